From an optimization exercise on the open Yosys and OpenROAD flow, aimed at small area and a short achievable clock period; shortcuts taken in it are not production practice.
Where RTL was checked, it was by simulation tests only, not by an equivalence proof against the original.
Order is by start time. A run may have started before the one above it ended, and the first run may already hold edits.
The series may have gaps, and a smaller design here may also do less where the tests do not look.
For run 3, only the layout was checked, not whether the RTL still works.
Power and IR drop assume default switching activity.

### flow/design.v
package mips_reg_file_pkg;
  localparam int DATA_W   = 32;
  localparam int ADDR_W   = 5;
  localparam int DEPTH    = 1 << ADDR_W;
  localparam int CNT_W    = 16;
  localparam int REG_ZERO = 0;
  localparam int AT = 1;
  localparam int V0 = 2;
  localparam int A0 = 4;
  localparam int T0 = 8;
  localparam int T1 = 9;
  localparam int T2 = 10;
  localparam int S0 = 16;
  localparam int SP = 29;
  localparam int RA = 31;
endpackage
module mips_reg_file #(
  parameter int DATA_W = mips_reg_file_pkg::DATA_W,
  parameter int ADDR_W = mips_reg_file_pkg::ADDR_W
) (
  input  logic              clk,
  input  logic              rst_n,
  input  logic [ADDR_W-1:0] rs_addr,
  input  logic [ADDR_W-1:0] rt_addr,
  input  logic [ADDR_W-1:0] rd_addr,
  input  logic              wr_en,
  input  logic [DATA_W-1:0] wr_data,
  output logic [DATA_W-1:0] rs_data,
  output logic [DATA_W-1:0] rt_data,
  input  logic [ADDR_W-1:0] dbg_addr,
  output logic [DATA_W-1:0] dbg_data,
  output logic [15:0]       wr_count
);
  localparam int NREGS = 1 << ADDR_W;
  localparam logic [ADDR_W-1:0] ZERO_ADDR = ADDR_W'(mips_reg_file_pkg::REG_ZERO);
  logic [DATA_W-1:0] regs [NREGS];
  logic              wr_commit;
  assign wr_commit = wr_en && (rd_addr != ZERO_ADDR);
  always_ff @(posedge clk or negedge rst_n) begin
    if (!rst_n) begin
      for (int i = 0; i < NREGS; i++) begin
        regs[i] <= '0;
      end
    end else if (wr_commit) begin
      regs[rd_addr] <= wr_data;
    end
  end
  always_comb begin
    rs_data = '0;
    rt_data = '0;
    if (rs_addr != ZERO_ADDR) rs_data = regs[rs_addr];
    if (rt_addr != ZERO_ADDR) rt_data = regs[rt_addr];
  end
  always_ff @(posedge clk or negedge rst_n) begin
    if (!rst_n) begin
      dbg_data <= '0;
    end else if (dbg_addr == ZERO_ADDR) begin
      dbg_data <= '0;
    end else begin
      dbg_data <= regs[dbg_addr];
    end
  end
  always_ff @(posedge clk or negedge rst_n) begin
    if (!rst_n) begin
      wr_count <= '0;
    end else if (wr_commit) begin
      wr_count <= wr_count + 16'd1;
    end
  end
endmodule
### flow/run.sh
#!/bin/bash
# synth_recipe.tcl (not shown) runs the flow's synth.tcl, then flattens the netlist and writes it again
# the make line also repeats each setting of config.mk as NAME=value (left out here)
make -C /OpenROAD-flow-scripts/flow DESIGN_CONFIG=/design/flow/config.mk WORK_HOME=/design/flow/orfs CLKGATE_MAP_FILE= SYNTH_SCRIPT=/design/flow/synth_recipe.tcl finish
### flow/config.mk
export PLATFORM = sky130hd
export DESIGN_NAME = mips_reg_file
export DESIGN_NICKNAME = mips_reg_file
export VERILOG_FILES = /design/flow/design.v
export SDC_FILE = /design/flow/constraint.sdc
export NUM_CORES = 4
export LEC_CHECK = 0
export CAP_MARGIN = 20
export CORE_MARGIN = 2
export CORE_UTILIZATION = 25
export PLACE_DENSITY = 0.3
export SETUP_SLACK_MARGIN = 0.4
export SLEW_MARGIN = 20
### flow/constraint.sdc
create_clock -name core_clock -period 7.0 [get_ports {clk}]
set_input_delay 1.4000 -clock core_clock [delete_from_list [all_inputs] [get_ports {clk}]]
set_output_delay 1.4000 -clock core_clock [all_outputs]
set_load 0.01 [all_outputs]
==> results of run 1 <==
==> power by group <==
group	leakage (nW)	internal [W]	switching (W)
clock	2.23	0.00438	0.00307
combinational	13.4	0.00151	0.00168
sequential	13.3	0.00719	0.00198
total	28.9	0.0131	0.00673
==> layer usage <==
| layer | up-vias | GRT usage, % | share of wire [%] |
|---|---|---|---|
| met5 | - | 0 | 0.034 |
| met4 | 20 | 22.7 | 6.8 |
| met3 | 1486 | 11.0 | 10 |
| met2 | 5164 | 56.3 | 41 |
| met1 | 30500 | 52.7 | 42 |
| li1 | 20600 | - | - |
==> placed cells by master (no fill, tap or decap), drive strengths merged, types with 14 or more instances in the layout <==
cell type      Yosys  layout
a22oi           1155    1155
dfrtp           1040    1040
mux2            1006    1006
buf              337     452
nand2            319     319
clkbuf           180     202
nor2             188     188
clkdlybuf4s50      0     137
nand4            130     130
nand3             88      88
a21oi             85      85
a22o              71      71
a222oi            68      68
nor3              65      65
a221oi            45      45
nor4              42      42
mux2i             38      38
and3              29      29
o21ai             23      23
a31oi             22      22
diode              0      21
nand2b            20      20
and4              17      17
or3               17      17
a2111oi           15      15
or4               14      14
clkinvlp           0      14
==> per-stage QoR <==
stage | worst slack, ns | instances | hold slack [ns]
after floorplan | 2.66 | 5132 | 0.505
after global placement | 0.0791 | 8187 | 0.469
after detailed placement | 0.0425 | 8190 | 0.479
after CTS | 0.452 | 8447 | 0.484
after global routing | 0.404 | 8464 | 0.511
final | 0.276 | 8479 | 0.478
==> registers in the layout, summed over array words and instances (netlist names) <==
| signal | flops |
|---|---|
| regs | 992 |
| wr_count | 16 |
| dbg_data | 32 |
==> cell families after synthesis <==
group                    Yosys count  synth area share (%)
multiplexers                    1044                  20.6
adder cells (fa/ha/maj)            1                0.0220
XOR/XNOR                          15                 0.231
buffers and inverters            523                  4.38
AND/OR/NAND/NOR                  989                  8.76
AO/OA/AOI/OAI                   1520                  20.2
flip-flops                      1040                  45.8
==> repair_timing <==
| item | in CTS | in global routing |
|---|---|---|
| setup buffers | 13 | 10 |
| pin swaps | 5 | 3 |
| setup endpoints to repair | 33 | 8 |
| gates resized for setup | 2 | 1 |
==> layout make-up <==
cell class / instances / area, µm² / share of cell area, %
Clock buffer: 202 / 4130 / 5.94
Timing Repair Buffer: 590 / 5900 / 8.47
Clock inverter: 42 / 487 / 0.699
Multi-Input combinational cell: 3569 / 29200 / 42.0
Inverter: 6 / 22.5 / 0.0324
Antenna cell: 21 / 52.6 / 0.0755
Sequential cell: 1040 / 26000 / 37.4
Tap cell: 3009 / 3760 / 5.41
==> worst max-delay path by stage <==
stage          startpoint          end  slack [ns]  cells after the start
2_1_floorplan  rs_addr[4]  rs_data[14]        2.66                      8
3_3_place_gp   rs_addr[4]  rs_data[13]        0.08                      9
3_5_place_dp   rs_addr[4]  rs_data[13]        0.04                      9
4_1_cts        rt_addr[2]   rt_data[5]        0.45                     10
5_1_grt        rs_addr[2]  rs_data[28]        0.40                      9
6_report       rt_addr[2]   rt_data[0]        0.28                      9
==> results by group, run 1 <==
Clock network
  – H-tree depth: 4
  – Clk sinks: 1040
  – Num CTS Buffers: 140
  – TritonCTS clock tree: built
  – Clock Path Buffers: 3
  – Clk root buf: clkbuf_16
  – Clock Latency Late Sink: 0.84 ns
  – Clock slew at reported path FFs: 0.05 ns
  – Post-cts hold buffer count: 0

Synthesis
  – Largest area contributor in the netlist: dfrtp_1
  – Yosys top cell area share: 45.8%
  – Mapped Nets: 5188
  – FFs w/ async S/R, synth: 100%
  – Dominant cells by area after synthesis: dfrtp_1 (46%), mux2_2 (20%), a22oi_1 (15%)
  – Synth Instances: 5132
  – Post-synth EDFFs: 0
  – Synth warn: 2
  – Mapped Avg Cell Area: 11.1 µm²
  – List of most frequent post-synthesis cells: a22oi_1 (1155), dfrtp_1 (1040), mux2_2 (995)
  – Synth Cell Area: 0.0568 mm²
  – Dominant synthesized flop cell: dfrtp_1
  – Post-synthesis sequential area ratio: 45.8%
  – Library cells used by synthesis: 74
  – Most instantiated library cell after synthesis: a22oi_1
  – Seq cells post-synth: 1040

Worst hold path
  – HP Class: reg2reg
  – Hold path depth: 1
  – Hold Path End: wr_count[15]
  – Critical hold path startpoint: wr_count[15]

Timing
  – Clock Skews: 0.0296 ns
  – Slew @ Worst Pin: 1.31 ns
  – Setup TNS: 0 ns
  – F_max: 0.149 GHz
  – Fin crit share: 96.1%
  – Setup violators final: 0
  – Final hold violations: 0
  – Tmin final: 6.72 ns
  – Rel. slew slack: 12.4%
  – Unrepaired setup endpoints after global routing: no
  – Slew Viols, Final: 0

Die
  – Die X: 481 µm
  – DIE AREA: 0.231 mm²
  – FP Rows: 175
  – Core footprint: 0.227 mm²
  – Chip Height: 481 µm
  – Starting Density: 25.1%
  – I/O pin total: 167

Finish
  – Final Util: 30.7%
  – Nets: 5403
  – Filler cells: 23300
  – Final instance area: 0.0696 mm²
  – Area delta synth->final: 22.5%
  – Share of cells above drive strength 1: 33.3%

Global route
  – Number of global-route vias before repair: 54700
  – First-pass GRT wire length: 597 mm
  – Overall routing resource usage: 39.3%
  – Largest net degree at the start of global routing: 160
  – Initial antenna violation count: 65
  – Total grt overflow: 0

Route
  – Drt initial violations: 10500
  – Antenna-violating nets left: 0
  – Vias per cell: 6.82
  – Detailed Routing Iterations Pass 1: 10
  – Drt drc: 0
  – Vias: 57800
  – Routed len/inst: 55.1 µm
  – DRT Wirelength: 467 mm

Critical path
  – Arr. time, crit path: 5.32 ns
  – Reg2reg setup slack: 4.33 ns
  – Crit Path Category: in2out
  – CP cell instances: clkdlybuf4s50_1, buf_12, nand3b_1, nor2_4, buf_4, a22oi_1, and3_1, nand3_1, clkdlybuf4s50_1
  – Buf/Inv on CP: 4
  – Slowest cell on crit path: nor2_4
  – R2R Path End: dbg_data[31]
  – Reg2reg start: regs[10][31]
  – Cell family with most CP delay: buffers and inverters
  – Peak per-stage delay on the critical path: 0.84 ns
  – Crit. End Element: primary output
  – Cell mode on critical path: clkdlybuf4s50_1
  – CP max FO: 13
  – Startpoint types: input pin
  – R2R cell count: 7
  – Worst EP required: 5.60 ns

Run
  – Max cap viols: 0

Placement
  – Placed inst area: 0.0647 mm²
  – PortBufs: 166
  – Dpl hpwl: 299 mm
  – Final GP Congestion: 0.952

Power
  – PD cells: 285 mW/mm²
  – Leakage: 28.9 nW
  – Maximum vdd drop: 0.209 mV
  – Total Power: 0.0198 W

Outcome
  – Status: no timing/DRC/antenna violations
==> run 2: changes to the inputs <==
--- a/flow/design.v
+++ b/flow/design.v
@@ -34,13 +34,26 @@
   localparam int NREGS = 1 << ADDR_W;
-  localparam logic [ADDR_W-1:0] ZERO_ADDR = ADDR_W'(mips_reg_file_pkg::REG_ZERO);
-  logic [DATA_W-1:0] regs [NREGS];
+  logic [DATA_W-1:0] regs  [1:NREGS-1];
+  logic [NREGS-1:1]  valid;
+  logic [NREGS-1:1]  we;
+  logic [NREGS-1:1]  sel_rs, sel_rt, sel_dbg;
   logic              wr_commit;
-  assign wr_commit = wr_en && (rd_addr != ZERO_ADDR);
+  assign wr_commit = wr_en && (rd_addr != '0);
+  always_comb begin
+    for (int i = 1; i < NREGS; i++) begin
+      we[i]      = wr_en && (rd_addr == ADDR_W'(i));
+      sel_rs[i]  = valid[i] && (rs_addr  == ADDR_W'(i));
+      sel_rt[i]  = valid[i] && (rt_addr  == ADDR_W'(i));
+      sel_dbg[i] = valid[i] && (dbg_addr == ADDR_W'(i));
+    end
+  end
+  always_ff @(posedge clk) begin
+    for (int i = 1; i < NREGS; i++) begin
+      if (we[i]) regs[i] <= wr_data;
+    end
+  end
   always_ff @(posedge clk or negedge rst_n) begin
     if (!rst_n) begin
-      for (int i = 0; i < NREGS; i++) begin
-        regs[i] <= '0;
-      end
-    end else if (wr_commit) begin
-      regs[rd_addr] <= wr_data;
+      valid <= '0;
+    end else begin
+      valid <= valid | we;
     end
@@ -50,4 +63,13 @@
     rt_data = '0;
-    if (rs_addr != ZERO_ADDR) rs_data = regs[rs_addr];
-    if (rt_addr != ZERO_ADDR) rt_data = regs[rt_addr];
+    for (int i = 1; i < NREGS; i++) begin
+      rs_data = rs_data | ({DATA_W{sel_rs[i]}} & regs[i]);
+      rt_data = rt_data | ({DATA_W{sel_rt[i]}} & regs[i]);
+    end
+  end
+  logic [DATA_W-1:0] dbg_next;
+  always_comb begin
+    dbg_next = '0;
+    for (int i = 1; i < NREGS; i++) begin
+      dbg_next = dbg_next | ({DATA_W{sel_dbg[i]}} & regs[i]);
+    end
   end
@@ -56,6 +78,4 @@
       dbg_data <= '0;
-    end else if (dbg_addr == ZERO_ADDR) begin
-      dbg_data <= '0;
     end else begin
-      dbg_data <= regs[dbg_addr];
+      dbg_data <= dbg_next;
     end
==> run 2 against run 1 <==
Still clean. Hold slack worse by 0.00098 ns. Maximum frequency shrank 1.7%. Combinational power is 31% higher. First-iteration DRC count grew 22%. Final area decreased by 1.4%. Flip-flop and latch count grew 31. Synthesized area shrank 1.9%. Via count rose by 9.4%.
==> results by group, run 2 <==
Worst hold path
  – Critical hold path startpoint: wr_count[15] (unchanged)
  – Hold Path End: wr_count[15] (unchanged)
  – HP Class: reg2reg (unchanged)
  – Hold path depth: 1 (unchanged)

Placement
  – PortBufs: 166 (unchanged)
  – Placed inst area: 0.0640 mm² (was 0.0647 mm²)
  – Dpl hpwl: 363 mm (was 299 mm)
  – Final GP Congestion: 1.05 (was 0.952)

Synthesis
  – Synth warn: 2 (unchanged)
  – Dominant synthesized flop cell: edfxtp_1 (was dfrtp_1)
  – Main combinational cell family by area after synthesis: simple AND/OR/NAND/NOR gates (was multiplexers)
  – Synth Cell Area: 0.0557 mm² (was 0.0568 mm²)
  – Largest area contributor in the netlist: edfxtp_1 (was dfrtp_1)
  – Dominant cells by area after synthesis: edfxtp_1 (53%), o22ai_1 (8.4%), nand2_1 (6.5%) (was dfrtp_1 (46%), mux2_2 (20%), a22oi_1 (15%))
  – Synth Instances: 5466 (was 5132)
  – Post-synthesis adder-cell area fraction: 0.0224% (was 0.0220%)
  – FFs w/ async S/R, synth: 7.38% (was 100%)
  – Simple logic cell fraction of the synthesized area: 21.7% (was 8.76%)
  – Post-synthesis sequential area ratio: 57.0% (was 45.8%)
  – Yosys top cell area share: 53.4% (was 45.8%)
  – Mux share of post-synthesis cell area: 0.444% (was 20.6%)
  – Most instantiated library cell after synthesis: edfxtp_1 (was a22oi_1)
  – Mapped Nets: 5522 (was 5188)
  – Mapped Avg Cell Area: 10.2 µm² (was 11.1 µm²)
  – Seq cells post-synth: 1071 (was 1040)
  – List of most frequent post-synthesis cells: edfxtp_1 (992), nand2_1 (961), o22ai_1 (749) (was a22oi_1 (1155), dfrtp_1 (1040), mux2_2 (995))
  – Xor and xnor area share after synthesis: 0.236% (was 0.231%)
  – Library cells used by synthesis: 70 (was 74)
  – Compound-Gate Fraction of Synth Area: 16.8% (was 20.2%)
  – Post-synth EDFFs: 992 (was 0)

Finish
  – Filler cells: 22900 (was 23300)
  – Register area: 0.0318 mm² (was 0.0260 mm²)
  – Largest registers: regs (992), dbg_data (32), valid (31) (was regs (992), dbg_data (32), wr_count (16))
  – Multi-input logic area: 0.0224 mm² (was 0.0292 mm²)
  – Largest Register: regs (unchanged)
  – Area delta synth->final: 23.1% (was 22.5%)
  – Nets: 5781 (was 5403)
  – Final instance area: 0.0686 mm² (was 0.0696 mm²)
  – Most common cell after layout, fill and taps aside: edfxtp_1 (was a22oi_1)
  – Max reg flops: 992 (unchanged)
  – Final Util: 30.9% (was 30.7%)
  – Most frequent cells in the layout: edfxtp_1 (992), nand2_1 (926), o22ai_1 (749), nor3_1 (477), buf_4 (416) (was a22oi_1 (1155), dfrtp_1 (1040), mux2_2 (995), buf_4 (334), nand2_1 (308))
  – Share of cells above drive strength 1: 16.5% (was 33.3%)

Power
  – Maximum vdd drop: 0.250 mV (was 0.209 mV)
  – Leakage: 22.2 nW (was 28.9 nW)
  – PD cells: 284 mW/mm² (was 285 mW/mm²)
  – Total Power: 0.0195 W (was 0.0198 W)

Route
  – Drt drc: 0 (unchanged)
  – Detailed Routing Iterations Pass 1: 7 (was 10)
  – Vias per cell: 7.13 (was 6.82)
  – Antenna-violating nets left: 0 (unchanged)
  – DRT Wirelength: 534 mm (was 467 mm)
  – Vias: 63200 (was 57800)
  – Drt initial violations: 12900 (was 10500)
  – Routed len/inst: 60.3 µm (was 55.1 µm)

Clock network
  – Clk sinks: 1071 (was 1040)
  – Num CTS Buffers: 141 (was 140)
  – Post-cts hold buffer count: 0 (unchanged)
  – Clock Latency Late Sink: 0.82 ns (was 0.84 ns)
  – Clk root buf: clkbuf_16 (unchanged)
  – TritonCTS clock tree: built (unchanged)
  – H-tree depth: 4 (unchanged)
  – Clock slew at reported path FFs: 0.05 ns (about the same)
  – Clock Path Buffers: 3 (unchanged)

Global route
  – Largest net degree at the start of global routing: 59 (was 160)
  – First-pass GRT wire length: 661 mm (was 597 mm)
  – GRT met1 Usage: 58.7% (was 52.7%)
  – Number of global-route vias before repair: 57400 (was 54700)
  – Overall routing resource usage: 45.2% (was 39.3%)
  – GR met2 Demand/Resource: 63.9% (was 56.3%)
  – Initial antenna violation count: 69 (was 65)
  – Total grt overflow: 0 (unchanged)
  – Gr busiest metal: met2 (unchanged)
  – Global-route track usage on met3: 14.4% (was 11.0%)

Timing
  – Slew @ Worst Pin: 1.32 ns (was 1.31 ns)
  – Tmin final: 6.84 ns (was 6.72 ns)
  – Clock Skews: 0.0226 ns (was 0.0296 ns)
  – Fin crit share: 97.8% (was 96.1%)
  – Final hold violations: 0 (unchanged)
  – Unrepaired setup endpoints after global routing: yes (was no)
  – Setup TNS: 0 ns (unchanged)
  – Worst Hold Margin: 0.477 ns (was 0.478 ns)
  – Setup violators final: 0 (unchanged)
  – Slew Viols, Final: 0 (unchanged)
  – F_max: 0.146 GHz (was 0.149 GHz)
  – Rel. slew slack: 11.8% (was 12.4%)

Critical path
  – Crit. End Element: primary output (unchanged)
  – Arr. time, crit path: 5.44 ns (was 5.32 ns)
  – R2R cell count: 7 (unchanged)
  – Reg2reg setup slack: 3.65 ns (was 4.33 ns)
  – Worst EP required: 5.60 ns (about the same)
  – Reg2reg start: valid[13] (was regs[10][31])
  – Startpoint types: input pin (unchanged)
  – Setup crit start: rt_addr[1] (was rt_addr[2])
  – Crit Path Category: in2out (unchanged)
  – R2R Path End: dbg_data[27] (was dbg_data[31])
  – CP max FO: 16 (was 13)

Die
  – I/O pin total: 167 (unchanged)
  – DIE AREA: 0.227 mm² (was 0.231 mm²)
  – Die X: 476 µm (was 481 µm)
  – Starting Density: 25.1% (about the same)
  – Chip Height: 476 µm (was 481 µm)
  – Core footprint: 0.222 mm² (was 0.227 mm²)
  – FP Rows: 173 (was 175)

Run
  – Max cap viols: 0 (unchanged)

Outcome
  – Status: no timing/DRC/antenna violations (unchanged)
## run 2: final cells by class
| type | count | share of cell area [%] |
|---|---|---|
| clock inverter | 59 | 0.815 |
| timing repair buffer | 644 | 8.64 |
| clock buffer | 198 | 5.86 |
| tap | 2975 | 5.42 |
| sequential | 1071 | 46.4 |
| multi-input combinational | 3862 | 32.7 |
| inverter | 5 | 0.0273 |
| antenna | 47 | 0.171 |
## run 2: routing by layer
layer  wire, µm  up-vias
met5        132        -
met1     210000    32700
met4      44400       20
met2     217000     6429
li1           -    22100
met3      62200     1932
## run 2: critical path: stages
cell	delay, ns
clkdlybuf4s50_1	0.68
nor3_1	0.97
nand2_2	0.66
buf_12	0.43
o2bb2ai_1	0.16
nor4_1	0.08
nand4_1	0.38
clkdlybuf4s50_1	0.64
## run 2: repair_timing
action                     4_1_cts  5_1_grt
pin swaps                        1        0
setup endpoints to repair       20       17
setup buffers                    0        0
resized for setup                9        3
## run 2: power breakdown
group          switching [W]  internal, W
registers           0.000668      0.00717
clock network        0.00320      0.00431
logic                0.00326     0.000902
## run 2: kinds of logic after synthesis
kind of cell	count (synthesis)
AOI/OAI and AO/OA	1368
buffers and inverters	533
xor gates and xnor gates	15
adders and majority gates	1
DFF	1071
muxes	22
and+or+nand+nor	2456
## run 2: how the worst max path moves through the flow
stage	endpoint	cells past startpoint
after global placement	rt_data[27]	8
after CTS	rt_data[14]	8
after floorplan	rs_data[20]	7
final	rt_data[27]	8
after global routing	rt_data[5]	8
after detailed placement	rt_data[27]	8
## run 2: per-stage QoR
stage,instances,setup WS [ns]
after CTS,8814,0.409
after global placement,8554,-0.0592
after global routing,8823,0.285
after detailed placement,8557,0.0998
after floorplan,5466,2.27
final,8861,0.157
==> run 3: changes to the inputs <==
--- a/flow/design.v
+++ b/flow/design.v
@@ -60,16 +60,15 @@
   end
+  logic [DATA_W-1:0] dbg_next;
+  logic [NREGS-1:1]  col [DATA_W];
   always_comb begin
-    rs_data = '0;
-    rt_data = '0;
-    for (int i = 1; i < NREGS; i++) begin
-      rs_data = rs_data | ({DATA_W{sel_rs[i]}} & regs[i]);
-      rt_data = rt_data | ({DATA_W{sel_rt[i]}} & regs[i]);
+    for (int b = 0; b < DATA_W; b++) begin
+      for (int i = 1; i < NREGS; i++) begin
+        col[b][i] = regs[i][b];
+      end
     end
   end
-  logic [DATA_W-1:0] dbg_next;
-  always_comb begin
-    dbg_next = '0;
-    for (int i = 1; i < NREGS; i++) begin
-      dbg_next = dbg_next | ({DATA_W{sel_dbg[i]}} & regs[i]);
-    end
+  for (genvar b = 0; b < DATA_W; b++) begin : g_bit
+    mips_reg_file_sel u_rs  (.sel(sel_rs),  .d(col[b]), .y(rs_data[b]));
+    mips_reg_file_sel u_rt  (.sel(sel_rt),  .d(col[b]), .y(rt_data[b]));
+    mips_reg_file_sel u_dbg (.sel(sel_dbg), .d(col[b]), .y(dbg_next[b]));
   end
@@ -90 +89,26 @@
 endmodule
+module mips_reg_file_sel (
+  input  logic [31:1] sel,
+  input  logic [31:1] d,
+  output logic        y
+);
+  logic [10:0] t;
+  for (genvar g = 0; g < 10; g++) begin : g_grp
+    mips_reg_file_aoi3 u_aoi (.s(sel[3*g+3:3*g+1]), .d(d[3*g+3:3*g+1]), .y(t[g]));
+  end
+  assign t[10] = ~(sel[31] & d[31]);
+  mips_reg_file_nand11 u_nand (.t(t), .y(y));
+endmodule
+module mips_reg_file_aoi3 (
+  input  logic [2:0] s,
+  input  logic [2:0] d,
+  output logic       y
+);
+  assign y = ~|(s & d);
+endmodule
+module mips_reg_file_nand11 (
+  input  logic [10:0] t,
+  output logic        y
+);
+  assign y = ~&t;
+endmodule
--- a/flow/config.mk
+++ b/flow/config.mk
@@ -11,3 +11,4 @@
 export PLACE_DENSITY = 0.3
-export SETUP_SLACK_MARGIN = 0.4
+export SETUP_SLACK_MARGIN = 2.5
 export SLEW_MARGIN = 20
+export SYNTH_HIERARCHICAL = 1
==> run 3 against run 2 <==
Cell count fell by 32%. Synthesized area fell by 18%. Worst setup slack gained 1.7 ns. Synthesized cell count down 49%. Register-to-register slack improved by 0.37 ns. Sequential share of layout area rose by 5.7 points. Maximum frequency increased by 32%. Flip-flop and latch count unchanged. Critical endpoint is now rt_data[7]. Highest routed layer unchanged.
==> results by group, run 3 <==
Route
  – Drt initial violations: 10900 (was 12900)
  – Detailed Routing Iterations Pass 1: 15 (was 7)
  – Antenna-violating nets left: 0 (unchanged)
  – Drt drc: 0 (unchanged)
  – DRT Wirelength: 295 mm (was 534 mm)
  – Vias per cell: 7.07 (was 7.13)
  – Vias: 42400 (was 63200)
  – Routed len/inst: 49.2 µm (was 60.3 µm)

Critical path
  – R2R cell count: 5 (was 7)
  – Peak per-stage delay on the critical path: 0.50 ns (was 0.97 ns)
  – Reg2reg setup slack: 4.02 ns (was 3.65 ns)
  – Crit Path Category: in2out (unchanged)
  – Slowest cell on crit path: or3_4 (was nor3_1)
  – Startpoint types: input pin (unchanged)
  – Worst EP required: 5.60 ns (about the same)
  – R2R Path End: dbg_data[13] (was dbg_data[27])
  – Arr. time, crit path: 3.77 ns (was 5.44 ns)
  – Setup crit start: rt_addr[0] (was rt_addr[1])
  – CP cell instances: buf_12, and3b_2, and3_4, buf_6, buf_12, a222oi_1, nand4_1, or3_4, buf_6 (was clkdlybuf4s50_1, nor3_1, nand2_2, buf_12, o2bb2ai_1, nor4_1, nand4_1, clkdlybuf4s50_1)
  – Crit path to: rt_data[7] (was rt_data[27])
  – Reg2reg start: valid[1] (was valid[13])
  – CP max FO: 8 (was 16)
  – Crit. End Element: primary output (unchanged)

Timing
  – Rel. slew slack: 26.1% (was 11.8%)
  – Tmin final: 5.17 ns (was 6.84 ns)
  – Slew Viols, Final: 0 (unchanged)
  – Fin crit share: 73.9% (was 97.8%)
  – Final hold violations: 0 (unchanged)
  – Setup TNS: 0 ns (unchanged)
  – Unrepaired setup endpoints after global routing: yes (unchanged)
  – Clock Skews: 0.0246 ns (was 0.0226 ns)
  – F_max: 0.193 GHz (was 0.146 GHz)
  – Setup violators final: 0 (unchanged)
  – Slew @ Worst Pin: 1.11 ns (was 1.32 ns)

Global route
  – Global-route track usage on met3: 9.22% (was 14.4%)
  – GR met2 Demand/Resource: 44.6% (was 63.9%)
  – Number of global-route vias before repair: 40000 (was 57400)
  – GRT met1 Usage: 40.5% (was 58.7%)
  – First-pass GRT wire length: 379 mm (was 661 mm)
  – Initial antenna violation count: 34 (was 69)
  – Overall routing resource usage: 30.4% (was 45.2%)
  – Largest net degree at the start of global routing: 46 (was 59)
  – Total grt overflow: 0 (unchanged)
  – Gr busiest metal: met2 (unchanged)

Die
  – DIE AREA: 0.186 mm² (was 0.227 mm²)
  – I/O pin total: 167 (unchanged)
  – Starting Density: 25.2% (was 25.1%)
  – FP Rows: 156 (was 173)
  – Chip Height: 432 µm (was 476 µm)
  – Core footprint: 0.181 mm² (was 0.222 mm²)
  – Die X: 432 µm (was 476 µm)

Synthesis
  – Most instantiated library cell after synthesis: edfxtp_1 (unchanged)
  – Mapped Avg Cell Area: 16.4 µm² (was 10.2 µm²)
  – Mapped Nets: 2845 (was 5522)
  – Post-synth EDFFs: 992 (unchanged)
  – Library cells used by synthesis: 40 (was 70)
  – Seq cells post-synth: 1071 (unchanged)
  – Dominant synthesized flop cell: edfxtp_1 (unchanged)
  – FFs w/ async S/R, synth: 7.38% (unchanged)
  – Synth Instances: 2789 (was 5466)
  – List of most frequent post-synthesis cells: edfxtp_1 (992), a222oi_1 (960), nand4_1 (194) (was edfxtp_1 (992), nand2_1 (961), o22ai_1 (749))
  – Largest area contributor in the netlist: edfxtp_1 (unchanged)
  – Yosys top cell area share: 65.2% (was 53.4%)
  – Synth Cell Area: 0.0457 mm² (was 0.0557 mm²)
  – Dominant cells by area after synthesis: edfxtp_1 (65%), a222oi_1 (21%), dfrtp_1 (4.3%) (was edfxtp_1 (53%), o22ai_1 (8.4%), nand2_1 (6.5%))
  – Synth warn: 11 (was 2)
  – Post-synthesis sequential area ratio: 69.5% (was 57.0%)

Power
  – Maximum vdd drop: 0.187 mV (was 0.250 mV)
  – Leakage: 19.9 nW (was 22.2 nW)
  – PD cells: 263 mW/mm² (was 284 mW/mm²)

Placement
  – Placed inst area: 0.0530 mm² (was 0.0640 mm²)
  – Final GP Congestion: 0.853 (was 1.05)
  – PortBufs: 166 (unchanged)
  – Dpl hpwl: 175 mm (was 363 mm)

Finish
  – Nets: 3546 (was 5781)
  – Most common cell after layout, fill and taps aside: edfxtp_1 (unchanged)
  – Largest Register: regs (unchanged)
  – Area delta synth->final: 33.5% (was 23.1%)
  – Max reg flops: 992 (unchanged)
  – Largest registers: regs (992), dbg_data (32), valid (31) (unchanged)
  – Share of cells above drive strength 1: 26.0% (was 16.5%)
  – Final instance area: 0.0610 mm² (was 0.0686 mm²)
  – Most frequent cells in the layout: edfxtp_1 (992), a222oi_1 (960), buf_4 (222), nand4_1 (194), clkbuf_16 (146) (was edfxtp_1 (992), nand2_1 (926), o22ai_1 (749), nor3_1 (477), buf_4 (416))

Clock network
  – Clk root buf: clkbuf_16 (unchanged)
  – TritonCTS clock tree: built (unchanged)
  – Num CTS Buffers: 138 (was 141)
  – Post-cts hold buffer count: 0 (unchanged)
  – Clock slew at reported path FFs: 0.05 ns (about the same)
  – H-tree depth: 4 (unchanged)
  – Clock Path Buffers: 3 (unchanged)
  – Clk sinks: 1071 (unchanged)
  – Clock Latency Late Sink: 0.80 ns (was 0.82 ns)

Worst hold path
  – HP Class: reg2reg (unchanged)

Run
  – Max cap viols: 0 (unchanged)

Outcome
  – Status: no timing/DRC/antenna violations (unchanged)
-- run 3: worst min path at each step --
| stage | startpoint | end | slack (ns) | depth (start not counted) |
|---|---|---|---|---|
| 2_1_floorplan | valid[1] | valid[1] | 0.45 | 1 |
| 3_3_place_gp | wr_count[15] | wr_count[15] | 0.47 | 1 |
| 3_5_place_dp | wr_count[15] | wr_count[15] | 0.48 | 1 |
| 4_1_cts | wr_count[15] | wr_count[15] | 0.49 | 1 |
| 5_1_grt | wr_count[15] | wr_count[15] | 0.51 | 1 |
| 6_report | wr_count[15] | wr_count[15] | 0.50 | 1 |
-- run 3: kinds of logic after synthesis --
group	Yosys count	share of synthesized area, %
AO/OA/AOI/OAI	964	21.1
buffers and inverters	10	0.0903
adder cells (fa/ha/maj)	1	0.0274
XOR/XNOR	15	0.287
multiplexers	1	0.0246
AND/OR/NAND/NOR	727	8.99
flip-flops	1071	69.5
-- run 3: routing by layer --
layer	part of all wire (%)	vias to the layer above
met5	0.041	-
met4	5.5	20
met3	13	823
met2	42	4058
met1	39	21900
li1	-	15600
-- run 3: area by class of cell --
cell class	count	area (µm²)
Timing Repair Buffer	563	6720
Inverter	4	15.0
Tap cell	2370	2970
Clock inverter	67	688
Clock buffer	185	3820
Sequential cell	1071	31800
Multi-Input combinational cell	1712	15000
Antenna cell	20	50.0
Fill cell	17300	120000
-- run 3: what timing repair did --
action | in CTS | in global routing
endpoints found under the setup margin | 64 | 64
setup buffers | 132 | 25
pin swaps | 365 | 145
gates cloned | 25 | 4
resized for setup | 676 | 18
endpoints found under the hold margin | 0 | 0
-- run 3: per-stage QoR --
stage | total power (W) | hold WS (ns) | utilization [%] | setup WS [ns] | cells
floorplan | 0.00787 | 0.453 | - | 2.51 | 2789
global placement | 0.00883 | 0.469 | 29.2 | 0.595 | 5530
detailed placement | 0.00882 | 0.476 | 29.2 | 0.618 | 5533
CTS | 0.0162 | 0.495 | 33.4 | 1.96 | 5942
global route | 0.0165 | 0.514 | 33.6 | 1.85 | 5987
finish | 0.0161 | 0.496 | 33.7 | 1.83 | 5992
-- run 3: worst max-delay path: cells and delay by family --
kind	cells	cell delay (ns)
AOI/OAI and AO/OA	1	0.34
buffers and inverters	4	0.54
and+or+nand+nor	4	1.47
-- run 3: power by group --
part           internal [W]  switching (W)  total, W
sequential          0.00717       0.000174   0.00735
clock               0.00427        0.00290   0.00717
combinational      0.000628       0.000928   0.00156
total                0.0121        0.00400    0.0161
-- run 3: per-module statistics from Yosys, one instance, submodules excluded --
module	cells	times used
mips_reg_file_nand11	4	96
mips_reg_file_sel	1	96
mips_reg_file_aoi3	1	960
mips_reg_file	1349	1
==> run 4: changes to the inputs <==
--- a/flow/design.v
+++ b/flow/design.v
@@ -36,4 +36,5 @@
   logic [NREGS-1:1]  valid;
-  logic [NREGS-1:1]  we;
+  logic [NREGS-1:1]  we, we_n;
   logic [NREGS-1:1]  sel_rs, sel_rt, sel_dbg;
+  logic [NREGS-1:1]  lo_rs, lo_rt;
   logic              wr_commit;
@@ -43,5 +44,16 @@
       we[i]      = wr_en && (rd_addr == ADDR_W'(i));
+      we_n[i]    = !we[i];
       sel_rs[i]  = valid[i] && (rs_addr  == ADDR_W'(i));
       sel_rt[i]  = valid[i] && (rt_addr  == ADDR_W'(i));
+      lo_rs[i]   = valid[i] && (rs_addr[2:0] == 3'(i));
+      lo_rt[i]   = valid[i] && (rt_addr[2:0] == 3'(i));
       sel_dbg[i] = valid[i] && (dbg_addr == ADDR_W'(i));
+    end
+  end
+  logic [DATA_W-1:0] regs_d [1:NREGS-1];
+  for (genvar i = 1; i < NREGS; i++) begin : g_hold
+    for (genvar b = 0; b < DATA_W; b++) begin : g_bit
+      mips_reg_file_hold u_hold (
+        .we(we[i]), .we_n(we_n[i]), .d(wr_data[b]), .q(regs[i][b]), .y(regs_d[i][b])
+      );
     end
@@ -50,3 +62,3 @@
     for (int i = 1; i < NREGS; i++) begin
-      if (we[i]) regs[i] <= wr_data;
+      regs[i] <= regs_d[i];
     end
@@ -70,5 +82,5 @@
   for (genvar b = 0; b < DATA_W; b++) begin : g_bit
-    mips_reg_file_sel u_rs  (.sel(sel_rs),  .d(col[b]), .y(rs_data[b]));
-    mips_reg_file_sel u_rt  (.sel(sel_rt),  .d(col[b]), .y(rt_data[b]));
-    mips_reg_file_sel u_dbg (.sel(sel_dbg), .d(col[b]), .y(dbg_next[b]));
+    mips_reg_file_sel2 u_rs  (.sel(lo_rs),  .hi(rs_addr[4:3]), .d(col[b]), .y(rs_data[b]));
+    mips_reg_file_sel2 u_rt  (.sel(lo_rt),  .hi(rt_addr[4:3]), .d(col[b]), .y(rt_data[b]));
+    mips_reg_file_sel  u_dbg (.sel(sel_dbg), .d(col[b]), .y(dbg_next[b]));
   end
@@ -88,2 +100,42 @@
   end
+endmodule
+module mips_reg_file_sel2 (
+  input  logic [31:1] sel,
+  input  logic [1:0]  hi,
+  input  logic [31:1] d,
+  output logic        y
+);
+  logic [3:0] g;
+  mips_reg_file_or7 u_g0 (.s(sel[7:1]), .d(d[7:1]), .y(g[0]));
+  mips_reg_file_or8 u_g1 (.s(sel[15:8]),  .d(d[15:8]),  .y(g[1]));
+  mips_reg_file_or8 u_g2 (.s(sel[23:16]), .d(d[23:16]), .y(g[2]));
+  mips_reg_file_or8 u_g3 (.s(sel[31:24]), .d(d[31:24]), .y(g[3]));
+  mips_reg_file_mux4 u_mux (.g(g), .s(hi), .y(y));
+endmodule
+module mips_reg_file_or8 (
+  input  logic [7:0] s,
+  input  logic [7:0] d,
+  output logic       y
+);
+  logic [1:0] t;
+  mips_reg_file_aoi3 u_a (.s(s[2:0]), .d(d[2:0]), .y(t[0]));
+  mips_reg_file_aoi3 u_b (.s(s[5:3]), .d(d[5:3]), .y(t[1]));
+  assign y = ~(t[0] & t[1] & ~((s[6] & d[6]) | (s[7] & d[7])));
+endmodule
+module mips_reg_file_or7 (
+  input  logic [6:0] s,
+  input  logic [6:0] d,
+  output logic       y
+);
+  logic [1:0] t;
+  mips_reg_file_aoi3 u_a (.s(s[2:0]), .d(d[2:0]), .y(t[0]));
+  mips_reg_file_aoi3 u_b (.s(s[5:3]), .d(d[5:3]), .y(t[1]));
+  assign y = ~(t[0] & t[1] & ~(s[6] & d[6]));
+endmodule
+module mips_reg_file_mux4 (
+  input  logic [3:0] g,
+  input  logic [1:0] s,
+  output logic       y
+);
+  assign y = g[s];
 endmodule
@@ -114 +166,10 @@
 endmodule
+module mips_reg_file_hold (
+  input  logic we,
+  input  logic we_n,
+  input  logic d,
+  input  logic q,
+  output logic y
+);
+  assign y = (we & d) | (we_n & q);
+endmodule
--- a/flow/config.mk
+++ b/flow/config.mk
@@ -10,2 +10,6 @@
 export CORE_UTILIZATION = 25
+export CTS_BUF_LIST = sky130_fd_sc_hd__clkbuf_8
+export CTS_CLUSTER_DIAMETER = 100
+export CTS_CLUSTER_SIZE = 30
+export MIN_ROUTING_LAYER = met2
 export PLACE_DENSITY = 0.3
==> run 4 against run 3 <==
The flow now stops in 5_1_grt. Synthesized area rose by 0.26%. Synthesized cell count rose by 41%.
==> results by group, run 4 <==
Synthesis
  – Mapped Avg Cell Area: 11.7 µm² (was 16.4 µm²)
  – Post-synth EDFFs: 0 (was 992)
  – Dominant cells by area after synthesis: dfxtp_1 (43%), a22o_1 (19%), a222oi_1 (18%) (was edfxtp_1 (65%), a222oi_1 (21%), dfrtp_1 (4.3%))
  – Dominant synthesized flop cell: dfxtp_1 (was edfxtp_1)
  – List of most frequent post-synthesis cells: a22o_1 (992), dfxtp_1 (992), a222oi_1 (832) (was edfxtp_1 (992), a222oi_1 (960), nand4_1 (194))
  – Post-synthesis sequential area ratio: 47.6% (was 69.5%)
  – Mapped Nets: 3985 (was 2845)
  – Synth warn: 12 (was 11)
  – FFs w/ async S/R, synth: 7.38% (unchanged)
  – Largest area contributor in the netlist: dfxtp_1 (was edfxtp_1)
  – Library cells used by synthesis: 34 (was 40)
  – Seq cells post-synth: 1071 (unchanged)
  – Yosys top cell area share: 43.3% (was 65.2%)
  – Synth Cell Area: 0.0458 mm² (was 0.0457 mm²)
  – Synth Instances: 3929 (was 2789)

Clock network
  – Clock Path Buffers: 3 (unchanged)
  – Post-cts hold buffer count: 0 (unchanged)
  – Clk root buf: clkbuf_8 (was clkbuf_16)
  – H-tree depth: 2 (was 4)
  – Clk sinks: 1071 (unchanged)
  – Num CTS Buffers: 56 (was 138)

Placement
  – DP Worst Slack: 0.410 ns (was 0.618 ns)
  – Dpl hpwl: 227 mm (was 175 mm)
  – Final GP Congestion: 1.08 (was 0.853)
  – PortBufs: 166 (unchanged)

Die
  – I/O pin total: 167 (unchanged)
  – Die X: 432 µm (about the same)
  – Starting Density: 25.1% (was 25.2%)
  – FP Rows: 157 (was 156)
  – Chip Height: 432 µm (about the same)

Global route
  – Total grt overflow: 5
  – First-pass GRT wire length: 576 mm
  – Largest net degree at the start of global routing: 44
  – Overall routing resource usage: 68.8%
  – Number of global-route vias before repair: 79600

Outcome
  – Status: stopped before the end (was no timing/DRC/antenna violations)
  – Last step reached: 5_1_grt
  – First Err: [ERROR GRT-0116] Global routing finished with congestion. Check the congestion regions in the DRC Viewer.
run 4: per-module statistics from Yosys, one instance, submodules excluded, a selection:
module / flip-flops and latches / copies in the design / cells / area, µm²
mips_reg_file_or7: 0 / 64 / 2 / 8.76
mips_reg_file_or8: 0 / 192 / 2 / 12.5
mips_reg_file_aoi3: 0 / 832 / 1 / 10.0
mips_reg_file_mux4: 0 / 64 / 1 / 22.5
mips_reg_file: 1071 / 1 / 1369 / 23500
mips_reg_file_nand11: 0 / 32 / 4 / 23.8
mips_reg_file_hold: 0 / 992 / 1 / 8.76
mips_reg_file_sel: 0 / 32 / 1 / 3.75
run 4: cells by family after synthesis:
family / count (synthesis) / synth area share [%]
buf+inv: 41 / 0.349
xor+xnor: 15 / 0.287
fa+ha+maj: 1 / 0.0273
compound gates: 2018 / 40.3
simple gates: 718 / 8.21
mux: 65 / 3.17
flops: 1071 / 47.6
run 4: metrics by stage:
step / cells / util [%] / total power, W / instance area, µm² / hold slack (ns)
2_1_floorplan: 3929 / - / 0.00997 / 45900 / 0.453
3_5_place_dp: 6718 / 29.0 / 0.0119 / 53100 / 0.471
4_1_cts: 7008 / 31.5 / 0.0160 / 57600 / 0.437
3_3_place_gp: 6718 / 29.0 / 0.0119 / 53100 / 0.467
run 4: worst max path at each step:
stage,to,depth (start not counted),from
after detailed placement,rt_data[12],8,rt_addr[2]
after floorplan,rt_data[0],6,rt_addr[2]
after CTS,rs_data[4],9,rs_addr[2]
after global placement,rt_data[12],8,rt_addr[2]
run 4: what timing repair did:
action | CTS
pin swaps | 290
setup endpoints to repair | 64
resized for setup | 555
setup buffers | 157
gates cloned | 27
run 4: power by group through the flow:
stage	sequential [W]	clock [W]	combinational [W]
2_1_floorplan	0.00834	0	0.00163
3_5_place_dp	0.00880	0	0.00311
3_3_place_gp	0.00884	0	0.00309
4_1_cts	0.00872	0.00384	0.00339
run 4: routing by layer:
layer  GRT overflow  GRT usage, %
met3              1          81.1
met5              0          58.9
met2              0          71.0
met4              4          45.8
met1              -             -
==> run 5: changes to the inputs <==
--- a/flow/design.v
+++ b/flow/design.v
@@ -39,4 +39,11 @@
   logic [NREGS-1:1]  lo_rs, lo_rt;
+  logic [3:0]        hi_rs, hi_rt;
   logic              wr_commit;
   assign wr_commit = wr_en && (rd_addr != '0);
+  always_comb begin
+    for (int g = 0; g < 4; g++) begin
+      hi_rs[g] = (rs_addr[4:3] == 2'(g));
+      hi_rt[g] = (rt_addr[4:3] == 2'(g));
+    end
+  end
   always_comb begin
@@ -82,4 +89,4 @@
   for (genvar b = 0; b < DATA_W; b++) begin : g_bit
-    mips_reg_file_sel2 u_rs  (.sel(lo_rs),  .hi(rs_addr[4:3]), .d(col[b]), .y(rs_data[b]));
-    mips_reg_file_sel2 u_rt  (.sel(lo_rt),  .hi(rt_addr[4:3]), .d(col[b]), .y(rt_data[b]));
+    mips_reg_file_sel2 u_rs  (.sel(lo_rs),  .hi(hi_rs), .d(col[b]), .y(rs_data[b]));
+    mips_reg_file_sel2 u_rt  (.sel(lo_rt),  .hi(hi_rt), .d(col[b]), .y(rt_data[b]));
     mips_reg_file_sel  u_dbg (.sel(sel_dbg), .d(col[b]), .y(dbg_next[b]));
@@ -103,3 +110,3 @@
   input  logic [31:1] sel,
-  input  logic [1:0]  hi,
+  input  logic [3:0]  hi,
   input  logic [31:1] d,
@@ -112,3 +119,3 @@
   mips_reg_file_or8 u_g3 (.s(sel[31:24]), .d(d[31:24]), .y(g[3]));
-  mips_reg_file_mux4 u_mux (.g(g), .s(hi), .y(y));
+  mips_reg_file_mux4 u_mux (.g(g), .h(hi), .y(y));
 endmodule
@@ -136,6 +143,6 @@
   input  logic [3:0] g,
-  input  logic [1:0] s,
+  input  logic [3:0] h,
   output logic       y
 );
-  assign y = g[s];
+  assign y = |(g & h);
 endmodule
--- a/flow/config.mk
+++ b/flow/config.mk
@@ -10,6 +10,2 @@
 export CORE_UTILIZATION = 25
-export CTS_BUF_LIST = sky130_fd_sc_hd__clkbuf_8
-export CTS_CLUSTER_DIAMETER = 100
-export CTS_CLUSTER_SIZE = 30
-export MIN_ROUTING_LAYER = met2
 export PLACE_DENSITY = 0.3
==> run 5 against run 4 <==
The run now finishes clean. Synthesized area fell by 0.35%. Synthesized cell count rose by 3.6%.
==> results by group, run 5 <==
Synthesis
  – Synth Cell Area: 0.0457 mm² (was 0.0458 mm²)
  – Post-synthesis sequential area ratio: 47.8% (was 47.6%)
  – Post-synth EDFFs: 0 (unchanged)
  – List of most frequent post-synthesis cells: a22o_1 (992), dfxtp_1 (992), a222oi_1 (832) (unchanged)
  – Seq cells post-synth: 1071 (unchanged)
  – Post-synthesis adder-cell area fraction: 0.0274% (was 0.0273%)
  – Synth warn: 12 (unchanged)
  – Compound-Gate Fraction of Synth Area: 42.6% (was 40.3%)
  – Mapped Avg Cell Area: 11.2 µm² (was 11.7 µm²)
  – Mux share of post-synthesis cell area: 0% (was 3.17%)
  – FFs w/ async S/R, synth: 7.38% (unchanged)
  – Largest area contributor in the netlist: dfxtp_1 (unchanged)
  – Simple logic cell fraction of the synthesized area: 8.87% (was 8.21%)
  – Dominant synthesized flop cell: dfxtp_1 (unchanged)
  – Mapped Nets: 4125 (was 3985)
  – Synth Instances: 4069 (was 3929)
  – Yosys top cell area share: 43.5% (was 43.3%)
  – Library cells used by synthesis: 33 (was 34)
  – Main combinational cell family by area after synthesis: compound AO/OA/AOI/OAI gates (unchanged)
  – Xor and xnor area share after synthesis: 0.288% (was 0.287%)
  – Dominant cells by area after synthesis: dfxtp_1 (43%), a22o_1 (19%), a222oi_1 (18%) (unchanged)

Critical path
  – Buf/Inv on CP: 5
  – R2R Path End: dbg_data[4]
  – Crit. End Element: primary output
  – Slowest cell on crit path: a22oi_2
  – Peak per-stage delay on the critical path: 0.37 ns
  – Worst EP required: 5.60 ns
  – Reg2reg start: valid[4]
  – Reg2reg setup slack: 3.36 ns
  – Arr. time, crit path: 3.57 ns
  – CP max FO: 6
  – R2R cell count: 4
  – CP cell instances: buf_16, buf_4, nor2_4, and3_4, buf_6, buf_4, a222oi_1, nand3_2, a22oi_2, nand2_2, buf_6
  – Cell family with most CP delay: buffers and inverters
  – Startpoint types: input pin
  – Crit Path Category: in2out

Finish
  – Final Util: 34.0%
  – Area delta synth->final: 34.9%
  – Most frequent cells in the layout: a22o_1 (992), dfxtp_1 (992), a222oi_1 (832), buf_4 (284), a22oi_1 (208)
  – Filler cells: 18200
  – Max reg flops: 992
  – Largest registers: regs (992), dbg_data (32), valid (31)
  – Final instance area: 0.0616 mm²
  – Nets: 4874
  – Largest Register: regs
  – Share of cells above drive strength 1: 24.5%

Clock network
  – TritonCTS clock tree: built
  – Num CTS Buffers: 141 (was 56)
  – Clk sinks: 1071 (unchanged)
  – Clock Path Buffers: 3 (unchanged)
  – Post-cts hold buffer count: 0 (unchanged)
  – Clock Latency Late Sink: 0.82 ns
  – H-tree depth: 4 (was 2)
  – Clock slew at reported path FFs: 0.05 ns
  – Clk root buf: clkbuf_16 (was clkbuf_8)

Power
  – Leakage: 25.1 nW
  – Maximum vdd drop: 0.151 mV
  – PD cells: 330 mW/mm²

Timing
  – Rel. slew slack: 18.2%
  – Final hold violations: 0
  – Clock Skews: 0.0248 ns
  – Tmin final: 4.97 ns
  – Worst Hold Margin: 0.473 ns
  – Slew Viols, Final: 0
  – Unrepaired setup endpoints after global routing: yes
  – Setup TNS: 0 ns
  – Setup violators final: 0
  – Slew @ Worst Pin: 1.23 ns
  – Setup ws final: 2.03 ns
  – F_max: 0.201 GHz
  – Fin crit share: 71.0%

Route
  – Vias: 52600
  – Drt initial violations: 13300
  – Routed len/inst: 50.4 µm
  – Vias per cell: 7.16
  – Antenna-violating nets left: 0
  – DRT Wirelength: 370 mm
  – Drt drc: 0
  – Detailed Routing Iterations Pass 1: 14

Placement
  – PortBufs: 166 (unchanged)
  – DP Worst Slack: 0.438 ns (was 0.410 ns)
  – Placed inst area: 0.0527 mm² (was 0.0531 mm²)
  – Final GP Congestion: 0.911 (was 1.08)
  – Dpl hpwl: 243 mm (was 227 mm)

Outcome
  – Status: no timing/DRC/antenna violations (was stopped before the end)

Global route
  – GR met2 Demand/Resource: 54.6%
  – First-pass GRT wire length: 477 mm
  – Global-route track usage on met3: 14.4%
  – Number of global-route vias before repair: 47100
  – Largest net degree at the start of global routing: 44
  – Overall routing resource usage: 37.9%
  – GRT met1 Usage: 51.1%
  – Gr busiest metal: met2
  – Total grt overflow: 0
  – Initial antenna violation count: 44

Worst hold path
  – HP Class: reg2reg
  – Critical hold path startpoint: wr_count[15]
  – Hold path depth: 1
  – Hold Path End: wr_count[15]

Die
  – Die X: 431 µm (was 432 µm)
  – FP Rows: 156 (was 157)
  – I/O pin total: 167 (unchanged)
  – Chip Height: 431 µm (was 432 µm)
  – DIE AREA: 0.186 mm²
  – Core footprint: 0.181 mm²
  – Starting Density: 25.2% (was 25.1%)

Run
  – Max cap viols: 0
==> run 5: cell count changes after synthesis, moves of 5 or more <==
cell	previous run	this run
nand2_1	135	200
a22oi_1	192	320
nor3_1	4	9
mux4_2	64	0
==> run 5: modules after synthesis (local to each module, per instance), a selection <==
module                area (µm²)  flip-flops and latches  copies in the design  cells
mips_reg_file_aoi3          10.0                       0                   832      1
mips_reg_file_hold          8.76                       0                   992      1
mips_reg_file_mux4          18.8                       0                    64      3
mips_reg_file_nand11        23.8                       0                    32      4
mips_reg_file_or7           8.76                       0                    64      2
mips_reg_file_or8           12.5                       0                   192      2
mips_reg_file_sel           3.75                       0                    32      1
==> run 5: report_power, final <==
group / switching (W) / internal (W)
sequential: 0.00173 / 0.00733
clock: 0.00310 / 0.00454
combinational: 0.00209 / 0.00157
total: 0.00692 / 0.0134
==> run 5: area by class of cell <==
class                           instances  area [µm²]  area share (%)
Timing Repair Buffer                  588        6020            9.77
Tap cell                             2370        2970            4.81
Sequential cell                      1071       21800            35.4
Clock inverter                         32         313           0.508
Multi-Input combinational cell       2982       25800            41.8
Clock buffer                          226        4460            7.25
Inverter                               34         131           0.213
Antenna cell                           46         115           0.187
==> run 5: worst max path at each step <==
stage	startpoint	to	slack [ns]	cells after the start
after global routing	rt_addr[2]	rt_data[24]	2.03	9
after detailed placement	rt_addr[2]	rt_data[28]	0.44	9
final	rt_addr[2]	rt_data[24]	2.03	11
after floorplan	rs_addr[1]	rs_data[0]	2.51	7
after CTS	rt_addr[2]	rt_data[28]	2.12	8
after global placement	rt_addr[2]	rt_data[10]	0.48	9
==> run 5: kinds of logic (layout without fill, tap and decap cells) <==
family / after synthesis / after routing
AOI/OAI and AO/OA: 2147 / 2147
DFF: 1071 / 1071
and+or+nand+nor: 793 / 819
buffers and inverters: 42 / 880
xor gates and xnor gates: 15 / 15
adders and majority gates: 1 / 1
other: 0 / 46
==> run 5: layer usage <==
layer | vias to the layer above | part of all wire, %
li1 | 20600 | -
met1 | 27100 | 41
met2 | 4198 | 41
met3 | 741 | 13
met4 | 22 | 4.6
met5 | - | 0.038
==> run 5: metrics by stage <==
| step | cells | power (W) |
|---|---|---|
| 2_1_floorplan | 4069 | 0.00994 |
| 3_3_place_gp | 6856 | 0.0122 |
| 3_5_place_dp | 6858 | 0.0122 |
| 4_1_cts | 7267 | 0.0201 |
| 5_1_grt | 7327 | 0.0209 |
| 6_report | 7349 | 0.0204 |
==> run 5: what timing repair did <==
action / 4_1_cts / 5_1_grt
pin swaps: 517 / 177
endpoints found under the setup margin: 74 / 70
gates resized for setup: 775 / 64
setup buffers: 120 / 31
gates cloned: 31 / 5
==> run 6: changes to the inputs <==
--- a/flow/config.mk
+++ b/flow/config.mk
@@ -10,2 +10,5 @@
 export CORE_UTILIZATION = 25
+export CTS_BUF_LIST = sky130_fd_sc_hd__clkbuf_16
+export CTS_CLUSTER_DIAMETER = 100
+export CTS_CLUSTER_SIZE = 16
 export PLACE_DENSITY = 0.3
==> run 6 against run 5 <==
Clock power fell by 37%. Utilization fell by 1.3 points. Critical path type unchanged. Synthesized area did not move. Count of clock-buffer cells in the layout fell by 145. Largest cell class unchanged.
==> results by group, run 6 <==
Timing
  – Final hold violations: 0 (unchanged)
  – Fin crit share: 71.0% (about the same)
  – Clock Skews: 0.0287 ns (was 0.0248 ns)
  – Setup TNS: 0 ns (unchanged)
  – Tmin final: 4.97 ns (about the same)
  – Slew Viols, Final: 0 (unchanged)
  – Rel. slew slack: 20.4% (was 18.2%)
  – Slew @ Worst Pin: 1.19 ns (was 1.23 ns)
  – Setup violators final: 0 (unchanged)
  – Unrepaired setup endpoints after global routing: yes (unchanged)
  – F_max: 0.201 GHz (about the same)

Critical path
  – Cell family with most CP delay: simple AND/OR/NAND/NOR gates (was buffers and inverters)
  – Crit Path Category: in2out (unchanged)
  – Slowest cell on crit path: a22oi_2 (unchanged)
  – Reg2reg start: valid[4] (unchanged)
  – Peak per-stage delay on the critical path: 0.43 ns (was 0.37 ns)
  – CP max FO: 6 (unchanged)
  – Worst EP required: 5.60 ns (about the same)
  – Arr. time, crit path: 3.57 ns (about the same)
  – WP depth: 9 (was 11)
  – Setup crit start: rt_addr[2] (unchanged)
  – R2R cell count: 4 (unchanged)
  – Crit. End Element: primary output (unchanged)
  – Buf/Inv on CP: 3 (was 5)
  – Startpoint types: input pin (unchanged)
  – CP cell instances: buf_16, and3b_4, buf_4, and2_4, a222oi_1, nand3_2, a22oi_2, nand2_1, buf_6 (was buf_16, buf_4, nor2_4, and3_4, buf_6, buf_4, a222oi_1, nand3_2, a22oi_2, nand2_2, buf_6)

Synthesis
  – Dominant synthesized flop cell: dfxtp_1 (unchanged)
  – Yosys top cell area share: 43.5% (unchanged)
  – Seq cells post-synth: 1071 (unchanged)
  – Mapped Avg Cell Area: 11.2 µm² (unchanged)
  – Post-synth EDFFs: 0 (unchanged)
  – Synth Cell Area: 0.0457 mm² (unchanged)
  – Largest area contributor in the netlist: dfxtp_1 (unchanged)
  – Library cells used by synthesis: 33 (unchanged)
  – List of most frequent post-synthesis cells: a22o_1 (992), dfxtp_1 (992), a222oi_1 (832) (unchanged)
  – Post-synthesis sequential area ratio: 47.8% (unchanged)
  – Synth Instances: 4069 (unchanged)
  – FFs w/ async S/R, synth: 7.38% (unchanged)
  – Mapped Nets: 4125 (unchanged)
  – Dominant cells by area after synthesis: dfxtp_1 (43%), a22o_1 (19%), a222oi_1 (18%) (unchanged)
  – Synth warn: 12 (unchanged)

Power
  – Total Power: 0.0175 W (was 0.0204 W)
  – PD cells: 295 mW/mm² (was 330 mW/mm²)
  – Clk pwr share: 27.4% (was 37.5%)
  – Leakage: 24.0 nW (was 25.1 nW)
  – Internal: 0.0111 W (was 0.0134 W)
  – Sw frac: 36.8% (was 34.0%)
  – Sequential share of power: 51.7% (was 44.5%)
  – P_sw: 0.00644 W (was 0.00692 W)
  – Combinational Power Share: 20.9% (was 18.0%)
  – Maximum vdd drop: 0.179 mV (was 0.151 mV)

Die
  – FP Rows: 156 (unchanged)
  – DIE AREA: 0.186 mm² (unchanged)
  – I/O pin total: 167 (unchanged)
  – Starting Density: 25.2% (unchanged)
  – Die X: 431 µm (unchanged)
  – Core footprint: 0.181 mm² (unchanged)
  – Chip Height: 431 µm (unchanged)

Global route
  – Initial antenna violation count: 47 (was 44)
  – Overall routing resource usage: 37.7% (was 37.9%)
  – Total grt overflow: 0 (unchanged)
  – Number of global-route vias before repair: 46500 (was 47100)
  – First-pass GRT wire length: 475 mm (was 477 mm)
  – Largest net degree at the start of global routing: 44 (unchanged)

Clock network
  – Clk sinks: 1071 (unchanged)
  – Clock slew at reported path FFs: 0.08 ns (was 0.05 ns)
  – Clock Latency Late Sink: 0.76 ns (was 0.82 ns)
  – Post-cts hold buffer count: 0 (unchanged)
  – TritonCTS clock tree: built (unchanged)
  – H-tree depth: 3 (was 4)
  – Num CTS Buffers: 79 (was 141)
  – Clk root buf: clkbuf_16 (unchanged)
  – Clock Path Buffers: 3 (unchanged)

Worst hold path
  – HP Class: reg2reg (unchanged)
  – Critical hold path startpoint: wr_count[15] (unchanged)
  – Hold path depth: 1 (unchanged)

Finish
  – Finished Layout Cells: 7215 (was 7349)
  – Nets: 4818 (was 4874)
  – Filler cells: 18300 (was 18200)
  – Area delta synth->final: 29.7% (was 34.9%)
  – Most frequent cells in the layout: a22o_1 (992), dfxtp_1 (992), a222oi_1 (832), buf_4 (285), a22oi_1 (205) (was a22o_1 (992), dfxtp_1 (992), a222oi_1 (832), buf_4 (284), a22oi_1 (208))
  – Largest Register: regs (unchanged)
  – Share of cells above drive strength 1: 22.7% (was 24.5%)
  – Max reg flops: 992 (unchanged)
  – Largest registers: regs (992), dbg_data (32), valid (31) (unchanged)

Route
  – Drt drc: 0 (unchanged)
  – Vias per cell: 7.24 (was 7.16)
  – Antenna-violating nets left: 0 (unchanged)
  – DRT Wirelength: 369 mm (was 370 mm)
  – Vias: 52200 (was 52600)
  – Detailed Routing Iterations Pass 1: 15 (was 14)
  – Routed len/inst: 51.1 µm (was 50.4 µm)
  – Drt initial violations: 12800 (was 13300)

Outcome
  – Status: no timing/DRC/antenna violations (unchanged)

Placement
  – PortBufs: 166 (unchanged)
  – Final GP Congestion: 0.911 (unchanged)
  – Dpl hpwl: 243 mm (unchanged)
  – Placed Cells: 6858 (unchanged)

Run
  – Max cap viols: 0 (unchanged)
run 6: cell count changes in the layout (fill, tap and decap cells not counted), sizes merged:
| cell | change |
|---|---|
| bufbuf | -1 |
| inv | +24 |
| clkbuf | -145 |
| clkdlybuf4s15 | -1 |
| clkinv | -19 |
| and2 | -2 |
| bufinv | -3 |
| clkinvlp | -2 |
| diode | +5 |
| dlygate4sd2 | +2 |
| clkdlybuf4s50 | -1 |
| buf | +10 |
| dlymetal6s2s | -1 |
run 6: final cells by class:
| cell class | count | area [µm²] | share of cell area (%) |
|---|---|---|---|
| multi-input combinational | 2980 | 25800 | 43.5 |
| clock inverter | 32 | 221 | 0.374 |
| inverter | 34 | 131 | 0.222 |
| clock buffer | 81 | 2030 | 3.42 |
| timing repair buffer | 596 | 6160 | 10.4 |
| tap | 2370 | 2970 | 5.01 |
| sequential | 1071 | 21800 | 36.9 |
| antenna | 51 | 128 | 0.215 |
run 6: kinds of logic after synthesis:
kind of cell,Yosys count,synth area share [%]
xor+xnor,15,0.288
flops,1071,47.8
fa+ha+maj,1,0.0274
simple gates,793,8.87
buf+inv,42,0.367
compound gates,2147,42.6
run 6: path summary, 6_finish.rpt:
check	to	slack, ns
worst min-delay path	wr_count[15]	0.47
min in group asynchronous	wr_count[13]	0.61
worst min register to register	wr_count[15]	0.47
worst max-delay path	rt_data[10]	2.03
max in group asynchronous	valid[8]	5.09
worst max register to register	dbg_data[10]	3.05
run 6: what timing repair did:
| action | CTS | global route |
|---|---|---|
| endpoints found under the setup margin | 80 | 84 |
| gates cloned | 31 | 4 |
| pin swaps | 529 | 179 |
| setup buffers | 130 | 28 |
| gates resized for setup | 784 | 67 |
run 6: power groups by stage:
stage               Combinational (W)  Clock, W  Sequential (W)
detailed placement            0.00320         0         0.00898
CTS                           0.00347   0.00486         0.00890
floorplan                     0.00160         0         0.00834
finish                        0.00366   0.00479         0.00904
global route                  0.00375   0.00502         0.00915
global placement              0.00317         0         0.00905
run 6: stage by stage:
stage	util (%)	cell area (µm²)	hold slack [ns]	worst slack, ns
6_report	32.7	59200	0.475	2.03
5_1_grt	32.7	59200	0.523	2.04
4_1_cts	32.3	58500	0.478	2.13
3_5_place_dp	29.1	52700	0.457	0.438
3_3_place_gp	29.1	52700	0.460	0.483
2_1_floorplan	-	45700	0.452	2.51
run 6: per-module statistics from Yosys, one instance, submodules excluded, excerpt:
module,flops+latches,copies in the design
mips_reg_file_aoi3,0,832
mips_reg_file_nand11,0,32
mips_reg_file,1071,1
mips_reg_file_or8,0,192
mips_reg_file_or7,0,64
mips_reg_file_hold,0,992
mips_reg_file_mux4,0,64
mips_reg_file_sel,0,32
run 6: per-layer routing:
layer	GRT usage (%)	vias up	share of wire [%]
met2	55.1	4183	42
met3	13.0	664	13
met4	12.3	20	4.1
met1	51.5	27000	42
met5	0	-	0.036
li1	-	20300	-
==> run 7: changes to the inputs <==
--- a/flow/config.mk
+++ b/flow/config.mk
@@ -14,3 +14,3 @@
 export PLACE_DENSITY = 0.3
-export SETUP_SLACK_MARGIN = 2.5
+export SETUP_SLACK_MARGIN = 2.25
 export SLEW_MARGIN = 20
==> run 7 against run 6 <==
Critical path depth down 3. Sequential power about the same. Maximum frequency down 4.6%. First-iteration DRC count up 1.7%. Highest routed layer unchanged.
==> results by group, run 7 <==
Finish
  – Max reg flops: 992 (unchanged)
  – Final instance area: 0.0590 mm² (was 0.0592 mm²)
  – Final Util: 32.6% (was 32.7%)
  – Most frequent cells in the layout: a22o_1 (992), dfxtp_1 (992), a222oi_1 (832), buf_4 (284), a22oi_1 (204) (was a22o_1 (992), dfxtp_1 (992), a222oi_1 (832), buf_4 (285), a22oi_1 (205))
  – Nets: 4812 (was 4818)
  – Largest Register: regs (unchanged)
  – Filler cells: 18400 (was 18300)
  – Multi-input logic area: 0.0257 mm² (was 0.0258 mm²)
  – Area delta synth->final: 29.2% (was 29.7%)
  – Register area: 0.0218 mm² (unchanged)
  – Largest registers: regs (992), dbg_data (32), valid (31) (unchanged)
  – Share of cells above drive strength 1: 22.7% (about the same)

Clock network
  – Num CTS Buffers: 79 (unchanged)
  – H-tree depth: 3 (unchanged)
  – TritonCTS clock tree: built (unchanged)
  – Clk root buf: clkbuf_16 (unchanged)
  – Clk sinks: 1071 (unchanged)
  – Post-cts hold buffer count: 0 (unchanged)
  – Clock Latency Late Sink: 0.75 ns (was 0.76 ns)
  – Clock slew at reported path FFs: 0.08 ns (about the same)
  – Clock Path Buffers: 3 (unchanged)

Route
  – Antenna-violating nets left: 0 (unchanged)
  – Drt initial violations: 13000 (was 12800)
  – Detailed Routing Iterations Pass 1: 14 (was 15)
  – Routed len/inst: 51.2 µm (was 51.1 µm)
  – DRT Wirelength: 369 mm (about the same)
  – Vias per cell: 7.22 (was 7.24)
  – Vias: 52100 (was 52200)
  – Drt drc: 0 (unchanged)

Global route
  – Initial antenna violation count: 50 (was 47)
  – Global-route track usage on met3: 13.2% (was 13.0%)
  – Gr busiest metal: met2 (unchanged)
  – GRT met1 Usage: 51.3% (was 51.5%)
  – Largest net degree at the start of global routing: 44 (unchanged)
  – Number of global-route vias before repair: 46300 (was 46500)
  – First-pass GRT wire length: 474 mm (was 475 mm)
  – Overall routing resource usage: 37.6% (was 37.7%)
  – GR met2 Demand/Resource: 54.9% (was 55.1%)
  – Total grt overflow: 0 (unchanged)

Placement
  – Final GP Congestion: 0.911 (unchanged)
  – PortBufs: 166 (unchanged)
  – Placed inst area: 0.0527 mm² (unchanged)
  – Dpl hpwl: 243 mm (unchanged)

Timing
  – F_max: 0.192 GHz (was 0.201 GHz)
  – Slew @ Worst Pin: 1.23 ns (was 1.19 ns)
  – Setup violators final: 0 (unchanged)
  – Clock Skews: 0.0267 ns (was 0.0287 ns)
  – Setup TNS: 0 ns (unchanged)
  – Fin crit share: 74.4% (was 71.0%)
  – Tmin final: 5.21 ns (was 4.97 ns)
  – Slew Viols, Final: 0 (unchanged)
  – Unrepaired setup endpoints after global routing: yes (unchanged)
  – Final hold violations: 0 (unchanged)
  – Rel. slew slack: 18.3% (was 20.4%)

Worst hold path
  – HP Class: reg2reg (unchanged)

Critical path
  – Buf/Inv on CP: 1 (was 3)
  – Cell family with most CP delay: simple AND/OR/NAND/NOR gates (unchanged)
  – CP max FO: 20 (was 6)
  – CP cell instances: clkdlybuf4s50_1, nor2b_1, and3_2, a222oi_1, nand4_1, or3_1 (was buf_16, and3b_4, buf_4, and2_4, a222oi_1, nand3_2, a22oi_2, nand2_1, buf_6)
  – Peak per-stage delay on the critical path: 1.08 ns (was 0.43 ns)
  – Crit Path Category: in2reg (was in2out)
  – Arr. time, crit path: 5.82 ns (was 3.57 ns)
  – Crit. End Element: register (was primary output)
  – Startpoint types: input pin (unchanged)
  – Worst EP required: 7.61 ns (was 5.60 ns)
  – Slowest cell on crit path: a222oi_1 (was a22oi_2)

Die
  – Chip Height: 431 µm (unchanged)
  – DIE AREA: 0.186 mm² (unchanged)
  – Die X: 431 µm (unchanged)
  – I/O pin total: 167 (unchanged)
  – Core footprint: 0.181 mm² (unchanged)
  – Starting Density: 25.2% (unchanged)
  – FP Rows: 156 (unchanged)

Outcome
  – Status: no timing/DRC/antenna violations (unchanged)

Synthesis
  – List of most frequent post-synthesis cells: a22o_1 (992), dfxtp_1 (992), a222oi_1 (832) (unchanged)
  – Synth Instances: 4069 (unchanged)
  – Library cells used by synthesis: 33 (unchanged)
  – Largest area contributor in the netlist: dfxtp_1 (unchanged)
  – Yosys top cell area share: 43.5% (unchanged)
  – Dominant cells by area after synthesis: dfxtp_1 (43%), a22o_1 (19%), a222oi_1 (18%) (unchanged)
  – Dominant synthesized flop cell: dfxtp_1 (unchanged)
  – Synth Cell Area: 0.0457 mm² (unchanged)
  – Synth warn: 12 (unchanged)
  – Post-synth EDFFs: 0 (unchanged)
  – Seq cells post-synth: 1071 (unchanged)
  – Post-synthesis sequential area ratio: 47.8% (unchanged)
  – FFs w/ async S/R, synth: 7.38% (unchanged)
  – Mapped Avg Cell Area: 11.2 µm² (unchanged)
  – Mapped Nets: 4125 (unchanged)

Power
  – Leakage: 24.0 nW (about the same)
  – Internal: 0.0110 W (was 0.0111 W)
  – Sw frac: 36.8% (about the same)
  – Maximum vdd drop: 0.180 mV (was 0.179 mV)
  – Combinational Power Share: 20.9% (about the same)
  – Sequential share of power: 51.8% (was 51.7%)
  – Clk pwr share: 27.4% (about the same)
  – PD cells: 296 mW/mm² (was 295 mW/mm²)
  – P_sw: 0.00643 W (was 0.00644 W)

Run
  – Max cap viols: 0 (unchanged)
[run 7: cell count changes in the layout (fill, tap and decap cells not counted), sizes merged]
cell,before,now
clkbuf,84,85
clkdlybuf4s50,62,64
bufbuf,1,0
dlygate4sd2,5,2
buf,523,520
and3,61,60
and2,57,56
[run 7: routing by layer]
layer / part of all wire [%] / vias up
li1: - / 20300
met4: 4.3 / 30
met2: 41 / 4064
met1: 42 / 27000
met3: 13 / 667
met5: 0.047 / -
[run 7: worst reg2reg max path: cells and delay by family (launching register included)]
family,cells,cell delay (ns)
AND/OR/NAND/NOR,3,2.24
AO/OA/AOI/OAI,1,1.04
flip-flops,1,0.52
[run 7: cells by family (layout without fill, tap and decap cells)]
| logic type | count (synthesis) | count (layout) | synth area share (%) |
|---|---|---|---|
| AOI/OAI and AO/OA | 2147 | 2147 | 42.6 |
| DFF | 1071 | 1071 | 47.8 |
| and+or+nand+nor | 793 | 815 | 8.87 |
| buffers and inverters | 42 | 739 | 0.367 |
| xor gates and xnor gates | 15 | 15 | 0.288 |
| adders and majority gates | 1 | 1 | 0.0274 |
| other | 0 | 51 | 0 |
[run 7: cell type report]
class	instances	area share, %
antenna	51	0.216
clock buffer	81	3.43
clock inverter	32	0.375
inverter	34	0.223
multi-input combinational	2978	43.6
sequential	1071	37.0
tap	2370	5.02
timing repair buffer	592	10.1
[run 7: per-module statistics from Yosys, one instance, submodules excluded, a selection]
| module | flip-flops and latches | cell area [µm²] | copies in the design | cells |
|---|---|---|---|---|
| mips_reg_file_nand11 | 0 | 23.8 | 32 | 4 |
| mips_reg_file_aoi3 | 0 | 10.0 | 832 | 1 |
| mips_reg_file_sel | 0 | 3.75 | 32 | 1 |
| mips_reg_file | 1071 | 23600 | 1 | 1381 |
| mips_reg_file_or7 | 0 | 8.76 | 64 | 2 |
| mips_reg_file_or8 | 0 | 12.5 | 192 | 2 |
| mips_reg_file_mux4 | 0 | 18.8 | 64 | 3 |
| mips_reg_file_hold | 0 | 8.76 | 992 | 1 |
[run 7: metrics by stage]
step	power [W]	hold WS, ns	setup WS (ns)	std cells
3_3_place_gp	0.0122	0.460	0.483	6856
3_5_place_dp	0.0122	0.457	0.438	6858
6_report	0.0175	0.475	1.79	7209
5_1_grt	0.0179	0.523	2.04	7181
4_1_cts	0.0172	0.478	2.13	7121
2_1_floorplan	0.00994	0.452	2.51	4069
[run 7: worst paths after layout]
| path | slack, ns | depth (start not counted) | to | startpoint |
|---|---|---|---|---|
| max | 1.79 | 6 | dbg_data[10] | dbg_addr[2] |
| min | 0.48 | 1 | wr_count[15] | wr_count[15] |
| max reg2reg | 3.07 | 4 | dbg_data[10] | valid[2] |
| min reg2reg | 0.48 | 1 | wr_count[15] | wr_count[15] |
| max in group asynchronous | 5.10 | 2 | valid[8] | rst_n |
| min in group asynchronous | 0.62 | 1 | wr_count[13] | rst_n |
[run 7: what timing repair did]
action / 4_1_cts / 5_1_grt
cloned: 29 / 3
gates resized for setup: 733 / 91
setup buffers: 121 / 34
pin swaps: 494 / 203
setup endpoints to repair: 66 / 68
[run 7: power by group through the flow]
stage | sequential, W | clock (W) | combinational (W)
floorplan | 0.00834 | 0 | 0.00160
global placement | 0.00905 | 0 | 0.00317
detailed placement | 0.00898 | 0 | 0.00320
CTS | 0.00890 | 0.00486 | 0.00344
global route | 0.00914 | 0.00502 | 0.00373
finish | 0.00904 | 0.00478 | 0.00364
==> run 8: changes to the inputs <==
--- a/flow/config.mk
+++ b/flow/config.mk
@@ -12,3 +12,3 @@
 export CTS_CLUSTER_DIAMETER = 100
-export CTS_CLUSTER_SIZE = 16
+export CTS_CLUSTER_SIZE = 20
 export PLACE_DENSITY = 0.3
==> run 8 against run 7 <==
Global-route usage down 0.16 points. Final area down 0.29%. First-iteration DRC count down 0.88%. Maximum frequency up 0.98%. Worst setup slack better by 0.050 ns. Total power down 1.4%. Wire length down 0.28%. Via count down 0.23%.
==> results by group, run 8 <==
Outcome
  – Status: no timing/DRC/antenna violations (unchanged)

Critical path
  – Startpoint types: input pin (unchanged)
  – Crit. End Element: register (unchanged)
  – Buf/Inv on CP: 1 (unchanged)
  – R2R Path End: dbg_data[10] (unchanged)
  – Arr. time, crit path: 5.77 ns (was 5.82 ns)
  – CP cell instances: clkdlybuf4s50_1, nor2b_1, and3_2, a222oi_1, nand4_1, or3_1 (unchanged)
  – Crit Path Category: in2reg (unchanged)
  – Crit path to: dbg_data[10] (unchanged)
  – Setup crit start: dbg_addr[0] (was dbg_addr[2])
  – Reg2reg setup slack: 3.10 ns (was 3.07 ns)
  – Cell family with most CP delay: simple AND/OR/NAND/NOR gates (unchanged)
  – Slowest cell on crit path: nand4_1 (was a222oi_1)
  – WP depth: 6 (unchanged)
  – CP max FO: 20 (unchanged)
  – Reg2reg start: valid[4] (was valid[2])
  – Worst EP required: 7.62 ns (was 7.61 ns)
  – R2R cell count: 4 (unchanged)
  – Peak per-stage delay on the critical path: 1.08 ns (about the same)

Clock network
  – Clock Latency Late Sink: 0.75 ns (about the same)
  – Clk root buf: clkbuf_16 (unchanged)
  – Clock slew at reported path FFs: 0.09 ns (was 0.08 ns)
  – Clock Path Buffers: 3 (unchanged)
  – H-tree depth: 3 (unchanged)
  – Num CTS Buffers: 66 (was 79)
  – TritonCTS clock tree: built (unchanged)
  – Clk sinks: 1071 (unchanged)
  – Post-cts hold buffer count: 0 (unchanged)

Die
  – FP Rows: 156 (unchanged)
  – Die X: 431 µm (unchanged)
  – Chip Height: 431 µm (unchanged)
  – I/O pin total: 167 (unchanged)
  – Core footprint: 0.181 mm² (unchanged)
  – Starting Density: 25.2% (unchanged)
  – DIE AREA: 0.186 mm² (unchanged)

Synthesis
  – Seq cells post-synth: 1071 (unchanged)
  – Synth warn: 12 (unchanged)
  – Synth Instances: 4069 (unchanged)
  – Library cells used by synthesis: 33 (unchanged)
  – Largest area contributor in the netlist: dfxtp_1 (unchanged)
  – Dominant synthesized flop cell: dfxtp_1 (unchanged)
  – Yosys top cell area share: 43.5% (unchanged)
  – Synth Cell Area: 0.0457 mm² (unchanged)
  – Post-synth EDFFs: 0 (unchanged)
  – Mapped Avg Cell Area: 11.2 µm² (unchanged)
  – Simple logic cell fraction of the synthesized area: 8.87% (unchanged)
  – Post-synthesis adder-cell area fraction: 0.0274% (unchanged)
  – List of most frequent post-synthesis cells: a22o_1 (992), dfxtp_1 (992), a222oi_1 (832) (unchanged)
  – Compound-Gate Fraction of Synth Area: 42.6% (unchanged)
  – Dominant cells by area after synthesis: dfxtp_1 (43%), a22o_1 (19%), a222oi_1 (18%) (unchanged)
  – Mux share of post-synthesis cell area: 0% (unchanged)
  – Main combinational cell family by area after synthesis: compound AO/OA/AOI/OAI gates (unchanged)
  – Mapped Nets: 4125 (unchanged)
  – FFs w/ async S/R, synth: 7.38% (unchanged)
  – Post-synthesis sequential area ratio: 47.8% (unchanged)
  – Xor and xnor area share after synthesis: 0.288% (unchanged)

Finish
  – Share of cells above drive strength 1: 22.4% (was 22.7%)
  – Largest Register: regs (unchanged)
  – Filler cells: 18400 (about the same)
  – Nets: 4796 (was 4812)
  – Area delta synth->final: 28.9% (was 29.2%)
  – Most frequent cells in the layout: a22o_1 (992), dfxtp_1 (992), a222oi_1 (832), buf_4 (291), a22oi_1 (210) (was a22o_1 (992), dfxtp_1 (992), a222oi_1 (832), buf_4 (284), a22oi_1 (204))
  – Final Util: 32.5% (was 32.6%)
  – Largest registers: regs (992), dbg_data (32), valid (31) (unchanged)
  – Max reg flops: 992 (unchanged)

Route
  – Detailed Routing Iterations Pass 1: 17 (was 14)
  – Drt drc: 0 (unchanged)
  – Antenna-violating nets left: 0 (unchanged)
  – Vias: 51900 (was 52100)
  – DRT Wirelength: 368 mm (was 369 mm)
  – Routed len/inst: 51.1 µm (was 51.2 µm)
  – Vias per cell: 7.21 (was 7.22)
  – Drt initial violations: 12900 (was 13000)

Timing
  – Setup TNS: 0 ns (unchanged)
  – Setup violators final: 0 (unchanged)
  – Fin crit share: 73.7% (was 74.4%)
  – F_max: 0.194 GHz (was 0.192 GHz)
  – Tmin final: 5.16 ns (was 5.21 ns)
  – Clock Skews: 0.0345 ns (was 0.0267 ns)
  – Unrepaired setup endpoints after global routing: yes (unchanged)
  – Slew @ Worst Pin: 1.22 ns (was 1.23 ns)
  – Rel. slew slack: 18.8% (was 18.3%)
  – Worst Hold Margin: 0.476 ns (was 0.475 ns)
  – Slew Viols, Final: 0 (unchanged)
  – Final hold violations: 0 (unchanged)

Global route
  – Number of global-route vias before repair: 46100 (was 46300)
  – Total grt overflow: 0 (unchanged)
  – Largest net degree at the start of global routing: 44 (unchanged)
  – Overall routing resource usage: 37.5% (was 37.6%)
  – First-pass GRT wire length: 472 mm (was 474 mm)
  – Initial antenna violation count: 49 (was 50)

Placement
  – Dpl hpwl: 243 mm (unchanged)
  – Final GP Congestion: 0.911 (unchanged)
  – PortBufs: 166 (unchanged)

Worst hold path
  – HP Class: reg2reg (unchanged)
  – Critical hold path startpoint: wr_count[15] (unchanged)

Power
  – PD cells: 293 mW/mm² (was 296 mW/mm²)
  – Maximum vdd drop: 0.162 mV (was 0.180 mV)
  – Leakage: 23.9 nW (was 24.0 nW)

Run
  – Max cap viols: 0 (unchanged)
[run 8: cell counts after synthesis]
No cell type changed its count.
[run 8: cell type report]
class	count	area, µm²	share of cell area (%)
Clock buffer	72	1800	3.06
Tap cell	2370	2970	5.04
Inverter	34	131	0.223
Antenna cell	56	140	0.238
Clock inverter	34	263	0.446
Multi-Input combinational cell	2979	25700	43.7
Sequential cell	1071	21800	37.1
Timing Repair Buffer	588	5990	10.2
[run 8: how the worst min path moves through the flow]
stage,end,slack [ns],cells after the start
2_1_floorplan,valid[26],0.45,1
3_3_place_gp,wr_count[15],0.46,1
3_5_place_dp,wr_count[15],0.46,1
4_1_cts,wr_count[15],0.48,1
5_1_grt,wr_count[13],0.52,1
6_report,wr_count[15],0.48,1
[run 8: logic make-up (layout without fill, tap and decap cells)]
family,Yosys count,after routing
compound gates,2147,2147
xor+xnor,15,15
fa+ha+maj,1,1
buf+inv,42,728
flops,1071,1071
other cells,0,56
simple gates,793,816
[run 8: metrics by stage]
stage | total power, W | instances | setup slack (ns) | cell area, µm²
after floorplan | 0.00994 | 4069 | 2.51 | 45700
after global placement | 0.0122 | 6856 | 0.483 | 52700
after detailed placement | 0.0122 | 6858 | 0.438 | 52700
after CTS | 0.0169 | 7106 | 2.12 | 57900
after global routing | 0.0177 | 7175 | 2.06 | 58800
final | 0.0172 | 7204 | 1.84 | 58900
[run 8: modules after synthesis, one instance, submodules excluded, a selection]
module                flops+latches  area [µm²]
mips_reg_file                  1071       23600
mips_reg_file_aoi3                0        10.0
mips_reg_file_hold                0        8.76
mips_reg_file_mux4                0        18.8
mips_reg_file_nand11              0        23.8
mips_reg_file_or7                 0        8.76
mips_reg_file_or8                 0        12.5
mips_reg_file_sel                 0        3.75
[run 8: where the power goes]
part           switching (W)  internal (W)
clock network        0.00253       0.00202
logic                0.00208       0.00156
registers            0.00172       0.00732
total                0.00634        0.0109
[run 8: what timing repair did]
item                                   4_1_cts  5_1_grt
endpoints found under the hold margin        0        0
setup buffers                              114       35
setup endpoints to repair                   66       69
pin swaps                                  475      190
cloned                                      28        7
gates resized for setup                    727       82
[run 8: routing by layer]
layer	vias up	wire length (µm)	track usage (%)
li1	20300	-	-
met1	26900	153000	50.9
met2	4038	153000	54.8
met3	642	45900	13.7
met4	32	15200	11.5
met5	-	288	0

-- afterwards: timing with drivers on the ports --
The flow's constraints put no driver on any port. The routed layouts listed below were extracted and timed again, unchanged, in two steps.
Step 1: set_driving_cell puts a clkbuf_16 on clk and a buf_2 on each other input, an assumption about the parent block.
Step 2 also shifts input and output timing later by t, the mid clock arrival at the registers, as if the neighbouring blocks saw the same clock.
a / b / c = no drivers / after step 1 / after step 2; a / b = the first two.
| run | t (ns) | setup slack, ns | hold slack, ns | worst slew at a driven data input, ns |
|---|---|---|---|---|
| run 1 | 0.917 | 0.276 / 0.241 / 0.241 | 0.478 / 0.470 / 0.478 | 0.14 |
| run 2 | 0.903 | 0.157 / 0.057 / 0.057 | 0.477 / 0.477 / 0.477 | 0.16 |
| run 3 | 0.873 | 1.829 / 1.739 / 1.739 | 0.496 / 0.496 / 0.496 | 0.24 |
| run 5 | 0.900 | 2.033 / 1.753 / 1.476 | 0.473 / 0.473 / 0.473 | 0.30 |
| run 6 | 0.839 | 2.032 / 1.753 / 1.249 | 0.475 / 0.475 / 0.475 | 0.35 |
| run 7 | 0.828 | 1.792 / 1.717 / 1.032 | 0.475 / 0.475 / 0.475 | 0.36 |
| run 8 | 0.826 | 1.842 / 1.760 / 1.083 | 0.476 / 0.476 / 0.476 | 0.30 |
After both steps every run listed still meets setup and hold. For run 6, which loses most, drivers alone change the setup slack by -0.279 ns; drivers and shift together by -0.783 ns.
